Context: an optimization exercise on an open-source flow, tuned for small area. The choices shown serve that exercise and are no tape-out recipe. RTL that was checked went through simulation tests only; none was proved equivalent to the original. Runs are listed by start time; runs that overlapped did not see each other's results, and the first one shown may already differ from the original design. Some runs may be left out. An edit can pass the tests and still lose a function that they never use. The RTL of runs 3, 4 and 9 was laid out without a check of its function.

[config.mk]
export PLATFORM = sky130hd
export DESIGN_NAME = skew_feeder
export DESIGN_NICKNAME = skew_feeder
export VERILOG_FILES = /design/flow/design.v
export SDC_FILE = /design/flow/constraint.sdc
export NUM_CORES = 4
export LEC_CHECK = 0
export CAP_MARGIN = 20
export CORE_MARGIN = 2
export CORE_UTILIZATION = 40
export SLEW_MARGIN = 20
[design.v]
package skew_feeder_pkg;
    localparam int SF_DEPTH_DEFAULT      = 8;
    localparam int SF_ARRAY_M_DEFAULT    = 8;
    localparam int SF_DATA_WIDTH_DEFAULT = 32;
    typedef enum logic [1:0] {
        IDLE  = 2'd0,
        LOAD  = 2'd1,
        EMIT  = 2'd2,
        DRAIN = 2'd3
    } feeder_state_e;
    function automatic integer data_set_width(input integer array_m, input integer data_width);
        data_set_width = array_m * data_width;
    endfunction
    function automatic integer cnt_width(input integer depth, input integer array_m);
        cnt_width = $clog2(depth + array_m);
    endfunction
    function automatic integer idx_width(input integer depth);
        idx_width = (depth > 1) ? $clog2(depth) : 1;
    endfunction
    function automatic integer num_cols_width(input integer array_m);
        num_cols_width = $clog2(array_m) + 1;
    endfunction
endpackage
module feeder_row_buf
#(
    parameter int DEPTH      = skew_feeder_pkg::SF_DEPTH_DEFAULT,
    parameter int ARRAY_M    = skew_feeder_pkg::SF_ARRAY_M_DEFAULT,
    parameter int DATA_WIDTH = skew_feeder_pkg::SF_DATA_WIDTH_DEFAULT,
    localparam int DSW       = ARRAY_M * DATA_WIDTH,
    localparam int IDX_W     = (DEPTH > 1) ? $clog2(DEPTH) : 1
) (
    input  logic                     clk_i,
    input  logic                     wr_en_i,
    input  logic [IDX_W-1:0]         wr_idx_i,
    input  logic [DSW-1:0]           wr_data_i,
    input  logic [ARRAY_M*IDX_W-1:0] rd_idx_i,
    output logic [DSW-1:0]           rd_data_o
);
    logic [DSW-1:0] mem_q [DEPTH];
    logic [DSW-1:0] rd_data_q;
    always_ff @(posedge clk_i) begin
        if (wr_en_i) begin
            mem_q[wr_idx_i] <= wr_data_i;
        end
    end
    always_ff @(posedge clk_i) begin
        for (int c = 0; c < ARRAY_M; c++) begin
            rd_data_q[c*DATA_WIDTH +: DATA_WIDTH] <=
                mem_q[rd_idx_i[c*IDX_W +: IDX_W]][c*DATA_WIDTH +: DATA_WIDTH];
        end
    end
    assign rd_data_o = rd_data_q;
endmodule
module skew_feeder
#(
    parameter int DEPTH      = skew_feeder_pkg::SF_DEPTH_DEFAULT,
    parameter int ARRAY_M    = skew_feeder_pkg::SF_ARRAY_M_DEFAULT,
    parameter int DATA_WIDTH = skew_feeder_pkg::SF_DATA_WIDTH_DEFAULT,
    localparam int DATA_SET_WIDTH = ARRAY_M * DATA_WIDTH,
    localparam int CNT_WIDTH      = $clog2(DEPTH + ARRAY_M),
    localparam int NC_WIDTH       = $clog2(ARRAY_M) + 1
) (
    input  logic                      clk,
    input  logic                      reset,
    input  logic                      start,
    input  logic [NC_WIDTH-1:0]       num_cols,
    input  logic                      in_valid,
    output logic                      in_ready,
    input  logic [DATA_SET_WIDTH-1:0] in_data,
    output logic                      out_valid,
    output logic [DATA_SET_WIDTH-1:0] data_set_out,
    output logic                      drain_out,
    output logic                      busy,
    output logic [1:0]              dbg_state
);
    localparam int IDX_WIDTH = (DEPTH > 1) ? $clog2(DEPTH) : 1;
    localparam int LAST_EMIT = DEPTH + ARRAY_M - 2;
    logic [1:0]                 state_q;
    logic [1:0]                 state_d;
    logic [CNT_WIDTH-1:0]       row_cnt_q, row_cnt_d;
    logic [CNT_WIDTH-1:0]       emit_cnt_q, emit_cnt_d;
    logic [NC_WIDTH-1:0]        num_cols_q, num_cols_d;
    logic                       pipe_valid_q;
    logic [ARRAY_M-1:0]         lane_en_q, lane_en_d;
    logic                       out_valid_q;
    logic [DATA_SET_WIDTH-1:0]  data_q, data_d;
    logic                       drain_q, drain_d;
    logic                       busy_q, busy_d;
    logic                       load_ready;
    logic                       accept;
    logic                       last_row;
    logic                       emit_active;
    logic                       last_emit;
    logic                       drain_fire;
    logic [ARRAY_M*IDX_WIDTH-1:0] rd_idx;
    logic [DATA_SET_WIDTH-1:0]  rd_data;
    always_ff @(posedge clk or negedge reset) begin
        if (!reset) begin
            state_q <= skew_feeder_pkg::IDLE;
        end else begin
            state_q <= state_d;
        end
    end
    always_comb begin
        state_d = state_q;
        unique case (state_q)
            skew_feeder_pkg::IDLE:  if (start)      state_d = skew_feeder_pkg::LOAD;
            skew_feeder_pkg::LOAD:  if (last_row)   state_d = skew_feeder_pkg::EMIT;
            skew_feeder_pkg::EMIT:  if (last_emit)  state_d = skew_feeder_pkg::DRAIN;
            skew_feeder_pkg::DRAIN: if (drain_q)    state_d = skew_feeder_pkg::IDLE;
            default:               state_d = skew_feeder_pkg::IDLE;
        endcase
    end
    always_comb begin
        load_ready  = (state_q == skew_feeder_pkg::LOAD);
        accept      = load_ready && in_valid;
        last_row    = accept && (row_cnt_q == CNT_WIDTH'(DEPTH - 1));
        emit_active = (state_q == skew_feeder_pkg::EMIT);
        last_emit   = emit_active && (emit_cnt_q == CNT_WIDTH'(LAST_EMIT));
        drain_fire  = (state_q == skew_feeder_pkg::DRAIN) && out_valid_q && !pipe_valid_q && !drain_q;
    end
    always_comb begin
        row_cnt_d  = row_cnt_q;
        emit_cnt_d = emit_cnt_q;
        num_cols_d = num_cols_q;
        if (accept) begin
            row_cnt_d = last_row ? '0 : row_cnt_q + CNT_WIDTH'(1);
        end
        if (emit_active) begin
            emit_cnt_d = last_emit ? '0 : emit_cnt_q + CNT_WIDTH'(1);
        end
        if ((state_q == skew_feeder_pkg::IDLE) && start) begin
            num_cols_d = (num_cols > NC_WIDTH'(ARRAY_M)) ? NC_WIDTH'(ARRAY_M) : num_cols;
        end
        busy_d  = (state_d != skew_feeder_pkg::IDLE);
        drain_d = drain_fire;
    end
    always_comb begin
        rd_idx    = '0;
        lane_en_d = '0;
        for (int c = 0; c < ARRAY_M; c++) begin
            rd_idx[c*IDX_WIDTH +: IDX_WIDTH] = emit_cnt_q[IDX_WIDTH-1:0] - IDX_WIDTH'(c);
            lane_en_d[c] = emit_active
                        && (emit_cnt_q >= CNT_WIDTH'(c))
                        && (emit_cnt_q <  CNT_WIDTH'(DEPTH + c))
                        && (NC_WIDTH'(c) < num_cols_q);
        end
    end
    always_comb begin
        data_d = '0;
        for (int c = 0; c < ARRAY_M; c++) begin
            if (lane_en_q[c]) begin
                data_d[c*DATA_WIDTH +: DATA_WIDTH] = rd_data[c*DATA_WIDTH +: DATA_WIDTH];
            end
        end
    end
    always_ff @(posedge clk or negedge reset) begin
        if (!reset) begin
            row_cnt_q    <= '0;
            emit_cnt_q   <= '0;
            num_cols_q   <= '0;
            pipe_valid_q <= 1'b0;
            lane_en_q    <= '0;
            out_valid_q  <= 1'b0;
            data_q       <= '0;
            drain_q      <= 1'b0;
            busy_q       <= 1'b0;
        end else begin
            row_cnt_q    <= row_cnt_d;
            emit_cnt_q   <= emit_cnt_d;
            num_cols_q   <= num_cols_d;
            pipe_valid_q <= emit_active;
            lane_en_q    <= lane_en_d;
            out_valid_q  <= pipe_valid_q;
            data_q       <= data_d;
            drain_q      <= drain_d;
            busy_q       <= busy_d;
        end
    end
    feeder_row_buf #(
        .DEPTH      (DEPTH),
        .ARRAY_M    (ARRAY_M),
        .DATA_WIDTH (DATA_WIDTH)
    ) u_row_buf (
        .clk_i     (clk),
        .wr_en_i   (accept),
        .wr_idx_i  (row_cnt_q[IDX_WIDTH-1:0]),
        .wr_data_i (in_data),
        .rd_idx_i  (rd_idx),
        .rd_data_o (rd_data)
    );
    assign in_ready     = load_ready;
    assign out_valid    = out_valid_q;
    assign data_set_out = data_q;
    assign drain_out    = drain_q;
    assign busy         = busy_q;
    assign dbg_state    = state_q;
endmodule
[run.sh]
#!/bin/bash
# synth_recipe.tcl (not shown) runs the flow's synth.tcl, then flattens the netlist and writes it again
# the make line also repeats each setting of config.mk as NAME=value (left out here)
make -C /OpenROAD-flow-scripts/flow DESIGN_CONFIG=/design/flow/config.mk WORK_HOME=/design/flow/orfs CLKGATE_MAP_FILE= SYNTH_SCRIPT=/design/flow/synth_recipe.tcl finish
[constraint.sdc]
create_clock -name core_clock -period 5.0 [get_ports {clk}]
set_input_delay 1.0000 -clock core_clock [delete_from_list [all_inputs] [get_ports {clk}]]
set_output_delay 1.0000 -clock core_clock [all_outputs]
set_load 0.01 [all_outputs]
==> results of run 1 <==
-- path summary, 6_finish.rpt --
kind	startpoint	end	cells after the start
max reg2reg	emit_cnt_q[1]	u_row_buf.rd_data_q[210]	5
max in group asynchronous	reset	data_q[104]	2
max	state_q[0]	in_ready	2
min reg2reg	u_row_buf.rd_data_q[189]	data_q[189]	1
min in group core_clock	u_row_buf.rd_data_q[189]	data_q[189]	1
min	reset	data_q[181]	1
-- cells by family after synthesis --
group / Yosys count / share of synthesized area
AOI/OAI and AO/OA: 26 / 0.00179
xor gates and xnor gates: 7 / 0.000656
adders and majority gates: 6 / 0.000803
buffers and inverters: 292 / 0.0167
DFF: 2586 / 0.788
muxes: 770 / 0.117
and+or+nand+nor: 1340 / 0.0753
-- registers in the layout, indices dropped and copies added, names as in the netlist, 2 cells and up --
| name | count |
|---|---|
| u_row_buf.mem_q | 2048 |
| data_q | 256 |
| lane_en_q | 8 |
| emit_cnt_q | 4 |
| state_q | 2 |
| u_row_buf.rd_data_q | 256 |
| row_cnt_q | 4 |
| num_cols_q | 4 |
-- layout by cell type (no fill, tap or decap), types with 22 or more instances in the layout --
master           count
edfxtp_1          2048
clkdlybuf4s50_1    524
nand3_1            513
mux2i_1            512
nand2_1            401
clkbuf_16          291
dfrtp_1            275
and2_1             256
mux4_2             256
dfxtp_1            256
and4_1             128
buf_4               65
clkbuf_1            60
buf_12              51
clkbuf_8            39
clkinv_2            32
bufinv_16           25
diode_2             23
clkinv_1            22
-- metal layers --
layer,part of all wire,track usage,vias up
li1,-,-,20645
met3,0.070,0.0472,385
met5,0.0024,0,-
met2,0.46,0.278,1388
met4,0.021,0.0525,88
met1,0.44,0.251,24192
-- layout make-up --
type	count	area, sq um	area share
diodes	23	57.6	0.000514
clock buffers	390	8040	0.0718
clock inverters	110	1240	0.0111
inverters	5	26.3	0.000234
multi-input cells	2149	18400	0.164
flip-flops and latches	2586	73700	0.658
well taps	3043	3810	0.0340
repair buffers	641	6770	0.0604
-- worst max-delay path, delay by kind of cell, from the launching register on --
kind,cells,cell delay [ps]
and+or+nand+nor,1,180
DFF,1,600
buffers and inverters,1,550
-- metrics by stage --
step           TNS [ps]  utilization  setup WS, ps  cells  hold WS, ps
2_1_floorplan  -2468600            -         -3010   5027          355
3_3_place_gp          0        0.442          1490   8424          422
3_5_place_dp          0        0.442          1470   8424          424
4_1_cts               0        0.482          1670   8924         57.9
5_1_grt               0        0.482          1630   8932          101
6_report              0        0.482          1760   8947         99.9
==> results.toml, run 1 <==
[floorplanning]
die_h_microns = 487
io_pins = 526
dieArea_sq_um = 238000
die_w_microns = 487
coreArea_sq_um = 233000
rows = 177
initial_core_util = 0.402

[synth]
synth_common_cells = "edfxtp_1, nand3_1, mux2i_1, nand2_1, dfrtp_1"
syn_area_per_cell_sq_um = 18.6
synthCells = 5027
yosys-top-cells-area = "edfxtp_1, dfrtp_1, mux4_2"
ys_types = 42
netlist.top_cell.by_area = "edfxtp_1"
synth.most_common_cell = "edfxtp_1"
synth_nets = 5297
yosys_warnings = 2
ys_ff_latch = 2586
synth_edf_count = 2048
yosysSeqAreaShare = 0.788
yosysTopAreaCellShare = 0.658
synth_area_sq_um = 93500
async_reset_ff_frac = 0.109
ys.flop_type = "edfxtp_1"

[flow_run]
max_cap_viol_count = 0

[worst_setup_path]
slowest_stage = "dfrtp_1"
crit_required_ps = 4000
crit_path_max_fanout = 12
end_kind = "output port"
cpPeakStageDelay_ps = 600
crit_path_start_kind = "register"
path_cells = "nor2b_1 -> clkdlybuf4s50_1"
r2r_setup_slack_ps = 1910
critPathArrivalTime_ps = 2240
path_class = "register to output port"

[route]
first_pass_iters = 5
drc = 0
detail_route.wl_per_cell_microns = 24.0
vias_per_cell = 5.22
routed_wl_mm = 215
drt_iter0_drc = 3486
antenna_left = 0
routed-via-count = 46698

[cells_and_area]
finalInstanceArea_sq_um = 112000
syn2layout_area_growth_pct = 19.9
fillers = 19156
fin_nets = 5938
drive_gt1_frac = 0.139

[clocking]
h-tree-depth = 5
postCtsSetupBuffers = 0
cts-root-buf = "clkbuf_16"
cts_buffer_depth = 4
clk_pin_slew_worst_paths_ps = 60
cts_made_buffers = 285
cts_tree = "built"
cts_sinks = 2586
ctsResizeCount = 0
clk_latency_ps = 940
cts_hold_buf = 0

[placement]
hpwlAfterDp_mm = 117
gp_congestion = 0.744
io_buffers = 525
placed_area_sq_um = 103000

[global_route]
antenna_found_initial = 83
grt_pass1_wl_mm = 318
grt-ovfl-total = 0
grt_max_degree = 180
grt_usage = 0.180
grt_pass1_vias = 48013

[timing]
finalMaxSlewViolations = 0
relSlewSlack = 0.270
skew_ps = 76.0
fin_crit_ps = 3240
rsz0062_at_grt = "false"
hold_violations = 0
max_freq_mhz = 308
worst_slew_pin_slew_ps = 1090
finalSetupViolCount = 0
final.period_utilization = 0.649

[outcome]
run_status = "finished clean"

[worst_hold_path]
hold_class = "input pin to asynchronous set/reset pin"
Power of run 1 is not shown: the default activity estimate is doubtful for this run.
==> run 2, diff against run 1 <==
==> design.v (replaced) <==
package skew_feeder_pkg;
    localparam int SF_DEPTH_DEFAULT      = 8;
    localparam int SF_ARRAY_M_DEFAULT    = 8;
    localparam int SF_DATA_WIDTH_DEFAULT = 32;
    typedef enum logic [1:0] {
        IDLE  = 2'd0,
        LOAD  = 2'd1,
        EMIT  = 2'd2,
        DRAIN = 2'd3
    } feeder_state_e;
    function automatic integer data_set_width(input integer array_m, input integer data_width);
        data_set_width = array_m * data_width;
    endfunction
    function automatic integer cnt_width(input integer depth, input integer array_m);
        cnt_width = $clog2(depth + array_m);
    endfunction
    function automatic integer idx_width(input integer depth);
        idx_width = (depth > 1) ? $clog2(depth) : 1;
    endfunction
    function automatic integer num_cols_width(input integer array_m);
        num_cols_width = $clog2(array_m) + 1;
    endfunction
endpackage
module feeder_row_buf
#(
    parameter int DEPTH      = skew_feeder_pkg::SF_DEPTH_DEFAULT,
    parameter int DATA_WIDTH = skew_feeder_pkg::SF_DATA_WIDTH_DEFAULT
) (
    input  logic                  clk_i,
    input  logic                  shift_i,
    input  logic [DATA_WIDTH-1:0] tail_i,
    output logic [DATA_WIDTH-1:0] head_o
);
    logic [DEPTH*DATA_WIDTH-1:0] chain_q;
    always_ff @(posedge clk_i) begin
        if (shift_i) begin
            chain_q <= {tail_i, chain_q[DEPTH*DATA_WIDTH-1:DATA_WIDTH]};
        end
    end
    assign head_o = chain_q[DATA_WIDTH-1:0];
endmodule
module skew_feeder
#(
    parameter int DEPTH      = skew_feeder_pkg::SF_DEPTH_DEFAULT,
    parameter int ARRAY_M    = skew_feeder_pkg::SF_ARRAY_M_DEFAULT,
    parameter int DATA_WIDTH = skew_feeder_pkg::SF_DATA_WIDTH_DEFAULT,
    localparam int DATA_SET_WIDTH = ARRAY_M * DATA_WIDTH,
    localparam int NC_WIDTH       = $clog2(ARRAY_M) + 1
) (
    input  logic                      clk,
    input  logic                      reset,
    input  logic                      start,
    input  logic [NC_WIDTH-1:0]       num_cols,
    input  logic                      in_valid,
    output logic                      in_ready,
    input  logic [DATA_SET_WIDTH-1:0] in_data,
    output logic                      out_valid,
    output logic [DATA_SET_WIDTH-1:0] data_set_out,
    output logic                      drain_out,
    output logic                      busy,
    output logic [1:0]                dbg_state
);
    localparam int NUM_EMIT  = DEPTH + ARRAY_M - 1;         
    localparam int SEQ_W     = $clog2(DEPTH + NUM_EMIT + 4);
    localparam int OUT_FIRST = DEPTH + 2;                   
    localparam int LAST_EMIT = DEPTH + NUM_EMIT - 1;
    localparam int LAST_DRN  = LAST_EMIT + 3;
    logic [1:0]          state_q, state_d;
    logic [SEQ_W-1:0]    cnt_q, cnt_d;
    logic [NC_WIDTH-1:0] ncols_q;
    logic idle, load, emit, drain, accept;
    always_comb begin
        idle   = (state_q == skew_feeder_pkg::IDLE);
        load   = (state_q == skew_feeder_pkg::LOAD);
        emit   = (state_q == skew_feeder_pkg::EMIT);
        drain  = (state_q == skew_feeder_pkg::DRAIN);
        accept = load && in_valid;
    end
    always_comb begin
        state_d = state_q;
        unique case (state_q)
            skew_feeder_pkg::IDLE:  if (start) state_d = skew_feeder_pkg::LOAD;
            skew_feeder_pkg::LOAD:  if (accept && cnt_q == SEQ_W'(DEPTH - 1)) state_d = skew_feeder_pkg::EMIT;
            skew_feeder_pkg::EMIT:  if (cnt_q == SEQ_W'(LAST_EMIT)) state_d = skew_feeder_pkg::DRAIN;
            skew_feeder_pkg::DRAIN: if (cnt_q == SEQ_W'(LAST_DRN))  state_d = skew_feeder_pkg::IDLE;
            default:                state_d = skew_feeder_pkg::IDLE;
        endcase
        if (idle)                       cnt_d = '0;
        else if (accept || emit || drain) cnt_d = cnt_q + SEQ_W'(1);
        else                            cnt_d = cnt_q;
    end
    always_ff @(posedge clk or negedge reset) begin
        if (!reset) begin
            state_q <= skew_feeder_pkg::IDLE;
            cnt_q   <= '0;
        end else begin
            state_q <= state_d;
            cnt_q   <= cnt_d;
        end
    end
    always_ff @(posedge clk) begin
        if (idle && start) begin
            ncols_q <= num_cols;
        end
    end
    genvar c;
    generate
        for (c = 0; c < ARRAY_M; c++) begin : g_lane
            logic                  shift;
            logic                  win;
            logic [DATA_WIDTH-1:0] head;
            assign shift = accept || (cnt_q >= SEQ_W'(OUT_FIRST + c));
            assign win   = (cnt_q >= SEQ_W'(OUT_FIRST + c))
                        && (cnt_q <  SEQ_W'(OUT_FIRST + c + DEPTH))
                        && (ncols_q[NC_WIDTH-1] || (ncols_q[NC_WIDTH-2:0] > (NC_WIDTH-1)'(c)));
            feeder_row_buf #(
                .DEPTH      (DEPTH),
                .DATA_WIDTH (DATA_WIDTH)
            ) u_lane (
                .clk_i   (clk),
                .shift_i (shift),
                .tail_i  (in_data[c*DATA_WIDTH +: DATA_WIDTH]),
                .head_o  (head)
            );
            assign data_set_out[c*DATA_WIDTH +: DATA_WIDTH] = head & {DATA_WIDTH{win}};
        end
    endgenerate
    assign in_ready  = load;
    assign out_valid = (cnt_q >= SEQ_W'(OUT_FIRST)) && (cnt_q <= SEQ_W'(LAST_DRN - 1));
    assign drain_out = (cnt_q == SEQ_W'(LAST_DRN));
    assign busy      = !idle;
    assign dbg_state = state_q;
endmodule
--- a/config.mk
+++ b/config.mk
@@ -7,5 +7,6 @@
 export LEC_CHECK = 0
 export CAP_MARGIN = 20
 export CORE_MARGIN = 2
-export CORE_UTILIZATION = 40
+export CORE_UTILIZATION = 60
+export PLACE_DENSITY = 0.7
 export SLEW_MARGIN = 20
==> run 2 against run 1 <==
Still clean on timing, DRC and antenna. Non-clock buffer count down 76. Critical path depth increased by 4. Maximum frequency decreased by 31%. Final area decreased by 31%. Via count fell by 49%. Clock skew decreased by 50 ps. Cell count shrank 47%. Count of clock-buffer cells in the layout decreased by 160. Sequential cell count down 527. Routed wire length shrank 56%. Critical path type unchanged. Critical endpoint is now data_set_out[57].
==> results.toml, run 2 <==
[synth]
async_reset_ff_frac = 0.00340
ys_ff_latch = 2059
yosysTopAreaCellShare = 0.958
yosysSeqAreaShare = 0.961
netlist.top_cell.by_area = "edfxtp_1"
yosys_warnings = 2
synth-xor-area-share = 0.000409
yosys-top-cells-area = "edfxtp_1, and2_1, and2_4"
synth_edf_count = 2052
synth_common_cells = "edfxtp_1, and2_1, and2_4, clkbuf_1, nor2_1"
synth-simple-area-share = 0.0296
synth_comb_area_leader = "simple AND/OR/NAND/NOR gates"
synth.most_common_cell = "edfxtp_1"
muxShareOfSynthArea = 0.000175
synth_area_sq_um = 64300
synthCells = 2436
synth-compound-area-share = 0.00360
ys_types = 44
synth_fa_ha_area_frac = 0.00175
syn_area_per_cell_sq_um = 26.4
ys.flop_type = "edfxtp_1"
synth_nets = 2709

[cells_and_area]
final_util = 0.728
fin_nets = 3430
largest_reg_flops = 2048
reg.largest.list = "g_lane.u_lane.chain_q (2048), cnt_q (5), ncols_q (4)"
syn2layout_area_growth_pct = 20.8
final_common_cell = "edfxtp_1"
final_cells = 4712
fillers = 5834
top_register = "g_lane.u_lane.chain_q"
multi_input_area_sq_um = 2410
drive_gt1_frac = 0.107
seq_area_sq_um = 61800
final_cell_mix = "edfxtp_1, clkdlybuf4s50_1, and2_1"

[flow_run]
max_cap_viol_count = 0

[floorplanning]
die_h_microns = 331
die_w_microns = 331
rows = 120
dieArea_sq_um = 110000
initial_core_util = 0.602
io_pins = 526
coreArea_sq_um = 107000

[worst_setup_path]
crit_buf_inv = 1
cpPeakStageDelay_ps = 830
crit_path_start_kind = "register"
end_kind = "output port"
crit_path_max_fanout = 32
path_delay_family = "simple AND/OR/NAND/NOR gates"
slowest_stage = "nor3_4"
path_cells = "ha_1 -> a211o_1 -> a21oi_1 -> nor3_4 -> and2_1 -> clkdlybuf4s50_1"
path_class = "register to output port"
critPathArrivalTime_ps = 3690
crit_required_ps = 4000

[timing]
rsz0062_at_grt = "false"
setup-tns-final_ps = 0
fin_crit_ps = 4690
relSlewSlack = 0.344
hold_violations = 0
max_freq_mhz = 213
finalMaxSlewViolations = 0
final.period_utilization = 0.939
worst_slew_pin_slew_ps = 984
fin_ws_ps = 306
finalSetupViolCount = 0
skew_ps = 25.6

[global_route]
grt_pass1_vias = 23792
grt_usage = 0.173
grt-ovfl-total = 0
antenna_found_initial = 18
grt_pass1_wl_mm = 141
grt_max_degree = 171

[route]
drt_iter0_drc = 1871
first_pass_iters = 5
detail_route.wl_per_cell_microns = 20.0
vias_per_cell = 5.01
routed_wl_mm = 94.2
routed-via-count = 23585
antenna_left = 0
drc = 0

[clocking]
cts-root-buf = "clkbuf_16"
cts_tree = "built"
cts_sinks = 2059
ctsResizeCount = 0
h-tree-depth = 4
cts_made_buffers = 186
clk_pin_slew_worst_paths_ps = 60
cts_hold_buf = 0
cts_buffer_depth = 3
clk_latency_ps = 760
postCtsSetupBuffers = 0

[placement]
placedCellCount = 4372
dp_slack_ps = 1100
gp_congestion = 0.800
hpwlAfterDp_mm = 56.7
io_buffers = 525

[outcome]
run_status = "finished clean"

[worst_hold_path]
hold_class = "register to register"
-- run 2: cells by family after synthesis --
| kind of cell | Yosys count |
|---|---|
| multiplexers | 1 |
| XOR/XNOR | 3 |
| buffers and inverters | 40 |
| AO/OA/AOI/OAI | 30 |
| flip-flops | 2059 |
| adder cells (fa/ha/maj) | 9 |
| AND/OR/NAND/NOR | 294 |
-- run 2: cell type report --
cell class | instances | share of cell area
Sequential cell | 2059 | 0.796
Timing Repair Buffer | 565 | 0.0740
Clock buffer | 230 | 0.0632
Multi-Input combinational cell | 337 | 0.0311
Tap cell | 1403 | 0.0226
Clock inverter | 103 | 0.0129
Inverter | 8 | 0.000467
Antenna cell | 7 | 0.000226
-- run 2: worst register-to-register path: stages, from the launching register on --
cell and delay, ps:
dfrtp_1 430, inv_1 120, ha_1 290, a21oi_4 310, clkinvlp_4 620, a31o_4 690, buf_12 440
-- run 2: worst paths after layout --
check / startpoint / to / slack, ps / depth (start not counted)
setup / recovery: cnt_q[0] / data_set_out[57] / 310 / 6
hold / removal: g_lane[5].u_lane.chain_q[220] / g_lane[5].u_lane.chain_q[188] / 400 / 0
min in group asynchronous: reset / state_q[1] / 530 / 1
max in group asynchronous: reset / cnt_q[0] / 4210 / 1
hold reg to reg: g_lane[5].u_lane.chain_q[220] / g_lane[5].u_lane.chain_q[188] / 400 / 0
setup reg to reg: state_q[1] / g_lane[3].u_lane.chain_q[220] / 1830 / 6
-- run 2: stage by stage --
step / hold slack [ps] / area, sq um
after floorplan: 400 / 64400
after global placement: 400 / 71700
after detailed placement: 405 / 71700
after CTS: 405 / 77600
after global routing: 414 / 77700
final: 402 / 77700
-- run 2: layer usage --
layer  vias up  global-route usage  part of all wire  wire (microns)
li1      11071                   -                 -               -
met1     11614               0.230              0.40           38000
met2       665               0.279              0.50           47200
met3       209              0.0466             0.065            6150
met4        26              0.0683             0.029            2730
met5         -                   0            0.0016             153
Power of run 2 is not shown: the default activity estimate is doubtful for this run.
==> run 3, diff against run 2 <==
--- a/design.v
+++ b/design.v
@@ -28,16 +28,17 @@
 ) (
     input  logic                  clk_i,
     input  logic                  shift_i,
+    input  logic                  hold_i,
     input  logic [DATA_WIDTH-1:0] tail_i,
-    output logic [DATA_WIDTH-1:0] head_o
+    output logic [DATA_WIDTH-1:0] head_n_o    
 );
-    logic [DEPTH*DATA_WIDTH-1:0] chain_q;
+    localparam int W = DEPTH * DATA_WIDTH;
+    logic [W-1:0] chain_q;    
     always_ff @(posedge clk_i) begin
-        if (shift_i) begin
-            chain_q <= {tail_i, chain_q[DEPTH*DATA_WIDTH-1:DATA_WIDTH]};
-        end
+        chain_q <= ({~tail_i, chain_q[W-1:DATA_WIDTH]} & {W{shift_i}})
+                 | (chain_q & {W{hold_i}});
     end
-    assign head_o = chain_q[DATA_WIDTH-1:0];
+    assign head_n_o = chain_q[DATA_WIDTH-1:0];
 endmodule
 module skew_feeder
 #(
@@ -103,26 +104,32 @@
             ncols_q <= num_cols;
         end
     end
+    logic [ARRAY_M-1:0] esh_q, ehd_q;
+    always_ff @(posedge clk) begin
+        for (int k = 0; k < ARRAY_M; k++) begin
+            esh_q[k] <=  (cnt_d >= SEQ_W'(OUT_FIRST + k));
+            ehd_q[k] <= !(cnt_d >= SEQ_W'(OUT_FIRST + k));
+        end
+    end
     genvar c;
     generate
         for (c = 0; c < ARRAY_M; c++) begin : g_lane
-            logic                  shift;
             logic                  win;
-            logic [DATA_WIDTH-1:0] head;
-            assign shift = accept || (cnt_q >= SEQ_W'(OUT_FIRST + c));
-            assign win   = (cnt_q >= SEQ_W'(OUT_FIRST + c))
-                        && (cnt_q <  SEQ_W'(OUT_FIRST + c + DEPTH))
-                        && (ncols_q[NC_WIDTH-1] || (ncols_q[NC_WIDTH-2:0] > (NC_WIDTH-1)'(c)));
+            logic [DATA_WIDTH-1:0] head_n;
+            assign win = (cnt_q >= SEQ_W'(OUT_FIRST + c))
+                      && (cnt_q <  SEQ_W'(OUT_FIRST + c + DEPTH))
+                      && (ncols_q[NC_WIDTH-1] || (ncols_q[NC_WIDTH-2:0] > (NC_WIDTH-1)'(c)));
             feeder_row_buf #(
                 .DEPTH      (DEPTH),
                 .DATA_WIDTH (DATA_WIDTH)
             ) u_lane (
-                .clk_i   (clk),
-                .shift_i (shift),
-                .tail_i  (in_data[c*DATA_WIDTH +: DATA_WIDTH]),
-                .head_o  (head)
+                .clk_i    (clk),
+                .shift_i  (accept || esh_q[c]),
+                .hold_i   (!accept && ehd_q[c]),
+                .tail_i   (in_data[c*DATA_WIDTH +: DATA_WIDTH]),
+                .head_n_o (head_n)
             );
-            assign data_set_out[c*DATA_WIDTH +: DATA_WIDTH] = head & {DATA_WIDTH{win}};
+            assign data_set_out[c*DATA_WIDTH +: DATA_WIDTH] = ~(head_n | {DATA_WIDTH{!win}});
         end
     endgenerate
     assign in_ready  = load;
==> flow/run.sh (new file) <==
#!/bin/bash
# Standard layout, except that the port buffers are the smallest buffer cell.
set -euo pipefail
export BUFFER_PORTS_ARGS="-buffer_cell sky130_fd_sc_hd__buf_1"
bash standard.sh > standard.log 2>&1
==> standard.sh (new file) <==
#!/bin/bash
# synth_recipe.tcl (not shown) runs the flow's synth.tcl, then flattens the netlist and writes it again
# the make line also repeats each setting of config.mk as NAME=value (left out here)
make -C /OpenROAD-flow-scripts/flow DESIGN_CONFIG=/design/flow/config.mk WORK_HOME=/design/flow/orfs CLKGATE_MAP_FILE= SYNTH_SCRIPT=/design/flow/synth_recipe.tcl "${@:-finish}"
--- a/config.mk
+++ b/config.mk
@@ -8,5 +8,6 @@
 export CAP_MARGIN = 20
 export CORE_MARGIN = 2
 export CORE_UTILIZATION = 60
+export CTS_BUF_LIST = sky130_fd_sc_hd__clkbuf_8
 export PLACE_DENSITY = 0.7
 export SLEW_MARGIN = 20
removed: run.sh
==> run 3 against run 2 <==
Via count is 72% higher. Die area increased by 1.3%. Sequential share of layout area down 22 points. Critical path depth increased by 2. Synthesized cell count rose by 120%. Area after synthesis increased by 1.3%. Worst setup slack better by 140 ps. Non-clock buffer count increased by 13. Worst hold slack got worse by 170 ps. Largest cell class unchanged. First-iteration DRC count grew 69%. Global-route usage up 4.3 points. Routed wire length up 33%.
==> results.toml, run 3 <==
[outcome]
run_status = "finished clean"

[route]
routed-via-count = 40597
routed_wl_mm = 125
vias_per_cell = 5.56
antenna_left = 0
drc = 0
first_pass_iters = 5
detail_route.wl_per_cell_microns = 17.1
drt_iter0_drc = 3170

[placement]
hpwlAfterDp_mm = 77.8
placed_area_sq_um = 66100
io_buffers = 525
placedCellCount = 6751
gp_congestion = 0.787

[clocking]
cts-root-buf = "clkbuf_8"
postCtsSetupBuffers = 0
cts_sinks = 2075
clk_pin_slew_worst_paths_ps = 60
cts_tree = "built"
cts_made_buffers = 328
cts_buffer_depth = 4
clk_latency_ps = 940
h-tree-depth = 5

[worst_setup_path]
end_kind = "output port"
cp_common_cell = "ha_1"
crit_path_max_fanout = 24
slowest_stage = "dfrtp_1"
r2r_setup_slack_ps = 2030
crit_required_ps = 4000
cpPeakStageDelay_ps = 690
critPathArrivalTime_ps = 3560
path_cells = "ha_1 -> and3_1 -> ha_1 -> a41oi_1 -> a211o_1 -> buf_4 -> nor2_1 -> buf_1"
path_class = "register to output port"
crit_path_start_kind = "register"

[worst_hold_path]
hold_class = "input pin to register"

[floorplanning]
die_h_microns = 333
coreArea_sq_um = 107000
initial_core_util = 0.607
io_pins = 526
rows = 120
dieArea_sq_um = 111000
die_w_microns = 333

[synth]
synth_area_sq_um = 65100
yosys-top-cells-area = "dfxtp_1, a22o_1, buf_6"
yosys_warnings = 2
ys.flop_type = "dfxtp_1"
synth_common_cells = "dfxtp_1, a22o_1, nor2_1, o21ai_0, nand2_1"
netlist.top_cell.by_area = "dfxtp_1"
synth.most_common_cell = "dfxtp_1"
yosysTopAreaCellShare = 0.634
syn_area_per_cell_sq_um = 12.4
ys_ff_latch = 2075
yosysSeqAreaShare = 0.639
ys_types = 58
async_reset_ff_frac = 0.00337
synth_edf_count = 4
synth_nets = 5538
synthCells = 5265

[global_route]
antenna_found_initial = 21
grt_pass1_wl_mm = 198
grt_max_degree = 176
grt_usage = 0.216
grt-ovfl-total = 0
grt_pass1_vias = 36726

[timing]
hold_violations = 0
relSlewSlack = 0.299
setup-tns-final_ps = 0
finalSetupViolCount = 0
fin_crit_ps = 4560
worst_slew_pin_slew_ps = 1050
max_freq_mhz = 219
holdWs_ps = 235
rsz0062_at_grt = "false"
finalMaxSlewViolations = 0
final.period_utilization = 0.912
skew_ps = 77.7

[cells_and_area]
final_cell_mix = "dfxtp_1, a22o_1, buf_1"
fin_nets = 5952
syn2layout_area_growth_pct = 11.0
largest_reg_flops = 2048
reg.largest.list = "g_lane.u_lane.chain_q (2048), ehd_q (8), esh_q (8)"
drive_gt1_frac = 0.0903
final_cells = 7308
top_register = "g_lane.u_lane.chain_q"
finalInstanceArea_sq_um = 72300
final_common_cell = "dfxtp_1"

[flow_run]
max_cap_viol_count = 0
run 3: cell count changes in the layout (fill, tap and decap cells not counted), sizes merged, moves of 259 or more:
cell           before   now
clkdlybuf4s50     525     0
dfxtp               0  2064
o21ai               3   262
a22o                0  1792
nor2               10   270
buf                40   577
edfxtp           2052     4
run 3: area by class of cell:
cell class	instances	area (sq um)
diodes	15	37.5
clock buffers	404	5560
clock inverters	137	584
fillers	8255	35000
inverters	9	33.8
multi-input cells	2687	20000
flip-flops and latches	2075	41600
well taps	1403	1760
repair buffers	578	2750
run 3: per-stage QoR:
stage,worst slack [ps],utilization
3_5_place_dp,1370,0.616
4_1_cts,369,0.673
5_1_grt,190,0.674
3_3_place_gp,1290,0.616
2_1_floorplan,2230,-
6_report,442,0.674
run 3: repair_timing:
action	in CTS	in global routing
gates resized for setup	0	0
hold endpoints to repair	7	0
hold buffers	1	0
run 3: worst max-delay path, delay by kind of cell, from the launching register on:
kind | cells | cell delay (ps)
DFF | 1 | 690
buffers and inverters | 2 | 500
adders and majority gates | 2 | 530
AOI/OAI and AO/OA | 2 | 610
and+or+nand+nor | 2 | 330
run 3: final timing paths:
| check | start | end | depth (start not counted) |
|---|---|---|---|
| hold / removal | in_data[73] | g_lane[2].u_lane.chain_q[233] | 2 |
| max in group asynchronous | reset | cnt_q[2] | 2 |
| setup / recovery | cnt_q[1] | data_set_out[168] | 8 |
| min in group asynchronous | reset | state_q[1] | 2 |
| hold reg to reg | g_lane[0].u_lane.chain_q[83] | g_lane[0].u_lane.chain_q[51] | 1 |
| setup reg to reg | state_q[1] | g_lane[5].u_lane.chain_q[159] | 6 |
run 3: cell families (layout without fill, tap and decap cells):
logic type | Yosys count | after routing | share of synthesized area
muxes | 1 | 1 | 0.000173
and+or+nand+nor | 573 | 573 | 0.0352
other | 0 | 15 | 0
DFF | 2075 | 2075 | 0.639
adders and majority gates | 9 | 9 | 0.00173
xor gates and xnor gates | 3 | 3 | 0.000403
buffers and inverters | 503 | 1128 | 0.0566
AOI/OAI and AO/OA | 2101 | 2101 | 0.267
run 3: metal layers:
layer | track usage | vias up | wire (microns)
met3 | 0.0469 | 311 | 6340
met1 | 0.319 | 18801 | 62600
met4 | 0.116 | 10 | 5220
met5 | 0 | - | 59
met2 | 0.293 | 908 | 50800
li1 | - | 20567 | -
Power of run 3 is not shown: the default activity estimate is doubtful for this run.
==> run 4, diff against run 3 <==
==> run.sh (new file) <==
#!/bin/bash
# synth_recipe.tcl (not shown) runs the flow's synth.tcl, then flattens the netlist and writes it again
# the make line also repeats each setting of config.mk as NAME=value (left out here)
make -C /OpenROAD-flow-scripts/flow DESIGN_CONFIG=/design/flow/config.mk WORK_HOME=/design/flow/orfs CLKGATE_MAP_FILE= SYNTH_SCRIPT=/design/flow/synth_recipe.tcl finish
--- a/config.mk
+++ b/config.mk
@@ -8,6 +8,6 @@
 export CAP_MARGIN = 20
 export CORE_MARGIN = 2
 export CORE_UTILIZATION = 60
-export CTS_BUF_LIST = sky130_fd_sc_hd__clkbuf_8
+export CTS_BUF_LIST = sky130_fd_sc_hd__clkbuf_4
 export PLACE_DENSITY = 0.7
 export SLEW_MARGIN = 20
removed: flow/run.sh
removed: standard.sh
==> run 4 against run 3 <==
Die area did not move. Area after synthesis unchanged. Critical path type unchanged. Cell count is 4.5% higher. Critical endpoint unchanged. Count of clock-buffer cells in the layout is 299 higher. Worst hold slack improved by 85 ps. First-iteration DRC count fell by 12%. Utilization rose by 3.1 points. Sequential cell count stayed put.
==> results.toml, run 4 <==
[synth]
synth.most_common_cell = "dfxtp_1"
async_reset_ff_frac = 0.00337
yosys-top-cells-area = "dfxtp_1, a22o_1, buf_6"
synth_common_cells = "dfxtp_1, a22o_1, nor2_1, o21ai_0, nand2_1"
ys_types = 58
yosysSeqAreaShare = 0.639
yosysTopAreaCellShare = 0.634
synth_area_sq_um = 65100
synthCells = 5265
synth_nets = 5538
ys_ff_latch = 2075
yosys_warnings = 2
synth_edf_count = 4
syn_area_per_cell_sq_um = 12.4
ys.flop_type = "dfxtp_1"
netlist.top_cell.by_area = "dfxtp_1"

[global_route]
antenna_found_initial = 37
grt-ovfl-total = 0
gr-usage-met3 = 0.0626
busiest_layer = "met2"
grt_pass1_vias = 38792
met2_usage = 0.320
grt_max_degree = 218
use_met1 = 0.315
grt_usage = 0.225
grt_pass1_wl_mm = 206

[worst_setup_path]
crit_required_ps = 4000
r2r_setup_slack_ps = 2050
crit_path_start_kind = "register"
critPathArrivalTime_ps = 3770
path_class = "register to output port"
end_kind = "output port"
crit_path_max_fanout = 24
reg2reg_depth = 6

[floorplanning]
die_w_microns = 333
rows = 120
initial_core_util = 0.607
io_pins = 526
coreArea_sq_um = 107000
dieArea_sq_um = 111000
die_h_microns = 333

[route]
vias_per_cell = 5.50
routed-via-count = 42040
first_pass_iters = 5
antenna_left = 0
detail_route.wl_per_cell_microns = 16.9
drc = 0
routed_wl_mm = 129
drt_iter0_drc = 2788

[worst_hold_path]
hold_class = "input pin to register"
min_path_cells = 2

[clocking]
cts_tree = "built"
cts_sinks = 2075
clk_pin_slew_worst_paths_ps = 70
cts-root-buf = "clkbuf_4"
cts_buffer_depth = 4
clk_latency_ps = 1230
cts_made_buffers = 497
h-tree-depth = 5

[placement]
io_buffers = 525
gp_congestion = 0.817
placed_area_sq_um = 69600
hpwlAfterDp_mm = 80.7
placedCellCount = 6770

[timing]
worst_slew_pin_slew_ps = 954
finalMaxSlewViolations = 0
setup-tns-final_ps = 0
fin_crit_ps = 4770
finalSetupViolCount = 0
relSlewSlack = 0.364
skew_ps = 68.0
max_freq_mhz = 210
final.period_utilization = 0.954
rsz0062_at_grt = "true"
hold_violations = 0

[cells_and_area]
final_cell_mix = "dfxtp_1, a22o_1, clkbuf_4"
drive_gt1_frac = 0.137
top_register = "g_lane.u_lane.chain_q"
syn2layout_area_growth_pct = 16.1
final_common_cell = "dfxtp_1"
final_cells = 7637
reg.largest.list = "g_lane.u_lane.chain_q (2048), ehd_q (8), esh_q (8)"
largest_reg_flops = 2048
finalInstanceArea_sq_um = 75700
fin_nets = 6150

[outcome]
run_status = "finished clean"

[flow_run]
max_cap_viol_count = 0
## run 4: cell count changes in the layout (fill, tap and decap cells not counted), sizes merged
cell	change
buf	-497
bufinv	+3
clkbuf	+299
clkdlybuf4s50	+525
clkinv	+96
clkinvlp	-7
diode	+11
inv	-102
o2111ai	+1
## run 4: worst max-delay path: stages, from the launching register on
cell and delay (ps):
dfrtp_2 490, ha_2 300, and3_1 190, ha_1 140, a41oi_1 60, a211o_4 480, buf_4 250, nor2_1 130
clkdlybuf4s50_1 550
## run 4: cell type report
class,instances,area (sq um)
diodes,26,65.1
repair buffers,606,6290
flip-flops and latches,2075,41600
inverters,9,33.8
well taps,1403,1760
clock inverters,127,593
multi-input cells,2688,20000
fillers,8043,31700
clock buffers,703,5280
## run 4: timing repair
item / 4_1_cts / 5_1_grt
cloned: 1 / 0
setup endpoints to repair: 76 / 63
pin swaps: 2 / 0
resized for setup: 9 / 3
hold buffers: 1 / 0
setup buffers: 6 / 3
hold endpoints to repair: 7 / 0
## run 4: stage by stage
step                hold WS, ps   util  setup slack [ps]
CTS                         143  0.704              3.92
floorplan                   425      -              2230
global placement            433  0.648              1070
global route                191  0.705             -34.5
detailed placement          442  0.648               986
finish                      321  0.705               232
## run 4: cells by family after synthesis
| family | Yosys count | synth area share |
|---|---|---|
| compound gates | 2101 | 0.267 |
| flops | 2075 | 0.639 |
| simple gates | 573 | 0.0352 |
| buf+inv | 503 | 0.0566 |
| fa+ha+maj | 9 | 0.00173 |
| xor+xnor | 3 | 0.000403 |
| mux | 1 | 0.000173 |
## run 4: final timing paths
check                                              startpoint                            end
worst max-delay path                                 cnt_q[1]              data_set_out[168]
worst min-delay path                              in_data[45]  g_lane[1].u_lane.chain_q[237]
worst max register to register                     state_q[1]    g_lane[0].u_lane.chain_q[6]
worst min register to register  g_lane[2].u_lane.chain_q[255]  g_lane[2].u_lane.chain_q[223]
max in group asynchronous                               reset                       cnt_q[4]
min in group asynchronous                               reset                     state_q[1]
## run 4: metal layers
layer  vias to the layer above  wire (microns)
met5                         -             211
met4                        32            3660
met3                       240            7650
met2                       919           55300
met1                     19632           62200
li1                      21217               -
Power of run 4 is not shown: the default activity estimate is doubtful for this run.
==> run 5, diff against run 4 <==
--- a/design.v
+++ b/design.v
@@ -30,15 +30,15 @@
     input  logic                  shift_i,
     input  logic                  hold_i,
     input  logic [DATA_WIDTH-1:0] tail_i,
-    output logic [DATA_WIDTH-1:0] head_n_o    
+    output logic [DATA_WIDTH-1:0] head_o
 );
     localparam int W = DEPTH * DATA_WIDTH;
     logic [W-1:0] chain_q;    
     always_ff @(posedge clk_i) begin
-        chain_q <= ({~tail_i, chain_q[W-1:DATA_WIDTH]} & {W{shift_i}})
-                 | (chain_q & {W{hold_i}});
+        chain_q <= ~(({tail_i, chain_q[W-1:DATA_WIDTH]} | {W{hold_i}})
+                   & (chain_q | {W{shift_i}}));
     end
-    assign head_n_o = chain_q[DATA_WIDTH-1:0];
+    assign head_o = chain_q[DATA_WIDTH-1:0];
 endmodule
 module skew_feeder
 #(
@@ -111,25 +111,49 @@
             ehd_q[k] <= !(cnt_d >= SEQ_W'(OUT_FIRST + k));
         end
     end
+    logic               tgl_q;
+    logic [DEPTH-1:0]   par_q;
+    always_ff @(posedge clk or negedge reset) begin
+        if (!reset) begin
+            tgl_q <= 1'b0;
+        end else begin
+            tgl_q <= !tgl_q;
+        end
+    end
+    always_ff @(posedge clk) begin
+        for (int r = 0; r < DEPTH; r++) begin
+            if (accept && cnt_q[$clog2(DEPTH)-1:0] == $clog2(DEPTH)'(r)) begin
+                par_q[r] <= !tgl_q;
+            end
+        end
+    end
     genvar c;
     generate
         for (c = 0; c < ARRAY_M; c++) begin : g_lane
             logic                  win;
-            logic [DATA_WIDTH-1:0] head_n;
+            logic                  flip;
+            logic                  pass_w, inv_w;
+            logic [$clog2(DEPTH)-1:0] row;
+            logic [DATA_WIDTH-1:0] head;
             assign win = (cnt_q >= SEQ_W'(OUT_FIRST + c))
                       && (cnt_q <  SEQ_W'(OUT_FIRST + c + DEPTH))
                       && (ncols_q[NC_WIDTH-1] || (ncols_q[NC_WIDTH-2:0] > (NC_WIDTH-1)'(c)));
+            assign row    = cnt_q[$clog2(DEPTH)-1:0] - $clog2(DEPTH)'(OUT_FIRST + c);
+            assign flip   = !(tgl_q ^ par_q[row]);
+            assign pass_w = win && !flip;
+            assign inv_w  = win && flip;
             feeder_row_buf #(
                 .DEPTH      (DEPTH),
                 .DATA_WIDTH (DATA_WIDTH)
             ) u_lane (
-                .clk_i    (clk),
-                .shift_i  (accept || esh_q[c]),
-                .hold_i   (!accept && ehd_q[c]),
-                .tail_i   (in_data[c*DATA_WIDTH +: DATA_WIDTH]),
-                .head_n_o (head_n)
+                .clk_i   (clk),
+                .shift_i (accept || esh_q[c]),
+                .hold_i  (!accept && ehd_q[c]),
+                .tail_i  (in_data[c*DATA_WIDTH +: DATA_WIDTH]),
+                .head_o  (head)
             );
-            assign data_set_out[c*DATA_WIDTH +: DATA_WIDTH] = ~(head_n | {DATA_WIDTH{!win}});
+            assign data_set_out[c*DATA_WIDTH +: DATA_WIDTH] =
+                (head & {DATA_WIDTH{pass_w}}) | (~head & {DATA_WIDTH{inv_w}});
         end
     endgenerate
     assign in_ready  = load;
==> flow/run.sh (new file) <==
#!/bin/bash
# The standard layout (standard.sh), with two changes:
#  - the port buffers that buffer_ports inserts use the smallest buffer cell;
#  - clock tree synthesis clusters about 11 flip-flops per clkbuf_4 leaf
#    buffer and inserts no dummy loads.
# make writes every tool's full log under orfs/logs/; standard.log has make's output.
set -euo pipefail
export BUFFER_PORTS_ARGS="-buffer_cell sky130_fd_sc_hd__buf_1"
export CTS_ARGS="-sink_clustering_enable -sink_clustering_size 11 -sink_clustering_max_diameter 38 -buf_list sky130_fd_sc_hd__clkbuf_4 -dont_use_dummy_load -repair_clock_nets"
bash standard.sh > standard.log 2>&1
==> standard.sh (new file) <==
#!/bin/bash
# synth_recipe.tcl (not shown) runs the flow's synth.tcl, then flattens the netlist and writes it again
# the make line also repeats each setting of config.mk as NAME=value (left out here)
make -C /OpenROAD-flow-scripts/flow DESIGN_CONFIG=/design/flow/config.mk WORK_HOME=/design/flow/orfs CLKGATE_MAP_FILE= SYNTH_SCRIPT=/design/flow/synth_recipe.tcl "${@:-finish}"
--- a/config.mk
+++ b/config.mk
@@ -7,7 +7,6 @@
 export LEC_CHECK = 0
 export CAP_MARGIN = 20
 export CORE_MARGIN = 2
-export CORE_UTILIZATION = 60
-export CTS_BUF_LIST = sky130_fd_sc_hd__clkbuf_4
-export PLACE_DENSITY = 0.7
+export CORE_UTILIZATION = 70
+export PLACE_DENSITY = 0.8
 export SLEW_MARGIN = 20
removed: run.sh
==> run 5 against run 4 <==
Worst hold slack worse by 160 ps. Critical path depth is 1 higher. Count of clock-buffer cells in the layout is 484 lower. Routed wire length is 0.36% higher. Critical endpoint is now data_set_out[63].
==> results.toml, run 5 <==
[floorplanning]
die_h_microns = 299
io_pins = 526
initial_core_util = 0.703
rows = 108
coreArea_sq_um = 86300
dieArea_sq_um = 89100
die_w_microns = 299

[clocking]
clk_pin_slew_worst_paths_ps = 110
cts-root-buf = "clkbuf_4"
cts_tree = "built"
cts_made_buffers = 219
h-tree-depth = 4
cts_buffer_depth = 3
cts_sinks = 2084
clk_latency_ps = 1120

[synth]
ys.flop_type = "dfxtp_1"
synth_area_sq_um = 60700
synth_edf_count = 12
yosysSeqAreaShare = 0.690
netlist.top_cell.by_area = "dfxtp_1"
syn_area_per_cell_sq_um = 11.7
synth_common_cells = "dfxtp_1, o22ai_1, clkbuf_1, mux2i_1, nor2_1"
yosys_warnings = 2
yosysTopAreaCellShare = 0.680
synth_nets = 5491
synth.most_common_cell = "dfxtp_1"
ys_types = 52
synthCells = 5210
yosys-top-cells-area = "dfxtp_1, o22ai_1, clkbuf_1"
ys_ff_latch = 2084
async_reset_ff_frac = 0.00384

[route]
drt_iter0_drc = 3101
first_pass_iters = 5
routed-via-count = 42778
antenna_left = 0
routed_wl_mm = 130
drc = 0
detail_route.wl_per_cell_microns = 18.8
vias_per_cell = 6.21

[global_route]
antenna_found_initial = 35
grt-ovfl-total = 0
grt_pass1_wl_mm = 203
grt_pass1_vias = 38550
grt_max_degree = 167
grt_usage = 0.278

[cells_and_area]
final_cell_mix = "dfxtp_1, o22ai_1, buf_1"
multi_input_area_sq_um = 17200
top_register = "g_lane.u_lane.chain_q"
final_common_cell = "dfxtp_1"
fin_nets = 5995
fillers = 5589
largest_reg_flops = 2048
drive_gt1_frac = 0.0611
syn2layout_area_growth_pct = 10.5
seq_area_sq_um = 41900

[timing]
finalMaxSlewViolations = 0
rsz0062_at_grt = "true"
final.period_utilization = 0.955
fin_ws_ps = 224
hold_violations = 0
worst_slew_pin_slew_ps = 1050
relSlewSlack = 0.302
skew_ps = 82.5
max_freq_mhz = 209
fin_crit_ps = 4780
finalSetupViolCount = 0

[worst_setup_path]
timing.rr.start = "state_q[1]"
path_class = "register to output port"
critPathArrivalTime_ps = 3780
crit_path_start_kind = "register"
r2r_setup_slack_ps = 1610
crit_path_max_fanout = 32
crit_start = "cnt_q[0]"
end_kind = "output port"
crit_required_ps = 4000

[worst_hold_path]
hold_class = "input pin to register"
hp-start = "in_data[43]"

[placement]
dp_slack_ps = 898
hpwlAfterDp_mm = 81.4
gp_congestion = 0.872
io_buffers = 525

[outcome]
run_status = "finished clean"

[flow_run]
max_cap_viol_count = 0
run 5: worst paths after layout:
kind / depth (start not counted) / to
setup reg to reg: 7 / g_lane[4].u_lane.chain_q[198]
min in group asynchronous: 2 / cnt_q[2]
hold / removal: 2 / g_lane[1].u_lane.chain_q[235]
setup / recovery: 9 / data_set_out[63]
hold reg to reg: 1 / g_lane[0].u_lane.chain_q[93]
max in group asynchronous: 2 / cnt_q[0]
run 5: logic make-up (layout without fill, tap and decap cells):
logic type,after synthesis,count (layout),synth area share
other cells,0,24,0
buf+inv,527,1027,0.0334
fa+ha+maj,17,17,0.00350
simple gates,197,197,0.0143
flops,2084,2084,0.690
xor+xnor,69,69,0.00995
compound gates,2159,2159,0.222
mux,157,159,0.0276
run 5: area by class of cell:
| type | count | share of cell area |
|---|---|---|
| Antenna cell | 24 | 0.000895 |
| Clock buffer | 219 | 0.0245 |
| Inverter | 12 | 0.000690 |
| Multi-Input combinational cell | 2601 | 0.256 |
| Sequential cell | 2084 | 0.624 |
| Tap cell | 1155 | 0.0215 |
| Timing Repair Buffer | 796 | 0.0721 |
run 5: timing repair:
action / 4_1_cts / 5_1_grt
setup buffers: 0 / 2
hold endpoints to repair: 214 / 0
gates cloned: 2 / 0
hold buffers: 207 / 0
gates resized for setup: 18 / 15
setup endpoints to repair: 220 / 180
run 5: metal layers:
metal,wire (microns),share of wire,track usage
met1,58000,0.45,0.378
met2,59100,0.46,0.427
met3,6900,0.053,0.0627
met4,5430,0.042,0.130
met5,145,0.0011,0
run 5: through the flow:
stage	TNS (ps)	hold WS (ps)	area [sq um]	instances	util
after global placement	0	415	63100	6437	0.731
after floorplan	0	412	60700	5210	-
after CTS	0	0.261	67000	6865	0.775
final	0	157	67100	6891	0.777
after detailed placement	0	422	63100	6437	0.731
after global routing	-22.4	33.2	67100	6888	0.777
run 5: worst max-delay path: stages, from the launching register on:
cell and delay, ps:
dfrtp_1 370, buf_4 220, ha_1 310, ha_1 470, mux2i_2 330, nor3b_4 280, a21oi_2 80, buf_4 260
mux2i_1 210, buf_1 180
Power of run 5 is not shown: the default activity estimate is doubtful for this run.
==> run 6, diff against run 5 <==
==> flow/run.sh (replaced) <==
#!/bin/bash
# The standard layout (standard.sh), with two changes:
#  - the port buffers that buffer_ports inserts use the smallest buffer cell;
#  - clock tree synthesis clusters about 10 flip-flops per clkbuf_4 leaf
#    buffer, with clkbuf_16 at the root and clkbuf_8 in the trunk, and
#    inserts no dummy loads.
# make writes every tool's full log under orfs/logs/; standard.log has make's output.
set -euo pipefail
export BUFFER_PORTS_ARGS="-buffer_cell sky130_fd_sc_hd__buf_1"
export CTS_ARGS="-sink_clustering_enable -sink_clustering_size 10 -sink_clustering_max_diameter 35 -buf_list sky130_fd_sc_hd__clkbuf_4 -root_buf sky130_fd_sc_hd__clkbuf_16 -tree_buf sky130_fd_sc_hd__clkbuf_8 -dont_use_dummy_load -repair_clock_nets"
bash standard.sh > standard.log 2>&1
--- a/config.mk
+++ b/config.mk
@@ -7,6 +7,6 @@
 export LEC_CHECK = 0
 export CAP_MARGIN = 20
 export CORE_MARGIN = 2
-export CORE_UTILIZATION = 70
-export PLACE_DENSITY = 0.8
+export CORE_UTILIZATION = 80
+export PLACE_DENSITY = 0.9
 export SLEW_MARGIN = 20
==> run 6 against run 5 <==
Sequential share of layout area increased by 2.1 points. Synthesized cell count unchanged. Die area decreased by 12%. First-iteration DRC count increased by 7.2%. Via count decreased by 0.32%. Maximum frequency decreased by 2.0%.
==> results.toml, run 6 <==
[floorplanning]
coreArea_sq_um = 75600
io_pins = 526
initial_core_util = 0.804
die_h_microns = 280
die_w_microns = 280
rows = 101
dieArea_sq_um = 78100

[synth]
syn_area_per_cell_sq_um = 11.7
yosys-top-cells-area = "dfxtp_1, o22ai_1, clkbuf_1"
synth_comb_area_leader = "compound AO/OA/AOI/OAI gates"
yosysSeqAreaShare = 0.690
yosysTopAreaCellShare = 0.680
async_reset_ff_frac = 0.00384
synth-simple-area-share = 0.0143
synth_area_sq_um = 60700
synth_nets = 5491
synth-compound-area-share = 0.222
synth_fa_ha_area_frac = 0.00350
yosys_warnings = 2
synthCells = 5210
synth_common_cells = "dfxtp_1, o22ai_1, clkbuf_1, mux2i_1, nor2_1"
synth.most_common_cell = "dfxtp_1"
ys.flop_type = "dfxtp_1"
synth_edf_count = 12
muxShareOfSynthArea = 0.0276
ys_types = 52
synth-xor-area-share = 0.00995
netlist.top_cell.by_area = "dfxtp_1"
ys_ff_latch = 2084

[worst_setup_path]
crit_required_ps = 4000
path_class = "register to output port"
critPathArrivalTime_ps = 3870
end_kind = "output port"
crit_path_start_kind = "register"
reg2reg_depth = 7
crit_path_max_fanout = 16

[timing]
fin_crit_ps = 4870
finalMaxSlewViolations = 0
max_freq_mhz = 205
final.period_utilization = 0.975
finalSetupViolCount = 0
hold_violations = 0
worst_slew_pin_slew_ps = 1140
relSlewSlack = 0.236
skew_ps = 122

[flow_run]
max_cap_viol_count = 0

[route]
routed-via-count = 42642
antenna_left = 0
first_pass_iters = 8
drc = 0
detail_route.wl_per_cell_microns = 19.8
vias_per_cell = 6.55
routed_wl_mm = 129
drt_iter0_drc = 3323

[clocking]
cts_sinks = 2084
clk_pin_slew_worst_paths_ps = 90
cts_buffer_depth = 3
cts_tree = "built"
cts_made_buffers = 236
h-tree-depth = 4
clk_latency_ps = 730
cts-root-buf = "clkbuf_16"

[global_route]
grt_pass1_vias = 39302
grt_pass1_wl_mm = 199
grt-ovfl-total = 0
antenna_found_initial = 13
grt_max_degree = 257
grt_usage = 0.312

[placement]
gp_congestion = 0.889
placedCellCount = 6256
hpwlAfterDp_mm = 81.7
io_buffers = 525

[cells_and_area]
fin_nets = 5803
final_common_cell = "dfxtp_1"
syn2layout_area_growth_pct = 6.86
final_util = 0.859
multi_input_area_sq_um = 17100
top_register = "g_lane.u_lane.chain_q"
final_cell_mix = "dfxtp_1, o22ai_1, buf_1"
drive_gt1_frac = 0.0643
final_cells = 6506
fillers = 3780
seq_area_sq_um = 41900
largest_reg_flops = 2048

[outcome]
run_status = "finished clean"

[worst_hold_path]
hold_class = "input pin to asynchronous set/reset pin"
## run 6: changes by cell type in the layout (fill, tap and decap cells not counted), moves of 3 or more
cell / before / now
buf_4: 35 / 38
buf_6: 4 / 0
clkbuf_8: 0 / 16
diode_2: 24 / 8
dlygate4sd3_1: 207 / 0
mux2i_1: 131 / 136
mux2i_4: 14 / 8
## run 6: final timing paths
kind	startpoint	endpoint	slack, ps
max in group asynchronous	reset	state_q[0]	4300
worst min-delay path	reset	state_q[1]	270
worst max-delay path	cnt_q[0]	data_set_out[128]	130
worst max register to register	state_q[1]	g_lane[7].u_lane.chain_q[103]	1790
min in group core_clock	g_lane[2].u_lane.chain_q[179]	g_lane[2].u_lane.chain_q[147]	360
worst min register to register	g_lane[2].u_lane.chain_q[179]	g_lane[2].u_lane.chain_q[147]	360
## run 6: what timing repair did
action | CTS | global route
resized for setup | 0 | 9
endpoints found under the hold margin | 0 | 0
setup buffers | 0 | 4
setup endpoints to repair | 0 | 99
hold buffers | 0 | 0
## run 6: cell families after synthesis
kind of cell             Yosys count
AO/OA/AOI/OAI                   2159
flip-flops                      2084
buffers and inverters            527
AND/OR/NAND/NOR                  197
multiplexers                     157
XOR/XNOR                          69
adder cells (fa/ha/maj)           17
## run 6: layout make-up
| cell class | instances | share of cell area |
|---|---|---|
| flip-flops and latches | 2084 | 0.645 |
| multi-input cells | 2601 | 0.263 |
| repair buffers | 587 | 0.0422 |
| clock buffers | 236 | 0.0291 |
| well taps | 978 | 0.0189 |
| inverters | 12 | 0.000694 |
| diodes | 8 | 0.000309 |
## run 6: metrics by stage
stage          hold slack, ps  worst slack (ps)  instance area [sq um]  setup TNS, ps
3_3_place_gp              415               885                  62800              0
6_report                  265               126                  64900              0
2_1_floorplan             412              1410                  60700              0
4_1_cts                   213              20.2                  64700              0
3_5_place_dp              422               765                  62800              0
5_1_grt                   245             -4.66                  64900          -4.66
## run 6: worst max-delay path: stages, from the launching register on
cell and delay, ps:
dfrtp_1 570, buf_4 290, mux4_2 560, mux2i_1 380, buf_4 270, mux2i_4 600, nor2_1 140, a21oi_1 200
buf_1 190
## run 6: routing by layer
metal  GRT usage  wire, microns  vias up
met5           0             66        -
met4       0.162           6060       12
met3      0.0590           7380      347
met2       0.499          61100     1344
met1       0.409          54300    20081
li1            -              -    20858
Power of run 6 is not shown: the default activity estimate is doubtful for this run.
==> run 7, diff against run 6 <==
--- a/config.mk
+++ b/config.mk
@@ -5,8 +5,8 @@
 export SDC_FILE = /design/flow/constraint.sdc
 export NUM_CORES = 4
 export LEC_CHECK = 0
-export CAP_MARGIN = 20
+export CAP_MARGIN = 0
 export CORE_MARGIN = 2
 export CORE_UTILIZATION = 80
 export PLACE_DENSITY = 0.9
-export SLEW_MARGIN = 20
+export SLEW_MARGIN = 0
==> run 7 against run 6 <==
Global-route usage hardly changed. Non-clock buffer count unchanged. Highest routed layer unchanged. Worst hold slack got worse by 30 ps. Area after synthesis is the same. Largest cell class unchanged. Utilization about the same. Cell count unchanged. Worst setup slack got worse by 12 ps. Synthesized cell count stayed put. Via count rose by 0.26%. Sequential share of layout area barely moved. Maximum frequency shrank 0.25%.
==> results.toml, run 7 <==
[route]
detail_route.wl_per_cell_microns = 19.9
routed_wl_mm = 129
vias_per_cell = 6.57
first_pass_iters = 5
drc = 0
routed-via-count = 42751
antenna_left = 0
drt_iter0_drc = 3486

[floorplanning]
rows = 101
die_h_microns = 280
coreArea_sq_um = 75600
die_w_microns = 280
initial_core_util = 0.804
dieArea_sq_um = 78100
io_pins = 526

[clocking]
clk_pin_slew_worst_paths_ps = 100
cts_made_buffers = 235
cts-root-buf = "clkbuf_16"
h-tree-depth = 4
cts_hold_buf = 0
cts_sinks = 2084
cts_buffer_depth = 3
cts_tree = "built"
clk_latency_ps = 750

[synth]
synthCells = 5210
synth_fa_ha_area_frac = 0.00350
muxShareOfSynthArea = 0.0276
synth-xor-area-share = 0.00995
synth_edf_count = 12
yosys_warnings = 2
ys.flop_type = "dfxtp_1"
synth.most_common_cell = "dfxtp_1"
ys_ff_latch = 2084
synth_area_sq_um = 60700
synth-compound-area-share = 0.222
netlist.top_cell.by_area = "dfxtp_1"
synth_common_cells = "dfxtp_1, o22ai_1, clkbuf_1, mux2i_1, nor2_1"
ys_types = 52
yosys-top-cells-area = "dfxtp_1, o22ai_1, clkbuf_1"
async_reset_ff_frac = 0.00384
yosysSeqAreaShare = 0.690
syn_area_per_cell_sq_um = 11.7
yosysTopAreaCellShare = 0.680
synth_comb_area_leader = "compound AO/OA/AOI/OAI gates"
synth_nets = 5491
synth-simple-area-share = 0.0143

[placement]
hpwlAfterDp_mm = 81.8
io_buffers = 525
gp_congestion = 0.889

[worst_setup_path]
critPathArrivalTime_ps = 3890
r2r_setup_slack_ps = 1840
r2r-end = "g_lane[5].u_lane.chain_q[54]"
crit_path_start_kind = "register"
cp_common_cell = "inv_1"
path_delay_family = "compound AO/OA/AOI/OAI gates"
timing.rr.start = "state_q[1]"
crit_buf_inv = 3
end_kind = "output port"
crit_path_max_fanout = 18
reg2reg_depth = 7
cpPeakStageDelay_ps = 790
crit_start = "cnt_q[2]"
path_cells = "inv_1 -> ha_1 -> inv_1 -> o21ai_0 -> a211oi_2 -> mux2i_4 -> mux2i_1 -> buf_1"
slowest_stage = "a211oi_2"
path_class = "register to output port"
crit_required_ps = 4000

[cells_and_area]
final_common_cell = "dfxtp_1"
fillers = 3798
drive_gt1_frac = 0.0640
fin_nets = 5802
final_util = 0.859
top_register = "g_lane.u_lane.chain_q"
final_cell_mix = "dfxtp_1, o22ai_1, buf_1"
largest_reg_flops = 2048
syn2layout_area_growth_pct = 6.84

[timing]
relSlewSlack = 0.275
hold_violations = 0
skew_ps = 127
rsz0062_at_grt = "true"
final.period_utilization = 0.977
fin_crit_ps = 4890
max_freq_mhz = 205
worst_slew_pin_slew_ps = 1080
finalSetupViolCount = 0
setup-tns-final_ps = 0
finalMaxSlewViolations = 0

[global_route]
grt_pass1_wl_mm = 199
grt_pass1_vias = 39504
antenna_found_initial = 14
grt_max_degree = 257
grt_usage = 0.312
grt-ovfl-total = 0

[outcome]
run_status = "finished clean"

[flow_run]
max_cap_viol_count = 0

[worst_hold_path]
hold_class = "input pin to asynchronous set/reset pin"
==> run 7: cell counts after synthesis <==
No cell type changed its count.
==> run 7: logic make-up after synthesis <==
kind of cell	Yosys count
XOR/XNOR	69
buffers and inverters	527
multiplexers	157
AO/OA/AOI/OAI	2159
AND/OR/NAND/NOR	197
flip-flops	2084
adder cells (fa/ha/maj)	17
==> run 7: repair_timing <==
item                       in CTS  in global routing
cloned                          0                  2
setup buffers                   0                  4
setup endpoints to repair      21                 96
resized for setup               1                  9
==> run 7: area by class of cell <==
class,count,area [sq um],share of cell area
Clock buffer,235,1880,0.0290
Sequential cell,2084,41900,0.646
Antenna cell,9,22.5,0.000347
Inverter,12,45.0,0.000694
Timing Repair Buffer,587,2720,0.0420
Tap cell,978,1220,0.0189
Multi-Input combinational cell,2601,17100,0.264
==> run 7: worst reg2reg max path, cell delays in order, from the launching register on <==
cell,delay (ps)
dfrtp_1,440
inv_1,120
ha_1,280
nand2_1,320
buf_4,350
nand2b_4,730
buf_4,560
o22ai_1,160
==> run 7: layer usage <==
layer,part of all wire,global-route usage
met1,0.42,0.409
met2,0.48,0.499
met3,0.058,0.0599
met4,0.046,0.161
met5,0.00043,0
==> run 7: how the worst max path moves through the flow <==
| stage | end | depth (start not counted) |
|---|---|---|
| after floorplan | data_set_out[161] | 9 |
| after global placement | data_set_out[240] | 9 |
| after detailed placement | data_set_out[252] | 9 |
| after CTS | data_set_out[14] | 6 |
| after global routing | data_set_out[14] | 8 |
| final | data_set_out[27] | 8 |
==> run 7: stage by stage <==
step / std cells / cell area [sq um] / worst slack (ps) / hold WS, ps
2_1_floorplan: 5210 / 60700 / 1410 / 412
3_3_place_gp: 6256 / 62800 / 885 / 415
3_5_place_dp: 6256 / 62800 / 689 / 421
4_1_cts: 6491 / 64700 / 41.2 / 200
5_1_grt: 6504 / 64900 / -2.57 / 239
6_report: 6506 / 64900 / 114 / 236
Power of run 7 is not shown: the default activity estimate is doubtful for this run.
==> run 8, diff against run 7 <==
==> config.mk (replaced) <==
export PLATFORM = sky130hd
export DESIGN_NAME = skew_feeder
export DESIGN_NICKNAME = skew_feeder
export VERILOG_FILES = /design/flow/design.v
export SDC_FILE = /design/flow/constraint.sdc
export NUM_CORES = 4
export LEC_CHECK = 0
export CAP_MARGIN = 20
export CORE_MARGIN = 2
export CORE_UTILIZATION = 75
export PLACE_DENSITY = 0.85
export SLEW_MARGIN = 20
==> run 8 against run 7 <==
Still clean on timing, DRC and antenna. Worst hold slack better by 48 ps. Die area up 6.6%. Utilization down 4.4 points. Via count down 1.1%. Global-route usage down 2.7 points. Critical path type unchanged. Critical endpoint is now data_set_out[55]. Highest routed layer unchanged.
==> results.toml, run 8 <==
[worst_setup_path]
slowest_stage = "dfrtp_1"
crit_required_ps = 4000
cp_common_cell = "mux2i_1"
path_cells = "inv_1 -> ha_1 -> mux4_2 -> mux2i_1 -> nor3b_4 -> a21oi_2 -> buf_4 -> mux2i_1 -> buf_1"
crit_path_max_fanout = 32
cpPeakStageDelay_ps = 590
critPathArrivalTime_ps = 3740
path_class = "register to output port"
crit_path_start_kind = "register"
end_kind = "output port"

[synth]
yosysTopAreaCellShare = 0.680
synth_comb_area_leader = "compound AO/OA/AOI/OAI gates"
yosys-top-cells-area = "dfxtp_1, o22ai_1, clkbuf_1"
synth_area_sq_um = 60700
async_reset_ff_frac = 0.00384
synth_fa_ha_area_frac = 0.00350
synth_edf_count = 12
yosysSeqAreaShare = 0.690
synth-simple-area-share = 0.0143
synth.most_common_cell = "dfxtp_1"
muxShareOfSynthArea = 0.0276
ys.flop_type = "dfxtp_1"
synth_common_cells = "dfxtp_1, o22ai_1, clkbuf_1, mux2i_1, nor2_1"
synth-xor-area-share = 0.00995
ys_ff_latch = 2084
ys_types = 52
synth-compound-area-share = 0.222
synth_nets = 5491
yosys_warnings = 2
netlist.top_cell.by_area = "dfxtp_1"
synthCells = 5210
syn_area_per_cell_sq_um = 11.7

[timing]
skew_ps = 79.9
relSlewSlack = 0.428
finalMaxSlewViolations = 0
final.period_utilization = 0.948
finalSetupViolCount = 0
max_freq_mhz = 211
fin_ws_ps = 260
hold_violations = 0
worst_slew_pin_slew_ps = 852
fin_crit_ps = 4740
holdWs_ps = 284

[cells_and_area]
top_register = "g_lane.u_lane.chain_q"
seq_area_sq_um = 41900
finalInstanceArea_sq_um = 65400
syn2layout_area_growth_pct = 7.75
largest_reg_flops = 2048
fillers = 4770
final_cell_mix = "dfxtp_1, o22ai_1, buf_1"
drive_gt1_frac = 0.0681
fin_nets = 5830
multi_input_area_sq_um = 17000
final_util = 0.815
final_common_cell = "dfxtp_1"

[clocking]
clk_pin_slew_worst_paths_ps = 100
h-tree-depth = 4
cts_sinks = 2084
cts_tree = "built"
cts_made_buffers = 233
cts-root-buf = "clkbuf_16"
cts_buffer_depth = 3
cts_hold_buf = 0
clk_latency_ps = 710

[placement]
gp_congestion = 0.898
hpwlAfterDp_mm = 82.5
io_buffers = 525
placed_area_sq_um = 63400
dp_slack_ps = 678

[route]
drt_iter0_drc = 2752
detail_route.wl_per_cell_microns = 18.9
first_pass_iters = 6
routed_wl_mm = 125
antenna_left = 0
drc = 0
vias_per_cell = 6.39
routed-via-count = 42289

[floorplanning]
die_h_microns = 289
die_w_microns = 289
initial_core_util = 0.756
dieArea_sq_um = 83300
coreArea_sq_um = 80300
rows = 104
io_pins = 526

[global_route]
antenna_found_initial = 15
grt_pass1_wl_mm = 193
grt_pass1_vias = 37841
grt_usage = 0.285
grt-ovfl-total = 0
grt_max_degree = 145

[outcome]
run_status = "finished clean"

[worst_hold_path]
hold_class = "input pin to asynchronous set/reset pin"

[flow_run]
max_cap_viol_count = 0
[run 8: cell counts after synthesis]
No cell type changed its count.
[run 8: layer usage]
metal	share of wire	track usage	up-vias
met5	0.00030	0	-
met4	0.041	0.137	6
met3	0.062	0.0536	246
met2	0.46	0.438	1195
met1	0.44	0.394	19920
li1	-	-	20922
[run 8: through the flow]
stage,instances,TNS (ps)
4_1_cts,6605,0
5_1_grt,6618,-22.8
3_3_place_gp,6368,0
2_1_floorplan,5210,0
3_5_place_dp,6368,0
6_report,6620,0
[run 8: kinds of logic (layout without fill, tap and decap cells)]
kind of cell | count (synthesis) | count (layout)
buffers and inverters | 527 | 863
and+or+nand+nor | 197 | 197
other | 0 | 13
adders and majority gates | 17 | 17
muxes | 157 | 157
DFF | 2084 | 2084
AOI/OAI and AO/OA | 2159 | 2160
xor gates and xnor gates | 69 | 69
[run 8: layout make-up]
cell class              count  share of cell area
inverters                  12            0.000688
flip-flops and latches   2084               0.640
repair buffers            618              0.0496
diodes                     13            0.000497
well taps                1060              0.0203
clock buffers             233              0.0285
multi-input cells        2600               0.260
[run 8: worst max-delay path: cells and delay by family, from the launching register on]
kind / cells / cell delay [ps]
AO/OA/AOI/OAI: 1 / 100
adder cells (fa/ha/maj): 1 / 460
buffers and inverters: 3 / 650
flip-flops: 1 / 590
multiplexers: 3 / 950
AND/OR/NAND/NOR: 1 / 350
[run 8: repair_timing]
item	CTS	global route
setup buffers	4	1
pin swaps	0	1
resized for setup	0	4
endpoints found under the hold margin	0	0
setup endpoints to repair	2	5
cloned	0	1
[run 8: final timing paths]
| check | endpoint | cells after the start | slack, ps | startpoint |
|---|---|---|---|---|
| hold reg to reg | g_lane[1].u_lane.chain_q[10] | 1 | 390 | g_lane[1].u_lane.chain_q[42] |
| hold / removal | cnt_q[4] | 1 | 280 | reset |
| setup / recovery | data_set_out[55] | 9 | 260 | cnt_q[1] |
| max in group asynchronous | cnt_q[1] | 1 | 4260 | reset |
| setup reg to reg | g_lane[3].u_lane.chain_q[242] | 7 | 2320 | state_q[1] |
| min in group core_clock | g_lane[1].u_lane.chain_q[10] | 1 | 390 | g_lane[1].u_lane.chain_q[42] |
Power of run 8 is not shown: the default activity estimate is doubtful for this run.
==> run 9, diff against run 8 <==
--- a/design.v
+++ b/design.v
@@ -111,21 +111,19 @@
             ehd_q[k] <= !(cnt_d >= SEQ_W'(OUT_FIRST + k));
         end
     end
-    logic               tgl_q;
-    logic [DEPTH-1:0]   par_q;
-    always_ff @(posedge clk or negedge reset) begin
-        if (!reset) begin
-            tgl_q <= 1'b0;
-        end else begin
-            tgl_q <= !tgl_q;
-        end
-    end
+    logic [ARRAY_M-1:0] flip_q;
+    feeder_row_buf #(
+        .DEPTH      (DEPTH),
+        .DATA_WIDTH (1)
+    ) u_flip (
+        .clk_i   (clk),
+        .shift_i (accept || esh_q[0]),
+        .hold_i  (!accept && ehd_q[0]),
+        .tail_i  (1'b0),
+        .head_o  (flip_q[0])
+    );
     always_ff @(posedge clk) begin
-        for (int r = 0; r < DEPTH; r++) begin
-            if (accept && cnt_q[$clog2(DEPTH)-1:0] == $clog2(DEPTH)'(r)) begin
-                par_q[r] <= !tgl_q;
-            end
-        end
+        flip_q[ARRAY_M-1:1] <= flip_q[ARRAY_M-2:0];
     end
     genvar c;
     generate
@@ -133,13 +131,11 @@
             logic                  win;
             logic                  flip;
             logic                  pass_w, inv_w;
-            logic [$clog2(DEPTH)-1:0] row;
             logic [DATA_WIDTH-1:0] head;
             assign win = (cnt_q >= SEQ_W'(OUT_FIRST + c))
                       && (cnt_q <  SEQ_W'(OUT_FIRST + c + DEPTH))
                       && (ncols_q[NC_WIDTH-1] || (ncols_q[NC_WIDTH-2:0] > (NC_WIDTH-1)'(c)));
-            assign row    = cnt_q[$clog2(DEPTH)-1:0] - $clog2(DEPTH)'(OUT_FIRST + c);
-            assign flip   = !(tgl_q ^ par_q[row]);
+            assign flip   = flip_q[c] ^ 1'(c % 2);
             assign pass_w = win && !flip;
             assign inv_w  = win && flip;
             feeder_row_buf #(
--- a/config.mk
+++ b/config.mk
@@ -7,6 +7,6 @@
 export LEC_CHECK = 0
 export CAP_MARGIN = 20
 export CORE_MARGIN = 2
-export CORE_UTILIZATION = 75
-export PLACE_DENSITY = 0.85
+export CORE_UTILIZATION = 80
+export PLACE_DENSITY = 0.9
 export SLEW_MARGIN = 20
==> run 9 against run 8 <==
Still clean on timing, DRC and antenna. Via count is 1.9% higher. Area after synthesis grew 1.2%. Utilization increased by 4.1 points. Global-route usage grew 3.5 points. Critical path depth decreased by 1. Non-clock buffer count fell by 26. Critical endpoint is now data_set_out[109]. Largest cell class unchanged.
==> results.toml, run 9 <==
[outcome]
run_status = "finished clean"

[floorplanning]
io_pins = 526
rows = 101
die_w_microns = 281
die_h_microns = 281
initial_core_util = 0.809
coreArea_sq_um = 75900
dieArea_sq_um = 79000

[cells_and_area]
fin_nets = 5881
final_common_cell = "dfxtp_1"
final_cells = 6646
top_register = "g_lane.u_lane.chain_q"
final_util = 0.856
syn2layout_area_growth_pct = 5.86
final_cell_mix = "dfxtp_1, o22ai_1, buf_1"
drive_gt1_frac = 0.0610
largest_reg_flops = 2048

[worst_setup_path]
cp_common_cell = "nor3_1"
critPathArrivalTime_ps = 3210
crit_path_max_fanout = 16
reg2reg_depth = 7
end_kind = "output port"
path_depth = 8
crit_path_start_kind = "register"
path_cells = "inv_1 -> ha_1 -> nor3_1 -> nor3_1 -> o22ai_2 -> buf_4 -> nor2_1 -> buf_1"
path_class = "register to output port"
slowest_stage = "o22ai_2"
crit_required_ps = 4000
cpPeakStageDelay_ps = 800
crit_buf_inv = 3
path_delay_family = "compound AO/OA/AOI/OAI gates"

[synth]
ys_ff_latch = 2090
synth.most_common_cell = "dfxtp_1"
yosysSeqAreaShare = 0.682
syn_area_per_cell_sq_um = 11.6
ys.flop_type = "dfxtp_1"
yosys_warnings = 3
yosysTopAreaCellShare = 0.678
async_reset_ff_frac = 0.00335
netlist.top_cell.by_area = "dfxtp_1"
ys_types = 53
synth_common_cells = "dfxtp_1, o22ai_1, nor2_1, buf_2, clkbuf_1"
yosys-top-cells-area = "dfxtp_1, o22ai_1, buf_2"
synth_nets = 5575
synthCells = 5302
synth_edf_count = 4
synth_area_sq_um = 61400

[worst_hold_path]
hold_class = "input pin to asynchronous set/reset pin"

[route]
antenna_left = 0
vias_per_cell = 6.48
drt_iter0_drc = 3350
routed_wl_mm = 132
detail_route.wl_per_cell_microns = 19.9
drc = 0
routed-via-count = 43084
first_pass_iters = 6

[clocking]
cts_made_buffers = 234
cts_hold_buf = 0
cts_buffer_depth = 3
cts_tree = "built"
clk_pin_slew_worst_paths_ps = 90
ctsResizeCount = 0
h-tree-depth = 4
cts_sinks = 2090
cts-root-buf = "clkbuf_16"
clk_latency_ps = 700
postCtsSetupBuffers = 0

[timing]
setup-tns-final_ps = 0
final.period_utilization = 0.842
relSlewSlack = 0.216
hold_violations = 0
finalSetupViolCount = 0
fin_crit_ps = 4210
worst_slew_pin_slew_ps = 1170
max_freq_mhz = 237
finalMaxSlewViolations = 0
skew_ps = 107
rsz0062_at_grt = "false"

[placement]
io_buffers = 525
gp_congestion = 0.848
placedCellCount = 6402
hpwlAfterDp_mm = 86.5

[global_route]
antenna_found_initial = 15
grt_usage = 0.320
grt_pass1_vias = 39019
grt-ovfl-total = 0
grt_pass1_wl_mm = 203
grt_max_degree = 257

[flow_run]
max_cap_viol_count = 0
==> run 9: cells by family after synthesis <==
| group | synth area share |
|---|---|
| AOI/OAI and AO/OA | 0.215 |
| DFF | 0.682 |
| buffers and inverters | 0.0427 |
| and+or+nand+nor | 0.0207 |
| xor gates and xnor gates | 0.0368 |
| adders and majority gates | 0.00183 |
| muxes | 0.000509 |
==> run 9: area by class of cell <==
class,instances,area [sq um]
Sequential cell,2090,41900
Multi-Input combinational cell,2680,17000
Fill cell,3774,10900
Timing Repair Buffer,592,2870
Clock buffer,234,1870
Tap cell,1030,1290
Inverter,10,37.5
Antenna cell,10,25.0
==> run 9: through the flow <==
step	setup WS (ps)	hold slack, ps	area (sq um)
finish	788	207	65000
global route	558	195	65000
CTS	723	158	65000
detailed placement	1500	421	63100
global placement	1650	411	63100
floorplan	2260	326	61400
==> run 9: path summary, 6_finish.rpt <==
check / from / end / slack (ps)
max: cnt_q[1] / data_set_out[109] / 790
max reg2reg: state_q[1] / g_lane[2].u_lane.chain_q[118] / 1930
min: reset / state_q[0] / 210
min reg2reg: g_lane[7].u_lane.chain_q[168] / g_lane[7].u_lane.chain_q[136] / 370
max in group asynchronous: reset / cnt_q[3] / 4430
min in group core_clock: g_lane[7].u_lane.chain_q[168] / g_lane[7].u_lane.chain_q[136] / 370
==> run 9: per-layer routing <==
metal	wire length, microns	GRT usage
met1	56300	0.435
met2	61100	0.494
met3	8930	0.0589
met4	5610	0.164
met5	67	0
Power of run 9 is not shown: the default activity estimate is doubtful for this run.
==> run 10, diff against run 9 <==
--- a/design.v
+++ b/design.v
@@ -111,19 +111,21 @@
             ehd_q[k] <= !(cnt_d >= SEQ_W'(OUT_FIRST + k));
         end
     end
-    logic [ARRAY_M-1:0] flip_q;
-    feeder_row_buf #(
-        .DEPTH      (DEPTH),
-        .DATA_WIDTH (1)
-    ) u_flip (
-        .clk_i   (clk),
-        .shift_i (accept || esh_q[0]),
-        .hold_i  (!accept && ehd_q[0]),
-        .tail_i  (1'b0),
-        .head_o  (flip_q[0])
-    );
+    logic               tgl_q;
+    logic [DEPTH-1:0]   par_q;
+    always_ff @(posedge clk or negedge reset) begin
+        if (!reset) begin
+            tgl_q <= 1'b0;
+        end else begin
+            tgl_q <= !tgl_q;
+        end
+    end
     always_ff @(posedge clk) begin
-        flip_q[ARRAY_M-1:1] <= flip_q[ARRAY_M-2:0];
+        for (int r = 0; r < DEPTH; r++) begin
+            if (accept && cnt_q[$clog2(DEPTH)-1:0] == $clog2(DEPTH)'(r)) begin
+                par_q[r] <= !tgl_q;
+            end
+        end
     end
     genvar c;
     generate
@@ -131,11 +133,13 @@
             logic                  win;
             logic                  flip;
             logic                  pass_w, inv_w;
+            logic [$clog2(DEPTH)-1:0] row;
             logic [DATA_WIDTH-1:0] head;
             assign win = (cnt_q >= SEQ_W'(OUT_FIRST + c))
                       && (cnt_q <  SEQ_W'(OUT_FIRST + c + DEPTH))
                       && (ncols_q[NC_WIDTH-1] || (ncols_q[NC_WIDTH-2:0] > (NC_WIDTH-1)'(c)));
-            assign flip   = flip_q[c] ^ 1'(c % 2);
+            assign row    = cnt_q[$clog2(DEPTH)-1:0] - $clog2(DEPTH)'(OUT_FIRST + c);
+            assign flip   = !(tgl_q ^ par_q[row]);
             assign pass_w = win && !flip;
             assign inv_w  = win && flip;
             feeder_row_buf #(
--- a/flow/run.sh
+++ b/flow/run.sh
@@ -7,5 +7,5 @@
 # make writes every tool's full log under orfs/logs/; standard.log has make's output.
 set -euo pipefail
 export BUFFER_PORTS_ARGS="-buffer_cell sky130_fd_sc_hd__buf_1"
-export CTS_ARGS="-sink_clustering_enable -sink_clustering_size 10 -sink_clustering_max_diameter 35 -buf_list sky130_fd_sc_hd__clkbuf_4 -root_buf sky130_fd_sc_hd__clkbuf_16 -tree_buf sky130_fd_sc_hd__clkbuf_8 -dont_use_dummy_load -repair_clock_nets"
+export CTS_ARGS="-sink_clustering_enable -sink_clustering_size 11 -sink_clustering_max_diameter 38 -buf_list sky130_fd_sc_hd__clkbuf_4 -root_buf sky130_fd_sc_hd__clkbuf_16 -tree_buf sky130_fd_sc_hd__clkbuf_8 -dont_use_dummy_load -repair_clock_nets"
 bash standard.sh > standard.log 2>&1
==> run 10 against run 9 <==
Still clean on timing, DRC and antenna. Die area fell by 1.1%. Via count is 0.79% lower. Area after synthesis decreased by 1.1%. Routed wire length down 1.9%. Sequential cell count decreased by 6. Global-route usage is 0.72 points lower. Worst hold slack gained 54 ps. Cell count fell by 2.4%. Critical endpoint is now data_set_out[153].
==> results.toml, run 10 <==
[synth]
synth_area_sq_um = 60700
async_reset_ff_frac = 0.00384
yosysSeqAreaShare = 0.690
synthCells = 5210
synth_edf_count = 12
yosys_warnings = 2
ys_types = 52
yosysTopAreaCellShare = 0.680
synth.most_common_cell = "dfxtp_1"
yosys-top-cells-area = "dfxtp_1, o22ai_1, clkbuf_1"
ys.flop_type = "dfxtp_1"
synth_common_cells = "dfxtp_1, o22ai_1, clkbuf_1, mux2i_1, nor2_1"
ys_ff_latch = 2084
syn_area_per_cell_sq_um = 11.7
synth_nets = 5491
netlist.top_cell.by_area = "dfxtp_1"

[clocking]
cts-root-buf = "clkbuf_16"
cts_hold_buf = 0
cts_tree = "built"
clk_pin_slew_worst_paths_ps = 100
cts_made_buffers = 215
h-tree-depth = 4
cts_buffer_depth = 3
cts_sinks = 2084
clk_latency_ps = 740

[global_route]
grt_pass1_vias = 39307
antenna_found_initial = 13
grt-ovfl-total = 0
grt_max_degree = 257
grt_pass1_wl_mm = 199
grt_usage = 0.313

[worst_setup_path]
timing.rr.start = "state_q[1]"
path_cells = "inv_1 -> ha_1 -> mux2i_1 -> buf_4 -> mux2_2 -> a21oi_1 -> buf_1"
cpPeakStageDelay_ps = 730
slowest_stage = "dfrtp_1"
crit_required_ps = 4000
crit_path_end = "data_set_out[153]"
reg2reg_depth = 7
crit_start = "cnt_q[2]"
crit_path_start_kind = "register"
crit_path_max_fanout = 32
r2r_setup_slack_ps = 1790
end_kind = "output port"
critPathArrivalTime_ps = 3830
path_class = "register to output port"
r2r-end = "g_lane[7].u_lane.chain_q[73]"

[timing]
max_freq_mhz = 207
skew_ps = 127
worst_slew_pin_slew_ps = 1180
finalMaxSlewViolations = 0
setup-tns-final_ps = 0
rsz0062_at_grt = "false"
fin_ws_ps = 167
finalSetupViolCount = 0
relSlewSlack = 0.212
hold_violations = 0
fin_crit_ps = 4830
final.period_utilization = 0.967

[cells_and_area]
drive_gt1_frac = 0.0606
syn2layout_area_growth_pct = 6.61
top_register = "g_lane.u_lane.chain_q"
fin_nets = 5782
fillers = 3789
largest_reg_flops = 2048
final_cell_mix = "dfxtp_1, o22ai_1, buf_1"
final_common_cell = "dfxtp_1"

[outcome]
run_status = "finished clean"

[route]
first_pass_iters = 6
drt_iter0_drc = 3395
routed_wl_mm = 130
vias_per_cell = 6.59
routed-via-count = 42744
drc = 0
detail_route.wl_per_cell_microns = 20.0
antenna_left = 0

[floorplanning]
dieArea_sq_um = 78100
io_pins = 526
coreArea_sq_um = 75600
initial_core_util = 0.804
rows = 101
die_w_microns = 280
die_h_microns = 280

[flow_run]
max_cap_viol_count = 0

[placement]
io_buffers = 525
dp_slack_ps = 765
hpwlAfterDp_mm = 81.7
gp_congestion = 0.889

[worst_hold_path]
hold_class = "input pin to asynchronous set/reset pin"
run 10: area by class of cell:
cell class | count | area [sq um] | area share
multi-input cells | 2601 | 17100 | 0.264
clock buffers | 215 | 1730 | 0.0267
diodes | 11 | 27.5 | 0.000425
well taps | 978 | 1220 | 0.0189
repair buffers | 587 | 2740 | 0.0423
flip-flops and latches | 2084 | 41900 | 0.647
inverters | 12 | 45.0 | 0.000696
run 10: worst min-delay path by stage:
| stage | startpoint | cells after the start | endpoint |
|---|---|---|---|
| detailed placement | g_lane[2].u_lane.chain_q[146] | 1 | g_lane[2].u_lane.chain_q[114] |
| finish | reset | 1 | state_q[1] |
| floorplan | g_lane[0].u_lane.chain_q[32] | 1 | g_lane[0].u_lane.chain_q[0] |
| CTS | reset | 1 | state_q[1] |
| global placement | g_lane[1].u_lane.chain_q[181] | 1 | g_lane[1].u_lane.chain_q[149] |
| global route | reset | 1 | state_q[1] |
run 10: cells by family after synthesis:
family	count (synthesis)	synth area share
adders and majority gates	17	0.00350
and+or+nand+nor	197	0.0143
xor gates and xnor gates	69	0.00995
AOI/OAI and AO/OA	2159	0.222
muxes	157	0.0276
buffers and inverters	527	0.0334
DFF	2084	0.690
run 10: timing repair:
item                                   CTS  global route
gates resized for setup                  0             8
setup buffers                            0             4
setup endpoints to repair                0            97
endpoints found under the hold margin    0             0
run 10: routing by layer:
metal  vias to the layer above  GRT usage  wire length [microns]
met1                     20136      0.408                  54000
li1                      20838          -                      -
met4                         8      0.174                   6830
met2                      1389      0.500                  61000
met5                         -          0                     45
met3                       373     0.0542                   7720
run 10: per-stage QoR:
step           utilization  std cells  hold slack, ps  instance area, sq um
2_1_floorplan            -       5210             412                 60700
3_3_place_gp         0.832       6256             415                 62800
3_5_place_dp         0.832       6256             422                 62800
4_1_cts              0.855       6471             210                 64600
5_1_grt              0.857       6485             245                 64700
6_report             0.857       6488             262                 64700
run 10: worst max-delay path: cells and delay by family, from the launching register on:
kind / cells / cell delay (ps)
flops: 1 / 730
buf+inv: 3 / 720
compound gates: 1 / 330
mux: 2 / 990
fa+ha+maj: 1 / 410
Power of run 10 is not shown: the default activity estimate is doubtful for this run.

==> re-timing with driven ports <==
The flow's constraints put no driver on any port. The routed layouts listed below were extracted and timed again, unchanged, in two steps.
Step 1 (the two cells are an assumption about what drives the block):
set clk [get_ports {clk}]
set_driving_cell -lib_cell sky130_fd_sc_hd__clkbuf_16 $clk
set_driving_cell -lib_cell sky130_fd_sc_hd__buf_2 [delete_from_list [all_inputs] $clk]
Step 2 times the ports against the registers' clock, not the clock port: input delays grow and output delays shrink by t, the midpoint of the rising clock arrivals with the driver on.
Three values: ideal, step 1, step 2; two values: the first two.
| run | t, ns | setup slack, ns | hold WS [ns] | worst setup path at the end | clock arrival spread, ns |
|---|---|---|---|---|---|
| run 1 | 0.994 | 1.756 / 1.668 / 1.383 | 0.100 / 0.064 / 0.393 | input to register | 0.090 / 0.089 |
| run 2 | 0.818 | 0.306 / 0.236 / 1.053 | 0.402 / 0.402 / 0.402 | register to output | 0.034 / 0.033 |
| run 3 | 0.974 | 0.442 / 0.371 / 1.345 | 0.235 / 0.189 / 0.408 | register to output | 0.084 / 0.084 |
| run 4 | 1.261 | 0.232 / 0.162 / 1.280 | 0.321 / 0.271 / 0.426 | input to register | 0.079 / 0.080 |
| run 5 | 1.135 | 0.224 / 0.155 / 1.187 | 0.157 / 0.114 / 0.395 | input to register | 0.101 / 0.102 |
| run 6 | 0.742 | 0.126 / 0.056 / 0.798 | 0.265 / 0.282 / 0.364 | register to output | 0.122 / 0.122 |
| run 7 | 0.758 | 0.114 / 0.040 / 0.798 | 0.236 / 0.248 / 0.364 | register to output | 0.127 / 0.127 |
| run 8 | 0.738 | 0.260 / 0.188 / 0.926 | 0.284 / 0.310 / 0.389 | register to output | 0.108 / 0.108 |
| run 9 | 0.744 | 0.788 / 0.714 / 1.458 | 0.207 / 0.210 / 0.374 | register to output | 0.147 / 0.147 |
| run 10 | 0.743 | 0.167 / 0.095 / 0.838 | 0.262 / 0.281 / 0.361 | register to output | 0.128 / 0.128 |
After both steps setup and hold are still met in every run listed. For run 1, which loses most, drivers alone change the setup slack by -0.088 ns; drivers and shift together by -0.373 ns.
